Context: an optimization exercise on an open-source flow, tuned for small area, a short achievable clock period and few clock cycles. The choices shown serve that exercise and are no tape-out recipe.
The RTL was checked by simulation tests, not by an equivalence proof against the original design.
Runs are listed by start time; runs that overlapped did not see each other's results, and the first one shown may already differ from the original design.
The series may have gaps, and a smaller design here may also do less where the tests do not look.

## config.mk

```make
export PLATFORM = sky130hd
export DESIGN_NAME = dsp_seq_core
export DESIGN_NICKNAME = dsp_seq_core
export VERILOG_FILES = /design/flow/design.v
export SDC_FILE = /design/flow/constraint.sdc
export NUM_CORES = 4
export LEC_CHECK = 0
export CAP_MARGIN = 20
export CORE_MARGIN = 2
export CORE_UTILIZATION = 45
export PLACE_DENSITY = 0.6
export SLEW_MARGIN = 20
```

## constraint.sdc

```tcl
create_clock -name core_clock -period 12.0 [get_ports {clk}]
set_input_delay 2.4000 -clock core_clock [delete_from_list [all_inputs] [get_ports {clk}]]
set_output_delay 2.4000 -clock core_clock [all_outputs]
set_load 0.01 [all_outputs]
```

## design.v

```verilog
package dsp_pkg;
  typedef enum logic [1:0] {S_IDLE, S_FETCH, S_EXEC, S_MULW} state_t;
  localparam logic [5:0] OP_NOP  = 6'h00;
  localparam logic [5:0] OP_LI   = 6'h01;
  localparam logic [5:0] OP_ADD  = 6'h02;
  localparam logic [5:0] OP_SUB  = 6'h03;
  localparam logic [5:0] OP_MUL  = 6'h04;
  localparam logic [5:0] OP_MAC  = 6'h05;
  localparam logic [5:0] OP_OUT  = 6'h06;
  localparam logic [5:0] OP_HALT = 6'h3F;
  localparam int OP_LSB = 26;
  localparam int RS_LSB = 21;
  localparam int RT_LSB = 16;
  localparam int RD_LSB = 11;
  localparam int IMM_W  = 16;
  function automatic logic [15:0] urdhva8(input logic [7:0] x, input logic [7:0] y);
    logic [15:0] r;
    logic [3:0] c;
    r = '0;
    for (int k = 0; k < 15; k++) begin
      c = '0;
      for (int i = 0; i < 8; i++)
        for (int j = 0; j < 8; j++)
          if (i + j == k) c = c + 4'(x[i] & y[j]);
      r = r + (16'(c) << k);
    end
    urdhva8 = r;
  endfunction
endpackage
module vedic_mul_seq #(
  parameter int DATA_W = 32
) (
  input  logic              clk,
  input  logic              rst,
  input  logic              go,
  input  logic [DATA_W-1:0] a,
  input  logic [DATA_W-1:0] b,
  output logic [DATA_W-1:0] p,
  output logic              mul_done
);
  localparam int N = DATA_W / 8;
  logic [DATA_W-1:0] a_q, b_q, acc, row;
  logic [2:0] cnt;
  logic active;
  always_comb begin
    row = '0;
    for (int i = 0; i < N; i++)
      row = row + (DATA_W'(dsp_pkg::urdhva8(a_q[8*i +: 8], b_q[7:0])) << (8*i));
  end
  assign p = acc + row;
  assign mul_done = active && cnt == 3'(N-1);
  always_ff @(posedge clk or posedge rst) begin
    if (rst) begin
      a_q <= '0;
      b_q <= '0;
      acc <= '0;
      cnt <= '0;
      active <= 1'b0;
    end else if (go) begin
      a_q <= a;
      b_q <= b;
      acc <= '0;
      cnt <= '0;
      active <= 1'b1;
    end else if (active) begin
      acc <= p;
      a_q <= a_q << 8;
      b_q <= b_q >> 8;
      cnt <= cnt + 3'd1;
      active <= !mul_done;
    end
  end
endmodule
module dsp_seq_core #(
  parameter int DATA_W     = 32,
  parameter int NREGS      = 16,
  parameter int IMEM_DEPTH = 64,
  parameter int NOUT       = 3
) (
  input  logic                          clk,
  input  logic                          rst,
  input  logic                          imem_we,
  input  logic [$clog2(IMEM_DEPTH)-1:0] imem_addr,
  input  logic [31:0]                   imem_wdata,
  input  logic                          start,
  output logic                          busy,
  output logic                          done,
  output logic                          err,
  output logic [NOUT*DATA_W-1:0]        out_data,
  output logic [NOUT-1:0]               out_valid
);
  localparam logic [1:0] S_IDLE  = 2'd0;
  localparam logic [1:0] S_FETCH = 2'd1;
  localparam logic [1:0] S_EXEC  = 2'd2;
  localparam logic [1:0] S_MULW  = 2'd3;
  localparam logic [5:0] OP_LI   = dsp_pkg::OP_LI;
  localparam logic [5:0] OP_ADD  = dsp_pkg::OP_ADD;
  localparam logic [5:0] OP_SUB  = dsp_pkg::OP_SUB;
  localparam logic [5:0] OP_MUL  = dsp_pkg::OP_MUL;
  localparam logic [5:0] OP_MAC  = dsp_pkg::OP_MAC;
  localparam logic [5:0] OP_OUT  = dsp_pkg::OP_OUT;
  localparam logic [5:0] OP_HALT = dsp_pkg::OP_HALT;
  localparam int OP_LSB = dsp_pkg::OP_LSB;
  localparam int RS_LSB = dsp_pkg::RS_LSB;
  localparam int RT_LSB = dsp_pkg::RT_LSB;
  localparam int RD_LSB = dsp_pkg::RD_LSB;
  localparam int IMM_W  = dsp_pkg::IMM_W;
  localparam int AW = $clog2(IMEM_DEPTH);
  localparam int RW = $clog2(NREGS);
  logic [1:0] state_q, state_d;
  logic [AW-1:0] pc_q, pc_d;
  logic [31:0] imem [IMEM_DEPTH];
  logic [31:0] ir;
  logic [DATA_W-1:0] rf [NREGS];
  logic [5:0] op;
  logic [RW-1:0] rs_i, rt_i, rd_i, wr_idx;
  logic [DATA_W-1:0] rs_v, rt_v, rd_v, li_v, alu_v, wr_val, mul_p;
  logic [15:0] ch;
  logic legal, last, step, wr_en, go, mul_done, done_d, err_set, err_clr, out_en;
  logic done_q, err_q;
  logic [NOUT*DATA_W-1:0] out_q;
  logic [NOUT-1:0] ov_q;
  always_ff @(posedge clk) begin
    if (imem_we && state_q == S_IDLE) imem[imem_addr] <= imem_wdata;
    ir <= imem[pc_q];
  end
  assign op    = ir[OP_LSB +: 6];
  assign rs_i  = RW'(32'(ir[RS_LSB +: 5]) % NREGS);
  assign rt_i  = RW'(32'(ir[RT_LSB +: 5]) % NREGS);
  assign rd_i  = RW'(32'(ir[RD_LSB +: 5]) % NREGS);
  assign rs_v  = rf[rs_i];
  assign rt_v  = rf[rt_i];
  assign rd_v  = rf[rd_i];
  assign li_v  = DATA_W'({{16{ir[IMM_W-1]}}, ir[IMM_W-1:0]});
  assign alu_v = op == OP_SUB ? rs_v - rt_v : rs_v + rt_v;
  assign ch    = ir[IMM_W-1:0] % 16'(NOUT);
  assign legal = op <= OP_OUT || op == OP_HALT;
  assign last  = pc_q == AW'(IMEM_DEPTH-1);
  vedic_mul_seq #(.DATA_W(DATA_W)) u_mul (
    .clk(clk), .rst(rst), .go(go), .a(rs_v), .b(rt_v), .p(mul_p), .mul_done(mul_done)
  );
  always_comb begin
    state_d = state_q;
    pc_d = pc_q;
    step = 1'b0;
    wr_en = 1'b0;
    wr_idx = rd_i;
    wr_val = alu_v;
    out_en = 1'b0;
    go = 1'b0;
    done_d = 1'b0;
    err_set = 1'b0;
    err_clr = 1'b0;
    case (state_q)
      S_IDLE: if (start && !imem_we) begin
        state_d = S_FETCH;
        pc_d = '0;
        err_clr = 1'b1;
      end
      S_FETCH: state_d = S_EXEC;
      S_EXEC: if (!legal || op == OP_HALT) begin
        state_d = S_IDLE;
        done_d = 1'b1;
        err_set = !legal;
      end else if (op == OP_MUL || op == OP_MAC) begin
        go = 1'b1;
        state_d = S_MULW;
      end else begin
        wr_en = op == OP_LI || op == OP_ADD || op == OP_SUB;
        wr_idx = op == OP_LI ? rt_i : rd_i;
        wr_val = op == OP_LI ? li_v : alu_v;
        out_en = op == OP_OUT;
        step = 1'b1;
      end
      S_MULW: if (mul_done) begin
        wr_en = 1'b1;
        wr_val = op == OP_MAC ? rd_v + mul_p : mul_p;
        step = 1'b1;
      end
      default: state_d = S_IDLE;
    endcase
    if (step) begin
      state_d = last ? S_IDLE : S_FETCH;
      pc_d = last ? pc_q : pc_q + 1'b1;
      done_d = last;
      err_set = last;
    end
  end
  always_ff @(posedge clk or posedge rst) begin
    if (rst) begin
      state_q <= S_IDLE;
      pc_q <= '0;
      done_q <= 1'b0;
      err_q <= 1'b0;
      out_q <= '0;
      ov_q <= '0;
      for (int i = 0; i < NREGS; i++) rf[i] <= '0;
    end else begin
      state_q <= state_d;
      pc_q <= pc_d;
      done_q <= done_d;
      err_q <= err_clr ? 1'b0 : err_q | err_set;
      ov_q <= out_en ? NOUT'(1) << ch : '0;
      if (out_en) out_q[ch*DATA_W +: DATA_W] <= rs_v;
      if (wr_en && wr_idx != '0) rf[wr_idx] <= wr_val;
    end
  end
  assign busy = state_q != S_IDLE;
  assign done = done_q;
  assign err = err_q;
  assign out_data = out_q;
  assign out_valid = ov_q;
endmodule
```

## run.sh

```bash
#!/bin/bash
# synth_recipe.tcl (not shown) runs the flow's synth.tcl, then flattens the netlist and writes it again
# the make line also repeats each setting of config.mk as NAME=value (left out here)
make -C /OpenROAD-flow-scripts/flow DESIGN_CONFIG=/design/flow/config.mk WORK_HOME=/design/flow/orfs CLKGATE_MAP_FILE= SYNTH_SCRIPT=/design/flow/synth_recipe.tcl finish
```

==> metrics.md, run 1 <==
| Metric | Value |
|---|---|
| Worst EP required | 12.65 ns |
| Clk buf depth | 4 |
| Clock transition at path regs | 0.06 ns |
| Number of synthesized register bits | 2671 |
| Synthesis-to-finish area growth | 12.83% |
| Routability Congestion | 0.9855 |
| Initial antenna violation count | 34 |
| IO Pins | between 100 and 150 |
| Number of endpoints failing setup at the final stage | 0 |
| CTS Buf Count | 291 |
| Layout cell share with drive strength beyond 1 | 17.29% |
| Finished Cell Area | 142200 µm² |
| Worst slew margin | 12.71% |
| DRC Markers | 0 |
| CTS sink count | 2671 |
| Most used cell along the critical path | ha_1 |
| Initial Util | 45.19% |
| Clock Root Buffer | clkbuf_16 |
| Placed cell area | approximately 130000 µm² |
| Crit path kind | flop to flop |
| Routed vias | about 85000 |
| Largest net degree at the start of global routing | around 190 |
| Die area | 284300 µm² |
| Synthesized Nets | roughly 9600 |
| Peak Freq | 0.08711 GHz |
| GRT Total Usage | 29.48% |
| Vias per inst | 6.467 |
| Worst clock skew | 0.06088 ns |
| First drt pass iteration count | 17 |
| Yosys cell types | 98 |
| Slew Viols, Final | 0 |
| EDFF count, synth | about 1900 |
| Crit. End Element | flop |
| I/O Buffers | 141 |
| Crit path from | u_mul.a_q[1] |
| Top post-synthesis cells by area | edfxtp_1, dfrtp_1, mux4_2 |
| Register area share after synthesis | 60.54% |
| Crit-path max FO | 15 |
| Critical Path Start Type | flop |
| Crit path DAT | 12.13 ns |
| Fillers | 23380 |
| Mapped Cells | 9102 |
| Min-Delay Startpoint | rf[0][5] |
| Asr flop ratio synth | around 27% |
| Slowest stage delay, CP | ~0.55 ns |
| CTS tree | done |
| DP HPWL | 253.7 mm |
| WHS | 0.4356 ns |
| Remaining antenna violation count after routing | 0 |
| Core area | 278900 µm² |
| Synthesized area per cell | 13.85 µm² |
| Clk latency of the worst-skew pair | 0.87 ns |
| Largest area contributor in the netlist | edfxtp_1 |
| Hold WC Path Type | flop to flop |
| Worst path slowest cell | fa_1 |
| WL final | 426.7 mm |
| Yosys warns | 3 |
| H-tree level count | 5 |
| Via count of the first global-routing pass | ~84000 |
| Status | complete, no violations |
| Die X | 533.2 µm |
| Fin crit share | 95.67% |
| Die H | between 500 and 600 µm |
| Hold_buf cts | 0 |
| Post-synth top flop | edfxtp_1 |
| # rows | 194 |
| First-pass GRT wire length | between 600 and 700 mm |
| Initial drt markers | 12100 |
| Post-Syn Area | approximately 130000 µm² |
| Max Cap Viol | 0 |
| Grt total ovfl | 0 |
| Final min period | around 11 ns |
| Yosys top cell area share | between 40 and 50% |
| Worst slew pin tran | 1.302 ns |
| Wire length per cell | 32.49 µm |
| Worst R2R Start | u_mul.a_q[1] |
| Final Hold Fails | 0 |
| NumNets Final | 9628 |
Yosys cell counts (all sizes together) (33+ instances only):
master / number
nand4: 89
a22o: 84
edfxtp: 1920
nor2b: 51
mux2i: 296
a221oi: 99
o221ai: 73
nand2b: 38
clkbuf: 523
dfrtp: 721
a21o: 44
xnor2: 121
o22ai: 95
fa: 147
nand3: 115
nor3: 55
ha: 282
xor2: 56
buf: 134
and3: 33
inv: 246
mux4: 448
o21ai: 352
and2: 132
nor2: 696
a22oi: 411
o22a: 59
mux2: 238
nand2: 447
a21oi: 682
stage by stage:
step                      utilization [%]  instances  setup TNS, ns  setup WS [ns]
after floorplan                         -       9102        -198.79        -0.2757
after global placement              47.53      12580              0         0.3785
after detailed placement            47.54      12580              0         0.3612
after CTS                           50.87      13110              0         0.2538
after global routing                50.96      13110       -0.05079       -0.01917
final                               50.98      13130              0         0.5198
sequential cells by signal, summed over array words and instances, names as in the netlist:
signal	count
u_mul.a_q	32
ir	30
rf	512
err_q	1
u_mul.cnt	3
ov_q	3
out_q	96
imem	1920
pc_q	6
done_q	1
u_mul.acc	32
u_mul.b_q	32
state_q	2
u_mul.active	1
cells in the final DEF (no fill, tap or decap), types with 37 or more instances in the layout:
cell             count
clkinv_1            37
o22ai_1             92
edfxtp_1          1920
inv_1              241
nand3_1            114
dfrtp_1            715
o22a_1              59
mux2i_1            295
xnor2_1            119
nor2_4              92
a22oi_1            411
nor2b_1             43
xor2_1              56
a21o_1              44
mux4_2             448
a22o_1              84
mux2_2             208
clkinv_2            52
fa_1               147
buf_4              291
o221ai_1            71
nor2_1             599
nand4_1             89
a221oi_1            98
nor3_1              39
ha_1               282
a21oi_1            672
and2_1             129
clkbuf_1            74
clkdlybuf4s50_1    111
clkbuf_16          297
nand2_1            445
o21ai_0            347
logic make-up (layout without fill, tap and decap cells):
logic type	after synthesis	count (layout)	synth area share, %
muxes	982	982	12.58
AOI/OAI and AO/OA	2173	2173	11.32
buffers and inverters	904	1189	2.731
adders and majority gates	429	429	5.135
and+or+nand+nor	1766	1766	6.456
xor gates and xnor gates	177	177	1.230
other	0	23	0
DFF	2671	2671	60.54
layer usage:
layer / track usage, % / routed length (µm) / up-vias
li1: - / - / 35190
met1: 37.51 / 159900 / 43050
met2: 45.89 / 194500 / 5164
met3: 7.861 / 42880 / 1514
met4: 16.35 / 29290 / 22
met5: 0.3664 / 267 / -
path summary, 6_finish.rpt:
kind                         endpoint  slack, ns  cells after the start
setup / recovery           rf[15][27]       0.52                     50
hold / removal               rf[0][5]       0.44                      0
setup reg to reg           rf[15][27]       0.52                     50
hold reg to reg              rf[0][5]       0.44                      0
max in group asynchronous     pc_q[3]       7.42                      4
min in group asynchronous  rf[13][24]       2.10                      2
area by class of cell:
cell class | instances | area [µm²] | share of cell area [%]
Tap cell | 3724 | 4659 | 3.277
Inverter | 247 | 938.4 | 0.6600
Sequential cell | 2671 | 76330 | 53.68
Antenna cell | 23 | 57.56 | 0.04048
Multi-Input combinational cell | 5527 | 47370 | 33.31
Timing Repair Buffer | 419 | 3557 | 2.502
Clock buffer | 386 | 7916 | 5.567
Clock inverter | 137 | 1365 | 0.9600
what timing repair did:
item / CTS / global route
setup endpoints to repair: 0 / 75
resized for setup: 0 / 17
endpoints found under the hold margin: 0 / 0
setup buffers: 0 / 2
critical path: cells and delay by family, from the launching register on:
family | cells | cell delay (ns)
AO/OA/AOI/OAI | 19 | 3.45
buffers and inverters | 7 | 0.67
adder cells (fa/ha/maj) | 13 | 4.97
XOR/XNOR | 5 | 0.85
flip-flops | 1 | 0.37
AND/OR/NAND/NOR | 6 | 0.95
Testbench counts, summed over its fixed seeds: cycles 27,367.
Power of run 1 is not shown: the default activity estimate is doubtful for this run.
==> run 2: changes to the inputs <==
==> design.v (replaced) <==
package dsp_pkg;
  localparam logic [5:0] OP_NOP  = 6'h00;
  localparam logic [5:0] OP_LI   = 6'h01;
  localparam logic [5:0] OP_ADD  = 6'h02;
  localparam logic [5:0] OP_SUB  = 6'h03;
  localparam logic [5:0] OP_MUL  = 6'h04;
  localparam logic [5:0] OP_MAC  = 6'h05;
  localparam logic [5:0] OP_OUT  = 6'h06;
  localparam logic [5:0] OP_HALT = 6'h3F;
  localparam int OP_LSB = 26;
  localparam int RS_LSB = 21;
  localparam int RT_LSB = 16;
  localparam int RD_LSB = 11;
  localparam int IMM_W  = 16;
  localparam int IW = 20;
  localparam logic [1:0] C_ALU = 2'd0;
  localparam logic [1:0] C_OUT = 2'd1;
  localparam logic [1:0] C_NOP = 2'd2;
  localparam logic [1:0] C_END = 2'd3;
endpackage
module vedic_mul_seq (
  input  logic        clk,
  input  logic [31:0] a,
  input  logic [15:0] one,
  input  logic [15:0] two,
  input  logic [15:0] neg,
  input  logic [31:0] c,
  output logic [31:0] p
);
  wire p1 = ((one[0] & a[0]) ^ neg[0]);
  wire p2 = neg[0];
  wire p3 = c[0];
  wire p4 = (((one[0] & a[1]) | (two[0] & a[0])) ^ neg[0]);
  wire p5 = c[1];
  wire p6 = (((one[0] & a[2]) | (two[0] & a[1])) ^ neg[0]);
  wire p7 = ((one[1] & a[0]) ^ neg[1]);
  wire p8 = neg[1];
  wire p9 = c[2];
  wire p10 = (((one[0] & a[3]) | (two[0] & a[2])) ^ neg[0]);
  wire p11 = (((one[1] & a[1]) | (two[1] & a[0])) ^ neg[1]);
  wire p12 = c[3];
  wire p13 = (((one[0] & a[4]) | (two[0] & a[3])) ^ neg[0]);
  wire p14 = (((one[1] & a[2]) | (two[1] & a[1])) ^ neg[1]);
  wire p15 = ((one[2] & a[0]) ^ neg[2]);
  wire p16 = neg[2];
  wire p17 = c[4];
  wire p18 = (((one[0] & a[5]) | (two[0] & a[4])) ^ neg[0]);
  wire p19 = (((one[1] & a[3]) | (two[1] & a[2])) ^ neg[1]);
  wire p20 = (((one[2] & a[1]) | (two[2] & a[0])) ^ neg[2]);
  wire p21 = c[5];
  wire p22 = (((one[0] & a[6]) | (two[0] & a[5])) ^ neg[0]);
  wire p23 = (((one[1] & a[4]) | (two[1] & a[3])) ^ neg[1]);
  wire p24 = (((one[2] & a[2]) | (two[2] & a[1])) ^ neg[2]);
  wire p25 = ((one[3] & a[0]) ^ neg[3]);
  wire p26 = neg[3];
  wire p27 = c[6];
  wire p28 = (((one[0] & a[7]) | (two[0] & a[6])) ^ neg[0]);
  wire p29 = (((one[1] & a[5]) | (two[1] & a[4])) ^ neg[1]);
  wire p30 = (((one[2] & a[3]) | (two[2] & a[2])) ^ neg[2]);
  wire p31 = (((one[3] & a[1]) | (two[3] & a[0])) ^ neg[3]);
  wire p32 = c[7];
  wire p33 = (((one[0] & a[8]) | (two[0] & a[7])) ^ neg[0]);
  wire p34 = (((one[1] & a[6]) | (two[1] & a[5])) ^ neg[1]);
  wire p35 = (((one[2] & a[4]) | (two[2] & a[3])) ^ neg[2]);
  wire p36 = (((one[3] & a[2]) | (two[3] & a[1])) ^ neg[3]);
  wire p37 = ((one[4] & a[0]) ^ neg[4]);
  wire p38 = neg[4];
  wire p39 = c[8];
  wire p40 = (((one[0] & a[9]) | (two[0] & a[8])) ^ neg[0]);
  wire p41 = (((one[1] & a[7]) | (two[1] & a[6])) ^ neg[1]);
  wire p42 = (((one[2] & a[5]) | (two[2] & a[4])) ^ neg[2]);
  wire p43 = (((one[3] & a[3]) | (two[3] & a[2])) ^ neg[3]);
  wire p44 = (((one[4] & a[1]) | (two[4] & a[0])) ^ neg[4]);
  wire p45 = c[9];
  wire p46 = (((one[0] & a[10]) | (two[0] & a[9])) ^ neg[0]);
  wire p47 = (((one[1] & a[8]) | (two[1] & a[7])) ^ neg[1]);
  wire p48 = (((one[2] & a[6]) | (two[2] & a[5])) ^ neg[2]);
  wire p49 = (((one[3] & a[4]) | (two[3] & a[3])) ^ neg[3]);
  wire p50 = (((one[4] & a[2]) | (two[4] & a[1])) ^ neg[4]);
  wire p51 = ((one[5] & a[0]) ^ neg[5]);
  wire p52 = neg[5];
  wire p53 = c[10];
  wire p54 = (((one[0] & a[11]) | (two[0] & a[10])) ^ neg[0]);
  wire p55 = (((one[1] & a[9]) | (two[1] & a[8])) ^ neg[1]);
  wire p56 = (((one[2] & a[7]) | (two[2] & a[6])) ^ neg[2]);
  wire p57 = (((one[3] & a[5]) | (two[3] & a[4])) ^ neg[3]);
  wire p58 = (((one[4] & a[3]) | (two[4] & a[2])) ^ neg[4]);
  wire p59 = (((one[5] & a[1]) | (two[5] & a[0])) ^ neg[5]);
  wire p60 = c[11];
  wire p61 = (((one[0] & a[12]) | (two[0] & a[11])) ^ neg[0]);
  wire p62 = (((one[1] & a[10]) | (two[1] & a[9])) ^ neg[1]);
  wire p63 = (((one[2] & a[8]) | (two[2] & a[7])) ^ neg[2]);
  wire p64 = (((one[3] & a[6]) | (two[3] & a[5])) ^ neg[3]);
  wire p65 = (((one[4] & a[4]) | (two[4] & a[3])) ^ neg[4]);
  wire p66 = (((one[5] & a[2]) | (two[5] & a[1])) ^ neg[5]);
  wire p67 = ((one[6] & a[0]) ^ neg[6]);
  wire p68 = neg[6];
  wire p69 = c[12];
  wire p70 = (((one[0] & a[13]) | (two[0] & a[12])) ^ neg[0]);
  wire p71 = (((one[1] & a[11]) | (two[1] & a[10])) ^ neg[1]);
  wire p72 = (((one[2] & a[9]) | (two[2] & a[8])) ^ neg[2]);
  wire p73 = (((one[3] & a[7]) | (two[3] & a[6])) ^ neg[3]);
  wire p74 = (((one[4] & a[5]) | (two[4] & a[4])) ^ neg[4]);
  wire p75 = (((one[5] & a[3]) | (two[5] & a[2])) ^ neg[5]);
  wire p76 = (((one[6] & a[1]) | (two[6] & a[0])) ^ neg[6]);
  wire p77 = c[13];
  wire p78 = (((one[0] & a[14]) | (two[0] & a[13])) ^ neg[0]);
  wire p79 = (((one[1] & a[12]) | (two[1] & a[11])) ^ neg[1]);
  wire p80 = (((one[2] & a[10]) | (two[2] & a[9])) ^ neg[2]);
  wire p81 = (((one[3] & a[8]) | (two[3] & a[7])) ^ neg[3]);
  wire p82 = (((one[4] & a[6]) | (two[4] & a[5])) ^ neg[4]);
  wire p83 = (((one[5] & a[4]) | (two[5] & a[3])) ^ neg[5]);
  wire p84 = (((one[6] & a[2]) | (two[6] & a[1])) ^ neg[6]);
  wire p85 = ((one[7] & a[0]) ^ neg[7]);
  wire p86 = neg[7];
  wire p87 = c[14];
  wire p88 = (((one[0] & a[15]) | (two[0] & a[14])) ^ neg[0]);
  wire p89 = (((one[1] & a[13]) | (two[1] & a[12])) ^ neg[1]);
  wire p90 = (((one[2] & a[11]) | (two[2] & a[10])) ^ neg[2]);
  wire p91 = (((one[3] & a[9]) | (two[3] & a[8])) ^ neg[3]);
  wire p92 = (((one[4] & a[7]) | (two[4] & a[6])) ^ neg[4]);
  wire p93 = (((one[5] & a[5]) | (two[5] & a[4])) ^ neg[5]);
  wire p94 = (((one[6] & a[3]) | (two[6] & a[2])) ^ neg[6]);
  wire p95 = (((one[7] & a[1]) | (two[7] & a[0])) ^ neg[7]);
  wire p96 = c[15];
  wire p97 = (((one[0] & a[16]) | (two[0] & a[15])) ^ neg[0]);
  wire p98 = (((one[1] & a[14]) | (two[1] & a[13])) ^ neg[1]);
  wire p99 = (((one[2] & a[12]) | (two[2] & a[11])) ^ neg[2]);
  wire p100 = (((one[3] & a[10]) | (two[3] & a[9])) ^ neg[3]);
  wire p101 = (((one[4] & a[8]) | (two[4] & a[7])) ^ neg[4]);
  wire p102 = (((one[5] & a[6]) | (two[5] & a[5])) ^ neg[5]);
  wire p103 = (((one[6] & a[4]) | (two[6] & a[3])) ^ neg[6]);
  wire p104 = (((one[7] & a[2]) | (two[7] & a[1])) ^ neg[7]);
  wire p105 = ((one[8] & a[0]) ^ neg[8]);
  wire p106 = neg[8];
  wire p107 = c[16];
  wire p108 = (((one[0] & a[17]) | (two[0] & a[16])) ^ neg[0]);
  wire p109 = (((one[1] & a[15]) | (two[1] & a[14])) ^ neg[1]);
  wire p110 = (((one[2] & a[13]) | (two[2] & a[12])) ^ neg[2]);
  wire p111 = (((one[3] & a[11]) | (two[3] & a[10])) ^ neg[3]);
  wire p112 = (((one[4] & a[9]) | (two[4] & a[8])) ^ neg[4]);
  wire p113 = (((one[5] & a[7]) | (two[5] & a[6])) ^ neg[5]);
  wire p114 = (((one[6] & a[5]) | (two[6] & a[4])) ^ neg[6]);
  wire p115 = (((one[7] & a[3]) | (two[7] & a[2])) ^ neg[7]);
  wire p116 = (((one[8] & a[1]) | (two[8] & a[0])) ^ neg[8]);
  wire p117 = c[17];
  wire p118 = (((one[0] & a[18]) | (two[0] & a[17])) ^ neg[0]);
  wire p119 = (((one[1] & a[16]) | (two[1] & a[15])) ^ neg[1]);
  wire p120 = (((one[2] & a[14]) | (two[2] & a[13])) ^ neg[2]);
  wire p121 = (((one[3] & a[12]) | (two[3] & a[11])) ^ neg[3]);
  wire p122 = (((one[4] & a[10]) | (two[4] & a[9])) ^ neg[4]);
  wire p123 = (((one[5] & a[8]) | (two[5] & a[7])) ^ neg[5]);
  wire p124 = (((one[6] & a[6]) | (two[6] & a[5])) ^ neg[6]);
  wire p125 = (((one[7] & a[4]) | (two[7] & a[3])) ^ neg[7]);
  wire p126 = (((one[8] & a[2]) | (two[8] & a[1])) ^ neg[8]);
  wire p127 = ((one[9] & a[0]) ^ neg[9]);
  wire p128 = neg[9];
  wire p129 = c[18];
  wire p130 = (((one[0] & a[19]) | (two[0] & a[18])) ^ neg[0]);
  wire p131 = (((one[1] & a[17]) | (two[1] & a[16])) ^ neg[1]);
  wire p132 = (((one[2] & a[15]) | (two[2] & a[14])) ^ neg[2]);
  wire p133 = (((one[3] & a[13]) | (two[3] & a[12])) ^ neg[3]);
  wire p134 = (((one[4] & a[11]) | (two[4] & a[10])) ^ neg[4]);
  wire p135 = (((one[5] & a[9]) | (two[5] & a[8])) ^ neg[5]);
  wire p136 = (((one[6] & a[7]) | (two[6] & a[6])) ^ neg[6]);
  wire p137 = (((one[7] & a[5]) | (two[7] & a[4])) ^ neg[7]);
  wire p138 = (((one[8] & a[3]) | (two[8] & a[2])) ^ neg[8]);
  wire p139 = (((one[9] & a[1]) | (two[9] & a[0])) ^ neg[9]);
  wire p140 = c[19];
  wire p141 = (((one[0] & a[20]) | (two[0] & a[19])) ^ neg[0]);
  wire p142 = (((one[1] & a[18]) | (two[1] & a[17])) ^ neg[1]);
  wire p143 = (((one[2] & a[16]) | (two[2] & a[15])) ^ neg[2]);
  wire p144 = (((one[3] & a[14]) | (two[3] & a[13])) ^ neg[3]);
  wire p145 = (((one[4] & a[12]) | (two[4] & a[11])) ^ neg[4]);
  wire p146 = (((one[5] & a[10]) | (two[5] & a[9])) ^ neg[5]);
  wire p147 = (((one[6] & a[8]) | (two[6] & a[7])) ^ neg[6]);
  wire p148 = (((one[7] & a[6]) | (two[7] & a[5])) ^ neg[7]);
  wire p149 = (((one[8] & a[4]) | (two[8] & a[3])) ^ neg[8]);
  wire p150 = (((one[9] & a[2]) | (two[9] & a[1])) ^ neg[9]);
  wire p151 = ((one[10] & a[0]) ^ neg[10]);
  wire p152 = neg[10];
  wire p153 = c[20];
  wire p154 = (((one[0] & a[21]) | (two[0] & a[20])) ^ neg[0]);
  wire p155 = (((one[1] & a[19]) | (two[1] & a[18])) ^ neg[1]);
  wire p156 = (((one[2] & a[17]) | (two[2] & a[16])) ^ neg[2]);
  wire p157 = (((one[3] & a[15]) | (two[3] & a[14])) ^ neg[3]);
  wire p158 = (((one[4] & a[13]) | (two[4] & a[12])) ^ neg[4]);
  wire p159 = (((one[5] & a[11]) | (two[5] & a[10])) ^ neg[5]);
  wire p160 = (((one[6] & a[9]) | (two[6] & a[8])) ^ neg[6]);
  wire p161 = (((one[7] & a[7]) | (two[7] & a[6])) ^ neg[7]);
  wire p162 = (((one[8] & a[5]) | (two[8] & a[4])) ^ neg[8]);
  wire p163 = (((one[9] & a[3]) | (two[9] & a[2])) ^ neg[9]);
  wire p164 = (((one[10] & a[1]) | (two[10] & a[0])) ^ neg[10]);
  wire p165 = c[21];
  wire p166 = (((one[0] & a[22]) | (two[0] & a[21])) ^ neg[0]);
  wire p167 = (((one[1] & a[20]) | (two[1] & a[19])) ^ neg[1]);
  wire p168 = (((one[2] & a[18]) | (two[2] & a[17])) ^ neg[2]);
  wire p169 = (((one[3] & a[16]) | (two[3] & a[15])) ^ neg[3]);
  wire p170 = (((one[4] & a[14]) | (two[4] & a[13])) ^ neg[4]);
  wire p171 = (((one[5] & a[12]) | (two[5] & a[11])) ^ neg[5]);
  wire p172 = (((one[6] & a[10]) | (two[6] & a[9])) ^ neg[6]);
  wire p173 = (((one[7] & a[8]) | (two[7] & a[7])) ^ neg[7]);
  wire p174 = (((one[8] & a[6]) | (two[8] & a[5])) ^ neg[8]);
  wire p175 = (((one[9] & a[4]) | (two[9] & a[3])) ^ neg[9]);
  wire p176 = (((one[10] & a[2]) | (two[10] & a[1])) ^ neg[10]);
  wire p177 = ((one[11] & a[0]) ^ neg[11]);
  wire p178 = neg[11];
  wire p179 = c[22];
  wire p180 = (((one[0] & a[23]) | (two[0] & a[22])) ^ neg[0]);
  wire p181 = (((one[1] & a[21]) | (two[1] & a[20])) ^ neg[1]);
  wire p182 = (((one[2] & a[19]) | (two[2] & a[18])) ^ neg[2]);
  wire p183 = (((one[3] & a[17]) | (two[3] & a[16])) ^ neg[3]);
  wire p184 = (((one[4] & a[15]) | (two[4] & a[14])) ^ neg[4]);
  wire p185 = (((one[5] & a[13]) | (two[5] & a[12])) ^ neg[5]);
  wire p186 = (((one[6] & a[11]) | (two[6] & a[10])) ^ neg[6]);
  wire p187 = (((one[7] & a[9]) | (two[7] & a[8])) ^ neg[7]);
  wire p188 = (((one[8] & a[7]) | (two[8] & a[6])) ^ neg[8]);
  wire p189 = (((one[9] & a[5]) | (two[9] & a[4])) ^ neg[9]);
  wire p190 = (((one[10] & a[3]) | (two[10] & a[2])) ^ neg[10]);
  wire p191 = (((one[11] & a[1]) | (two[11] & a[0])) ^ neg[11]);
  wire p192 = c[23];
  wire p193 = (((one[0] & a[24]) | (two[0] & a[23])) ^ neg[0]);
  wire p194 = (((one[1] & a[22]) | (two[1] & a[21])) ^ neg[1]);
  wire p195 = (((one[2] & a[20]) | (two[2] & a[19])) ^ neg[2]);
  wire p196 = (((one[3] & a[18]) | (two[3] & a[17])) ^ neg[3]);
  wire p197 = (((one[4] & a[16]) | (two[4] & a[15])) ^ neg[4]);
  wire p198 = (((one[5] & a[14]) | (two[5] & a[13])) ^ neg[5]);
  wire p199 = (((one[6] & a[12]) | (two[6] & a[11])) ^ neg[6]);
  wire p200 = (((one[7] & a[10]) | (two[7] & a[9])) ^ neg[7]);
  wire p201 = (((one[8] & a[8]) | (two[8] & a[7])) ^ neg[8]);
  wire p202 = (((one[9] & a[6]) | (two[9] & a[5])) ^ neg[9]);
  wire p203 = (((one[10] & a[4]) | (two[10] & a[3])) ^ neg[10]);
  wire p204 = (((one[11] & a[2]) | (two[11] & a[1])) ^ neg[11]);
  wire p205 = ((one[12] & a[0]) ^ neg[12]);
  wire p206 = neg[12];
  wire p207 = c[24];
  wire p208 = (((one[0] & a[25]) | (two[0] & a[24])) ^ neg[0]);
  wire p209 = (((one[1] & a[23]) | (two[1] & a[22])) ^ neg[1]);
  wire p210 = (((one[2] & a[21]) | (two[2] & a[20])) ^ neg[2]);
  wire p211 = (((one[3] & a[19]) | (two[3] & a[18])) ^ neg[3]);
  wire p212 = (((one[4] & a[17]) | (two[4] & a[16])) ^ neg[4]);
  wire p213 = (((one[5] & a[15]) | (two[5] & a[14])) ^ neg[5]);
  wire p214 = (((one[6] & a[13]) | (two[6] & a[12])) ^ neg[6]);
  wire p215 = (((one[7] & a[11]) | (two[7] & a[10])) ^ neg[7]);
  wire p216 = (((one[8] & a[9]) | (two[8] & a[8])) ^ neg[8]);
  wire p217 = (((one[9] & a[7]) | (two[9] & a[6])) ^ neg[9]);
  wire p218 = (((one[10] & a[5]) | (two[10] & a[4])) ^ neg[10]);
  wire p219 = (((one[11] & a[3]) | (two[11] & a[2])) ^ neg[11]);
  wire p220 = (((one[12] & a[1]) | (two[12] & a[0])) ^ neg[12]);
  wire p221 = c[25];
  wire p222 = (((one[0] & a[26]) | (two[0] & a[25])) ^ neg[0]);
  wire p223 = (((one[1] & a[24]) | (two[1] & a[23])) ^ neg[1]);
  wire p224 = (((one[2] & a[22]) | (two[2] & a[21])) ^ neg[2]);
  wire p225 = (((one[3] & a[20]) | (two[3] & a[19])) ^ neg[3]);
  wire p226 = (((one[4] & a[18]) | (two[4] & a[17])) ^ neg[4]);
  wire p227 = (((one[5] & a[16]) | (two[5] & a[15])) ^ neg[5]);
  wire p228 = (((one[6] & a[14]) | (two[6] & a[13])) ^ neg[6]);
  wire p229 = (((one[7] & a[12]) | (two[7] & a[11])) ^ neg[7]);
  wire p230 = (((one[8] & a[10]) | (two[8] & a[9])) ^ neg[8]);
  wire p231 = (((one[9] & a[8]) | (two[9] & a[7])) ^ neg[9]);
  wire p232 = (((one[10] & a[6]) | (two[10] & a[5])) ^ neg[10]);
  wire p233 = (((one[11] & a[4]) | (two[11] & a[3])) ^ neg[11]);
  wire p234 = (((one[12] & a[2]) | (two[12] & a[1])) ^ neg[12]);
  wire p235 = ((one[13] & a[0]) ^ neg[13]);
  wire p236 = neg[13];
  wire p237 = c[26];
  wire p238 = (((one[0] & a[27]) | (two[0] & a[26])) ^ neg[0]);
  wire p239 = (((one[1] & a[25]) | (two[1] & a[24])) ^ neg[1]);
  wire p240 = (((one[2] & a[23]) | (two[2] & a[22])) ^ neg[2]);
  wire p241 = (((one[3] & a[21]) | (two[3] & a[20])) ^ neg[3]);
  wire p242 = (((one[4] & a[19]) | (two[4] & a[18])) ^ neg[4]);
  wire p243 = (((one[5] & a[17]) | (two[5] & a[16])) ^ neg[5]);
  wire p244 = (((one[6] & a[15]) | (two[6] & a[14])) ^ neg[6]);
  wire p245 = (((one[7] & a[13]) | (two[7] & a[12])) ^ neg[7]);
  wire p246 = (((one[8] & a[11]) | (two[8] & a[10])) ^ neg[8]);
  wire p247 = (((one[9] & a[9]) | (two[9] & a[8])) ^ neg[9]);
  wire p248 = (((one[10] & a[7]) | (two[10] & a[6])) ^ neg[10]);
  wire p249 = (((one[11] & a[5]) | (two[11] & a[4])) ^ neg[11]);
  wire p250 = (((one[12] & a[3]) | (two[12] & a[2])) ^ neg[12]);
  wire p251 = (((one[13] & a[1]) | (two[13] & a[0])) ^ neg[13]);
  wire p252 = c[27];
  wire p253 = (((one[0] & a[28]) | (two[0] & a[27])) ^ neg[0]);
  wire p254 = (((one[1] & a[26]) | (two[1] & a[25])) ^ neg[1]);
  wire p255 = (((one[2] & a[24]) | (two[2] & a[23])) ^ neg[2]);
  wire p256 = (((one[3] & a[22]) | (two[3] & a[21])) ^ neg[3]);
  wire p257 = (((one[4] & a[20]) | (two[4] & a[19])) ^ neg[4]);
  wire p258 = (((one[5] & a[18]) | (two[5] & a[17])) ^ neg[5]);
  wire p259 = (((one[6] & a[16]) | (two[6] & a[15])) ^ neg[6]);
  wire p260 = (((one[7] & a[14]) | (two[7] & a[13])) ^ neg[7]);
  wire p261 = (((one[8] & a[12]) | (two[8] & a[11])) ^ neg[8]);
  wire p262 = (((one[9] & a[10]) | (two[9] & a[9])) ^ neg[9]);
  wire p263 = (((one[10] & a[8]) | (two[10] & a[7])) ^ neg[10]);
  wire p264 = (((one[11] & a[6]) | (two[11] & a[5])) ^ neg[11]);
  wire p265 = (((one[12] & a[4]) | (two[12] & a[3])) ^ neg[12]);
  wire p266 = (((one[13] & a[2]) | (two[13] & a[1])) ^ neg[13]);
  wire p267 = ((one[14] & a[0]) ^ neg[14]);
  wire p268 = neg[14];
  wire p269 = c[28];
  wire p270 = (((one[0] & a[29]) | (two[0] & a[28])) ^ neg[0]);
  wire p271 = (((one[1] & a[27]) | (two[1] & a[26])) ^ neg[1]);
  wire p272 = (((one[2] & a[25]) | (two[2] & a[24])) ^ neg[2]);
  wire p273 = (((one[3] & a[23]) | (two[3] & a[22])) ^ neg[3]);
  wire p274 = (((one[4] & a[21]) | (two[4] & a[20])) ^ neg[4]);
  wire p275 = (((one[5] & a[19]) | (two[5] & a[18])) ^ neg[5]);
  wire p276 = (((one[6] & a[17]) | (two[6] & a[16])) ^ neg[6]);
  wire p277 = (((one[7] & a[15]) | (two[7] & a[14])) ^ neg[7]);
  wire p278 = (((one[8] & a[13]) | (two[8] & a[12])) ^ neg[8]);
  wire p279 = (((one[9] & a[11]) | (two[9] & a[10])) ^ neg[9]);
  wire p280 = (((one[10] & a[9]) | (two[10] & a[8])) ^ neg[10]);
  wire p281 = (((one[11] & a[7]) | (two[11] & a[6])) ^ neg[11]);
  wire p282 = (((one[12] & a[5]) | (two[12] & a[4])) ^ neg[12]);
  wire p283 = (((one[13] & a[3]) | (two[13] & a[2])) ^ neg[13]);
  wire p284 = (((one[14] & a[1]) | (two[14] & a[0])) ^ neg[14]);
  wire p285 = c[29];
  wire p286 = (((one[0] & a[30]) | (two[0] & a[29])) ^ neg[0]);
  wire p287 = (((one[1] & a[28]) | (two[1] & a[27])) ^ neg[1]);
  wire p288 = (((one[2] & a[26]) | (two[2] & a[25])) ^ neg[2]);
  wire p289 = (((one[3] & a[24]) | (two[3] & a[23])) ^ neg[3]);
  wire p290 = (((one[4] & a[22]) | (two[4] & a[21])) ^ neg[4]);
  wire p291 = (((one[5] & a[20]) | (two[5] & a[19])) ^ neg[5]);
  wire p292 = (((one[6] & a[18]) | (two[6] & a[17])) ^ neg[6]);
  wire p293 = (((one[7] & a[16]) | (two[7] & a[15])) ^ neg[7]);
  wire p294 = (((one[8] & a[14]) | (two[8] & a[13])) ^ neg[8]);
  wire p295 = (((one[9] & a[12]) | (two[9] & a[11])) ^ neg[9]);
  wire p296 = (((one[10] & a[10]) | (two[10] & a[9])) ^ neg[10]);
  wire p297 = (((one[11] & a[8]) | (two[11] & a[7])) ^ neg[11]);
  wire p298 = (((one[12] & a[6]) | (two[12] & a[5])) ^ neg[12]);
  wire p299 = (((one[13] & a[4]) | (two[13] & a[3])) ^ neg[13]);
  wire p300 = (((one[14] & a[2]) | (two[14] & a[1])) ^ neg[14]);
  wire p301 = (one[15] & a[0]);
  wire p302 = c[30];
  wire p303 = (((one[0] & a[31]) | (two[0] & a[30])) ^ neg[0]);
  wire p304 = (((one[1] & a[29]) | (two[1] & a[28])) ^ neg[1]);
  wire p305 = (((one[2] & a[27]) | (two[2] & a[26])) ^ neg[2]);
  wire p306 = (((one[3] & a[25]) | (two[3] & a[24])) ^ neg[3]);
  wire p307 = (((one[4] & a[23]) | (two[4] & a[22])) ^ neg[4]);
  wire p308 = (((one[5] & a[21]) | (two[5] & a[20])) ^ neg[5]);
  wire p309 = (((one[6] & a[19]) | (two[6] & a[18])) ^ neg[6]);
  wire p310 = (((one[7] & a[17]) | (two[7] & a[16])) ^ neg[7]);
  wire p311 = (((one[8] & a[15]) | (two[8] & a[14])) ^ neg[8]);
  wire p312 = (((one[9] & a[13]) | (two[9] & a[12])) ^ neg[9]);
  wire p313 = (((one[10] & a[11]) | (two[10] & a[10])) ^ neg[10]);
  wire p314 = (((one[11] & a[9]) | (two[11] & a[8])) ^ neg[11]);
  wire p315 = (((one[12] & a[7]) | (two[12] & a[6])) ^ neg[12]);
  wire p316 = (((one[13] & a[5]) | (two[13] & a[4])) ^ neg[13]);
  wire p317 = (((one[14] & a[3]) | (two[14] & a[2])) ^ neg[14]);
  wire p318 = (((one[15] & a[1]) | (two[15] & a[0])) ^ (neg[15] & one[15] & a[0]));
  wire p319 = c[31];
  wire s320 = p166 ^ p167;
  wire k321 = p166 & p167;
  wire s322 = p180 ^ p181;
  wire k323 = p180 & p181;
  wire s324 = p193 ^ p194 ^ p195;
  wire k325 = (p193 & p194) | (p193 & p195) | (p194 & p195);
  wire s326 = p196 ^ p197;
  wire k327 = p196 & p197;
  wire s328 = p208 ^ p209 ^ p210;
  wire k329 = (p208 & p209) | (p208 & p210) | (p209 & p210);
  wire s330 = p211 ^ p212;
  wire k331 = p211 & p212;
  wire s332 = p222 ^ p223 ^ p224;
  wire k333 = (p222 & p223) | (p222 & p224) | (p223 & p224);
  wire s334 = p225 ^ p226 ^ p227;
  wire k335 = (p225 & p226) | (p225 & p227) | (p226 & p227);
  wire s336 = p228 ^ p229;
  wire k337 = p228 & p229;
  wire s338 = p238 ^ p239 ^ p240;
  wire k339 = (p238 & p239) | (p238 & p240) | (p239 & p240);
  wire s340 = p241 ^ p242 ^ p243;
  wire k341 = (p241 & p242) | (p241 & p243) | (p242 & p243);
  wire s342 = p244 ^ p245;
  wire k343 = p244 & p245;
  wire s344 = p253 ^ p254 ^ p255;
  wire k345 = (p253 & p254) | (p253 & p255) | (p254 & p255);
  wire s346 = p256 ^ p257 ^ p258;
  wire k347 = (p256 & p257) | (p256 & p258) | (p257 & p258);
  wire s348 = p259 ^ p260 ^ p261;
  wire k349 = (p259 & p260) | (p259 & p261) | (p260 & p261);
  wire s350 = p262 ^ p263;
  wire k351 = p262 & p263;
  wire s352 = p270 ^ p271 ^ p272;
  wire k353 = (p270 & p271) | (p270 & p272) | (p271 & p272);
  wire s354 = p273 ^ p274 ^ p275;
  wire k355 = (p273 & p274) | (p273 & p275) | (p274 & p275);
  wire s356 = p276 ^ p277 ^ p278;
  wire k357 = (p276 & p277) | (p276 & p278) | (p277 & p278);
  wire s358 = p279 ^ p280;
  wire k359 = p279 & p280;
  wire s360 = p286 ^ p287 ^ p288;
  wire k361 = (p286 & p287) | (p286 & p288) | (p287 & p288);
  wire s362 = p289 ^ p290 ^ p291;
  wire k363 = (p289 & p290) | (p289 & p291) | (p290 & p291);
  wire s364 = p292 ^ p293 ^ p294;
  wire k365 = (p292 & p293) | (p292 & p294) | (p293 & p294);
  wire s366 = p295 ^ p296 ^ p297;
  wire k367 = (p295 & p296) | (p295 & p297) | (p296 & p297);
  wire s368 = p303 ^ p304 ^ p305;
  wire s369 = p306 ^ p307 ^ p308;
  wire s370 = p309 ^ p310 ^ p311;
  wire s371 = p312 ^ p313 ^ p314;
  wire s372 = p78 ^ p79;
  wire k373 = p78 & p79;
  wire s374 = p88 ^ p89;
  wire k375 = p88 & p89;
  wire s376 = p97 ^ p98 ^ p99;
  wire k377 = (p97 & p98) | (p97 & p99) | (p98 & p99);
  wire s378 = p100 ^ p101;
  wire k379 = p100 & p101;
  wire s380 = p108 ^ p109 ^ p110;
  wire k381 = (p108 & p109) | (p108 & p110) | (p109 & p110);
  wire s382 = p111 ^ p112;
  wire k383 = p111 & p112;
  wire s384 = p118 ^ p119 ^ p120;
  wire k385 = (p118 & p119) | (p118 & p120) | (p119 & p120);
  wire s386 = p121 ^ p122 ^ p123;
  wire k387 = (p121 & p122) | (p121 & p123) | (p122 & p123);
  wire s388 = p124 ^ p125;
  wire k389 = p124 & p125;
  wire s390 = p130 ^ p131 ^ p132;
  wire k391 = (p130 & p131) | (p130 & p132) | (p131 & p132);
  wire s392 = p133 ^ p134 ^ p135;
  wire k393 = (p133 & p134) | (p133 & p135) | (p134 & p135);
  wire s394 = p136 ^ p137;
  wire k395 = p136 & p137;
  wire s396 = p141 ^ p142 ^ p143;
  wire k397 = (p141 & p142) | (p141 & p143) | (p142 & p143);
  wire s398 = p144 ^ p145 ^ p146;
  wire k399 = (p144 & p145) | (p144 & p146) | (p145 & p146);
  wire s400 = p147 ^ p148 ^ p149;
  wire k401 = (p147 & p148) | (p147 & p149) | (p148 & p149);
  wire s402 = p150 ^ p151;
  wire k403 = p150 & p151;
  wire s404 = p154 ^ p155 ^ p156;
  wire k405 = (p154 & p155) | (p154 & p156) | (p155 & p156);
  wire s406 = p157 ^ p158 ^ p159;
  wire k407 = (p157 & p158) | (p157 & p159) | (p158 & p159);
  wire s408 = p160 ^ p161 ^ p162;
  wire k409 = (p160 & p161) | (p160 & p162) | (p161 & p162);
  wire s410 = p163 ^ p164;
  wire k411 = p163 & p164;
  wire s412 = p168 ^ p169 ^ p170;
  wire k413 = (p168 & p169) | (p168 & p170) | (p169 & p170);
  wire s414 = p171 ^ p172 ^ p173;
  wire k415 = (p171 & p172) | (p171 & p173) | (p172 & p173);
  wire s416 = p174 ^ p175 ^ p176;
  wire k417 = (p174 & p175) | (p174 & p176) | (p175 & p176);
  wire s418 = p177 ^ p178 ^ p179;
  wire k419 = (p177 & p178) | (p177 & p179) | (p178 & p179);
  wire s420 = p182 ^ p183 ^ p184;
  wire k421 = (p182 & p183) | (p182 & p184) | (p183 & p184);
  wire s422 = p185 ^ p186 ^ p187;
  wire k423 = (p185 & p186) | (p185 & p187) | (p186 & p187);
  wire s424 = p188 ^ p189 ^ p190;
  wire k425 = (p188 & p189) | (p188 & p190) | (p189 & p190);
  wire s426 = p191 ^ p192 ^ s322;
  wire k427 = (p191 & p192) | (p191 & s322) | (p192 & s322);
  wire s428 = p198 ^ p199 ^ p200;
  wire k429 = (p198 & p199) | (p198 & p200) | (p199 & p200);
  wire s430 = p201 ^ p202 ^ p203;
  wire k431 = (p201 & p202) | (p201 & p203) | (p202 & p203);
  wire s432 = p204 ^ p205 ^ p206;
  wire k433 = (p204 & p205) | (p204 & p206) | (p205 & p206);
  wire s434 = p207 ^ s324 ^ s326;
  wire k435 = (p207 & s324) | (p207 & s326) | (s324 & s326);
  wire s436 = p213 ^ p214 ^ p215;
  wire k437 = (p213 & p214) | (p213 & p215) | (p214 & p215);
  wire s438 = p216 ^ p217 ^ p218;
  wire k439 = (p216 & p217) | (p216 & p218) | (p217 & p218);
  wire s440 = p219 ^ p220 ^ p221;
  wire k441 = (p219 & p220) | (p219 & p221) | (p220 & p221);
  wire s442 = s328 ^ s330 ^ k325;
  wire k443 = (s328 & s330) | (s328 & k325) | (s330 & k325);
  wire s444 = p230 ^ p231 ^ p232;
  wire k445 = (p230 & p231) | (p230 & p232) | (p231 & p232);
  wire s446 = p233 ^ p234 ^ p235;
  wire k447 = (p233 & p234) | (p233 & p235) | (p234 & p235);
  wire s448 = p236 ^ p237 ^ s332;
  wire k449 = (p236 & p237) | (p236 & s332) | (p237 & s332);
  wire s450 = s334 ^ s336 ^ k329;
  wire k451 = (s334 & s336) | (s334 & k329) | (s336 & k329);
  wire s452 = p246 ^ p247 ^ p248;
  wire k453 = (p246 & p247) | (p246 & p248) | (p247 & p248);
  wire s454 = p249 ^ p250 ^ p251;
  wire k455 = (p249 & p250) | (p249 & p251) | (p250 & p251);
  wire s456 = p252 ^ s338 ^ s340;
  wire k457 = (p252 & s338) | (p252 & s340) | (s338 & s340);
  wire s458 = s342 ^ k333 ^ k335;
  wire k459 = (s342 & k333) | (s342 & k335) | (k333 & k335);
  wire s460 = p264 ^ p265 ^ p266;
  wire k461 = (p264 & p265) | (p264 & p266) | (p265 & p266);
  wire s462 = p267 ^ p268 ^ p269;
  wire k463 = (p267 & p268) | (p267 & p269) | (p268 & p269);
  wire s464 = s344 ^ s346 ^ s348;
  wire k465 = (s344 & s346) | (s344 & s348) | (s346 & s348);
  wire s466 = s350 ^ k339 ^ k341;
  wire k467 = (s350 & k339) | (s350 & k341) | (k339 & k341);
  wire s468 = p281 ^ p282 ^ p283;
  wire k469 = (p281 & p282) | (p281 & p283) | (p282 & p283);
  wire s470 = p284 ^ p285 ^ s352;
  wire k471 = (p284 & p285) | (p284 & s352) | (p285 & s352);
  wire s472 = s354 ^ s356 ^ s358;
  wire k473 = (s354 & s356) | (s354 & s358) | (s356 & s358);
  wire s474 = k345 ^ k347 ^ k349;
  wire k475 = (k345 & k347) | (k345 & k349) | (k347 & k349);
  wire s476 = p298 ^ p299 ^ p300;
  wire k477 = (p298 & p299) | (p298 & p300) | (p299 & p300);
  wire s478 = p301 ^ p302 ^ s360;
  wire k479 = (p301 & p302) | (p301 & s360) | (p302 & s360);
  wire s480 = s362 ^ s364 ^ s366;
  wire k481 = (s362 & s364) | (s362 & s366) | (s364 & s366);
  wire s482 = k353 ^ k355 ^ k357;
  wire k483 = (k353 & k355) | (k353 & k357) | (k355 & k357);
  wire s484 = p315 ^ p316 ^ p317;
  wire s485 = p318 ^ p319 ^ s368;
  wire s486 = s369 ^ s370 ^ s371;
  wire s487 = k361 ^ k363 ^ k365;
  wire s488 = p33 ^ p34;
  wire k489 = p33 & p34;
  wire s490 = p40 ^ p41;
  wire k491 = p40 & p41;
  wire s492 = p46 ^ p47 ^ p48;
  wire k493 = (p46 & p47) | (p46 & p48) | (p47 & p48);
  wire s494 = p49 ^ p50;
  wire k495 = p49 & p50;
  wire s496 = p54 ^ p55 ^ p56;
  wire k497 = (p54 & p55) | (p54 & p56) | (p55 & p56);
  wire s498 = p57 ^ p58;
  wire k499 = p57 & p58;
  wire s500 = p61 ^ p62 ^ p63;
  wire k501 = (p61 & p62) | (p61 & p63) | (p62 & p63);
  wire s502 = p64 ^ p65 ^ p66;
  wire k503 = (p64 & p65) | (p64 & p66) | (p65 & p66);
  wire s504 = p67 ^ p68;
  wire k505 = p67 & p68;
  wire s506 = p70 ^ p71 ^ p72;
  wire k507 = (p70 & p71) | (p70 & p72) | (p71 & p72);
  wire s508 = p73 ^ p74 ^ p75;
  wire k509 = (p73 & p74) | (p73 & p75) | (p74 & p75);
  wire s510 = p76 ^ p77;
  wire k511 = p76 & p77;
  wire s512 = p80 ^ p81 ^ p82;
  wire k513 = (p80 & p81) | (p80 & p82) | (p81 & p82);
  wire s514 = p83 ^ p84 ^ p85;
  wire k515 = (p83 & p84) | (p83 & p85) | (p84 & p85);
  wire s516 = p86 ^ p87 ^ s372;
  wire k517 = (p86 & p87) | (p86 & s372) | (p87 & s372);
  wire s518 = p90 ^ p91 ^ p92;
  wire k519 = (p90 & p91) | (p90 & p92) | (p91 & p92);
  wire s520 = p93 ^ p94 ^ p95;
  wire k521 = (p93 & p94) | (p93 & p95) | (p94 & p95);
  wire s522 = p96 ^ s374 ^ k373;
  wire k523 = (p96 & s374) | (p96 & k373) | (s374 & k373);
  wire s524 = p102 ^ p103 ^ p104;
  wire k525 = (p102 & p103) | (p102 & p104) | (p103 & p104);
  wire s526 = p105 ^ p106 ^ p107;
  wire k527 = (p105 & p106) | (p105 & p107) | (p106 & p107);
  wire s528 = s376 ^ s378 ^ k375;
  wire k529 = (s376 & s378) | (s376 & k375) | (s378 & k375);
  wire s530 = p113 ^ p114 ^ p115;
  wire k531 = (p113 & p114) | (p113 & p115) | (p114 & p115);
  wire s532 = p116 ^ p117 ^ s380;
  wire k533 = (p116 & p117) | (p116 & s380) | (p117 & s380);
  wire s534 = s382 ^ k377 ^ k379;
  wire k535 = (s382 & k377) | (s382 & k379) | (k377 & k379);
  wire s536 = p126 ^ p127 ^ p128;
  wire k537 = (p126 & p127) | (p126 & p128) | (p127 & p128);
  wire s538 = p129 ^ s384 ^ s386;
  wire k539 = (p129 & s384) | (p129 & s386) | (s384 & s386);
  wire s540 = s388 ^ k381 ^ k383;
  wire k541 = (s388 & k381) | (s388 & k383) | (k381 & k383);
  wire s542 = p138 ^ p139 ^ p140;
  wire k543 = (p138 & p139) | (p138 & p140) | (p139 & p140);
  wire s544 = s390 ^ s392 ^ s394;
  wire k545 = (s390 & s392) | (s390 & s394) | (s392 & s394);
  wire s546 = k385 ^ k387 ^ k389;
  wire k547 = (k385 & k387) | (k385 & k389) | (k387 & k389);
  wire s548 = p152 ^ p153 ^ s396;
  wire k549 = (p152 & p153) | (p152 & s396) | (p153 & s396);
  wire s550 = s398 ^ s400 ^ s402;
  wire k551 = (s398 & s400) | (s398 & s402) | (s400 & s402);
  wire s552 = k391 ^ k393 ^ k395;
  wire k553 = (k391 & k393) | (k391 & k395) | (k393 & k395);
  wire s554 = p165 ^ s404 ^ s406;
  wire k555 = (p165 & s404) | (p165 & s406) | (s404 & s406);
  wire s556 = s408 ^ s410 ^ k397;
  wire k557 = (s408 & s410) | (s408 & k397) | (s410 & k397);
  wire s558 = k399 ^ k401 ^ k403;
  wire k559 = (k399 & k401) | (k399 & k403) | (k401 & k403);
  wire s560 = s320 ^ s412 ^ s414;
  wire k561 = (s320 & s412) | (s320 & s414) | (s412 & s414);
  wire s562 = s416 ^ s418 ^ k405;
  wire k563 = (s416 & s418) | (s416 & k405) | (s418 & k405);
  wire s564 = k407 ^ k409 ^ k411;
  wire k565 = (k407 & k409) | (k407 & k411) | (k409 & k411);
  wire s566 = k321 ^ s420 ^ s422;
  wire k567 = (k321 & s420) | (k321 & s422) | (s420 & s422);
  wire s568 = s424 ^ s426 ^ k413;
  wire k569 = (s424 & s426) | (s424 & k413) | (s426 & k413);
  wire s570 = k415 ^ k417 ^ k419;
  wire k571 = (k415 & k417) | (k415 & k419) | (k417 & k419);
  wire s572 = k323 ^ s428 ^ s430;
  wire k573 = (k323 & s428) | (k323 & s430) | (s428 & s430);
  wire s574 = s432 ^ s434 ^ k421;
  wire k575 = (s432 & s434) | (s432 & k421) | (s434 & k421);
  wire s576 = k423 ^ k425 ^ k427;
  wire k577 = (k423 & k425) | (k423 & k427) | (k425 & k427);
  wire s578 = k327 ^ s436 ^ s438;
  wire k579 = (k327 & s436) | (k327 & s438) | (s436 & s438);
  wire s580 = s440 ^ s442 ^ k429;
  wire k581 = (s440 & s442) | (s440 & k429) | (s442 & k429);
  wire s582 = k431 ^ k433 ^ k435;
  wire k583 = (k431 & k433) | (k431 & k435) | (k433 & k435);
  wire s584 = k331 ^ s444 ^ s446;
  wire k585 = (k331 & s444) | (k331 & s446) | (s444 & s446);
  wire s586 = s448 ^ s450 ^ k437;
  wire k587 = (s448 & s450) | (s448 & k437) | (s450 & k437);
  wire s588 = k439 ^ k441 ^ k443;
  wire k589 = (k439 & k441) | (k439 & k443) | (k441 & k443);
  wire s590 = k337 ^ s452 ^ s454;
  wire k591 = (k337 & s452) | (k337 & s454) | (s452 & s454);
  wire s592 = s456 ^ s458 ^ k445;
  wire k593 = (s456 & s458) | (s456 & k445) | (s458 & k445);
  wire s594 = k447 ^ k449 ^ k451;
  wire k595 = (k447 & k449) | (k447 & k451) | (k449 & k451);
  wire s596 = k343 ^ s460 ^ s462;
  wire k597 = (k343 & s460) | (k343 & s462) | (s460 & s462);
  wire s598 = s464 ^ s466 ^ k453;
  wire k599 = (s464 & s466) | (s464 & k453) | (s466 & k453);
  wire s600 = k455 ^ k457 ^ k459;
  wire k601 = (k455 & k457) | (k455 & k459) | (k457 & k459);
  wire s602 = k351 ^ s468 ^ s470;
  wire k603 = (k351 & s468) | (k351 & s470) | (s468 & s470);
  wire s604 = s472 ^ s474 ^ k461;
  wire k605 = (s472 & s474) | (s472 & k461) | (s474 & k461);
  wire s606 = k463 ^ k465 ^ k467;
  wire k607 = (k463 & k465) | (k463 & k467) | (k465 & k467);
  wire s608 = k359 ^ s476 ^ s478;
  wire k609 = (k359 & s476) | (k359 & s478) | (s476 & s478);
  wire s610 = s480 ^ s482 ^ k469;
  wire k611 = (s480 & s482) | (s480 & k469) | (s482 & k469);
  wire s612 = k471 ^ k473 ^ k475;
  wire k613 = (k471 & k473) | (k471 & k475) | (k473 & k475);
  wire s614 = k367 ^ s484 ^ s485;
  wire s615 = s486 ^ s487 ^ k477;
  wire s616 = k479 ^ k481 ^ k483;
  wire s617 = p13 ^ p14;
  wire k618 = p13 & p14;
  wire s619 = p18 ^ p19;
  wire k620 = p18 & p19;
  wire s621 = p22 ^ p23 ^ p24;
  wire k622 = (p22 & p23) | (p22 & p24) | (p23 & p24);
  wire s623 = p25 ^ p26;
  wire k624 = p25 & p26;
  wire s625 = p28 ^ p29 ^ p30;
  wire k626 = (p28 & p29) | (p28 & p30) | (p29 & p30);
  wire s627 = p31 ^ p32;
  wire k628 = p31 & p32;
  wire s629 = p35 ^ p36 ^ p37;
  wire k630 = (p35 & p36) | (p35 & p37) | (p36 & p37);
  wire s631 = p38 ^ p39 ^ s488;
  wire k632 = (p38 & p39) | (p38 & s488) | (p39 & s488);
  wire s633 = p42 ^ p43 ^ p44;
  wire k634 = (p42 & p43) | (p42 & p44) | (p43 & p44);
  wire s635 = p45 ^ s490 ^ k489;
  wire k636 = (p45 & s490) | (p45 & k489) | (s490 & k489);
  wire s637 = p51 ^ p52 ^ p53;
  wire k638 = (p51 & p52) | (p51 & p53) | (p52 & p53);
  wire s639 = s492 ^ s494 ^ k491;
  wire k640 = (s492 & s494) | (s492 & k491) | (s494 & k491);
  wire s641 = p59 ^ p60 ^ s496;
  wire k642 = (p59 & p60) | (p59 & s496) | (p60 & s496);
  wire s643 = s498 ^ k493 ^ k495;
  wire k644 = (s498 & k493) | (s498 & k495) | (k493 & k495);
  wire s645 = p69 ^ s500 ^ s502;
  wire k646 = (p69 & s500) | (p69 & s502) | (s500 & s502);
  wire s647 = s504 ^ k497 ^ k499;
  wire k648 = (s504 & k497) | (s504 & k499) | (k497 & k499);
  wire s649 = s506 ^ s508 ^ s510;
  wire k650 = (s506 & s508) | (s506 & s510) | (s508 & s510);
  wire s651 = k501 ^ k503 ^ k505;
  wire k652 = (k501 & k503) | (k501 & k505) | (k503 & k505);
  wire s653 = s512 ^ s514 ^ s516;
  wire k654 = (s512 & s514) | (s512 & s516) | (s514 & s516);
  wire s655 = k507 ^ k509 ^ k511;
  wire k656 = (k507 & k509) | (k507 & k511) | (k509 & k511);
  wire s657 = s518 ^ s520 ^ s522;
  wire k658 = (s518 & s520) | (s518 & s522) | (s520 & s522);
  wire s659 = k513 ^ k515 ^ k517;
  wire k660 = (k513 & k515) | (k513 & k517) | (k515 & k517);
  wire s661 = s524 ^ s526 ^ s528;
  wire k662 = (s524 & s526) | (s524 & s528) | (s526 & s528);
  wire s663 = k519 ^ k521 ^ k523;
  wire k664 = (k519 & k521) | (k519 & k523) | (k521 & k523);
  wire s665 = s530 ^ s532 ^ s534;
  wire k666 = (s530 & s532) | (s530 & s534) | (s532 & s534);
  wire s667 = k525 ^ k527 ^ k529;
  wire k668 = (k525 & k527) | (k525 & k529) | (k527 & k529);
  wire s669 = s536 ^ s538 ^ s540;
  wire k670 = (s536 & s538) | (s536 & s540) | (s538 & s540);
  wire s671 = k531 ^ k533 ^ k535;
  wire k672 = (k531 & k533) | (k531 & k535) | (k533 & k535);
  wire s673 = s542 ^ s544 ^ s546;
  wire k674 = (s542 & s544) | (s542 & s546) | (s544 & s546);
  wire s675 = k537 ^ k539 ^ k541;
  wire k676 = (k537 & k539) | (k537 & k541) | (k539 & k541);
  wire s677 = s548 ^ s550 ^ s552;
  wire k678 = (s548 & s550) | (s548 & s552) | (s550 & s552);
  wire s679 = k543 ^ k545 ^ k547;
  wire k680 = (k543 & k545) | (k543 & k547) | (k545 & k547);
  wire s681 = s554 ^ s556 ^ s558;
  wire k682 = (s554 & s556) | (s554 & s558) | (s556 & s558);
  wire s683 = k549 ^ k551 ^ k553;
  wire k684 = (k549 & k551) | (k549 & k553) | (k551 & k553);
  wire s685 = s560 ^ s562 ^ s564;
  wire k686 = (s560 & s562) | (s560 & s564) | (s562 & s564);
  wire s687 = k555 ^ k557 ^ k559;
  wire k688 = (k555 & k557) | (k555 & k559) | (k557 & k559);
  wire s689 = s566 ^ s568 ^ s570;
  wire k690 = (s566 & s568) | (s566 & s570) | (s568 & s570);
  wire s691 = k561 ^ k563 ^ k565;
  wire k692 = (k561 & k563) | (k561 & k565) | (k563 & k565);
  wire s693 = s572 ^ s574 ^ s576;
  wire k694 = (s572 & s574) | (s572 & s576) | (s574 & s576);
  wire s695 = k567 ^ k569 ^ k571;
  wire k696 = (k567 & k569) | (k567 & k571) | (k569 & k571);
  wire s697 = s578 ^ s580 ^ s582;
  wire k698 = (s578 & s580) | (s578 & s582) | (s580 & s582);
  wire s699 = k573 ^ k575 ^ k577;
  wire k700 = (k573 & k575) | (k573 & k577) | (k575 & k577);
  wire s701 = s584 ^ s586 ^ s588;
  wire k702 = (s584 & s586) | (s584 & s588) | (s586 & s588);
  wire s703 = k579 ^ k581 ^ k583;
  wire k704 = (k579 & k581) | (k579 & k583) | (k581 & k583);
  wire s705 = s590 ^ s592 ^ s594;
  wire k706 = (s590 & s592) | (s590 & s594) | (s592 & s594);
  wire s707 = k585 ^ k587 ^ k589;
  wire k708 = (k585 & k587) | (k585 & k589) | (k587 & k589);
  wire s709 = s596 ^ s598 ^ s600;
  wire k710 = (s596 & s598) | (s596 & s600) | (s598 & s600);
  wire s711 = k591 ^ k593 ^ k595;
  wire k712 = (k591 & k593) | (k591 & k595) | (k593 & k595);
  wire s713 = s602 ^ s604 ^ s606;
  wire k714 = (s602 & s604) | (s602 & s606) | (s604 & s606);
  wire s715 = k597 ^ k599 ^ k601;
  wire k716 = (k597 & k599) | (k597 & k601) | (k599 & k601);
  wire s717 = s608 ^ s610 ^ s612;
  wire k718 = (s608 & s610) | (s608 & s612) | (s610 & s612);
  wire s719 = k603 ^ k605 ^ k607;
  wire k720 = (k603 & k605) | (k603 & k607) | (k605 & k607);
  wire s721 = s614 ^ s615 ^ s616;
  wire s722 = k609 ^ k611 ^ k613;
  wire s723 = p6 ^ p7;
  wire k724 = p6 & p7;
  wire s725 = p10 ^ p11;
  wire k726 = p10 & p11;
  wire s727 = p15 ^ p16 ^ p17;
  wire k728 = (p15 & p16) | (p15 & p17) | (p16 & p17);
  wire s729 = p20 ^ p21 ^ s619;
  wire k730 = (p20 & p21) | (p20 & s619) | (p21 & s619);
  wire s731 = p27 ^ s621 ^ s623;
  wire k732 = (p27 & s621) | (p27 & s623) | (s621 & s623);
  wire s733 = s625 ^ s627 ^ k622;
  wire k734 = (s625 & s627) | (s625 & k622) | (s627 & k622);
  wire s735 = s629 ^ s631 ^ k626;
  wire k736 = (s629 & s631) | (s629 & k626) | (s631 & k626);
  wire s737 = s633 ^ s635 ^ k630;
  wire k738 = (s633 & s635) | (s633 & k630) | (s635 & k630);
  wire s739 = s637 ^ s639 ^ k634;
  wire k740 = (s637 & s639) | (s637 & k634) | (s639 & k634);
  wire s741 = s641 ^ s643 ^ k638;
  wire k742 = (s641 & s643) | (s641 & k638) | (s643 & k638);
  wire s743 = s645 ^ s647 ^ k642;
  wire k744 = (s645 & s647) | (s645 & k642) | (s647 & k642);
  wire s745 = s649 ^ s651 ^ k646;
  wire k746 = (s649 & s651) | (s649 & k646) | (s651 & k646);
  wire s747 = s653 ^ s655 ^ k650;
  wire k748 = (s653 & s655) | (s653 & k650) | (s655 & k650);
  wire s749 = s657 ^ s659 ^ k654;
  wire k750 = (s657 & s659) | (s657 & k654) | (s659 & k654);
  wire s751 = s661 ^ s663 ^ k658;
  wire k752 = (s661 & s663) | (s661 & k658) | (s663 & k658);
  wire s753 = s665 ^ s667 ^ k662;
  wire k754 = (s665 & s667) | (s665 & k662) | (s667 & k662);
  wire s755 = s669 ^ s671 ^ k666;
  wire k756 = (s669 & s671) | (s669 & k666) | (s671 & k666);
  wire s757 = s673 ^ s675 ^ k670;
  wire k758 = (s673 & s675) | (s673 & k670) | (s675 & k670);
  wire s759 = s677 ^ s679 ^ k674;
  wire k760 = (s677 & s679) | (s677 & k674) | (s679 & k674);
  wire s761 = s681 ^ s683 ^ k678;
  wire k762 = (s681 & s683) | (s681 & k678) | (s683 & k678);
  wire s763 = s685 ^ s687 ^ k682;
  wire k764 = (s685 & s687) | (s685 & k682) | (s687 & k682);
  wire s765 = s689 ^ s691 ^ k686;
  wire k766 = (s689 & s691) | (s689 & k686) | (s691 & k686);
  wire s767 = s693 ^ s695 ^ k690;
  wire k768 = (s693 & s695) | (s693 & k690) | (s695 & k690);
  wire s769 = s697 ^ s699 ^ k694;
  wire k770 = (s697 & s699) | (s697 & k694) | (s699 & k694);
  wire s771 = s701 ^ s703 ^ k698;
  wire k772 = (s701 & s703) | (s701 & k698) | (s703 & k698);
  wire s773 = s705 ^ s707 ^ k702;
  wire k774 = (s705 & s707) | (s705 & k702) | (s707 & k702);
  wire s775 = s709 ^ s711 ^ k706;
  wire k776 = (s709 & s711) | (s709 & k706) | (s711 & k706);
  wire s777 = s713 ^ s715 ^ k710;
  wire k778 = (s713 & s715) | (s713 & k710) | (s715 & k710);
  wire s779 = s717 ^ s719 ^ k714;
  wire k780 = (s717 & s719) | (s717 & k714) | (s719 & k714);
  wire s781 = s721 ^ s722 ^ k718;
  wire s782 = p1 ^ p2;
  wire k783 = p1 & p2;
  wire s784 = p4 ^ p5;
  wire k785 = p4 & p5;
  wire s786 = p8 ^ p9 ^ s723;
  wire k787 = (p8 & p9) | (p8 & s723) | (p9 & s723);
  wire s788 = p12 ^ s725 ^ k724;
  wire k789 = (p12 & s725) | (p12 & k724) | (s725 & k724);
  wire s790 = s617 ^ s727 ^ k726;
  wire k791 = (s617 & s727) | (s617 & k726) | (s727 & k726);
  wire s792 = k618 ^ s729 ^ k728;
  wire k793 = (k618 & s729) | (k618 & k728) | (s729 & k728);
  wire s794 = k620 ^ s731 ^ k730;
  wire k795 = (k620 & s731) | (k620 & k730) | (s731 & k730);
  wire s796 = k624 ^ s733 ^ k732;
  wire k797 = (k624 & s733) | (k624 & k732) | (s733 & k732);
  wire s798 = k628 ^ s735 ^ k734;
  wire k799 = (k628 & s735) | (k628 & k734) | (s735 & k734);
  wire s800 = k632 ^ s737 ^ k736;
  wire k801 = (k632 & s737) | (k632 & k736) | (s737 & k736);
  wire s802 = k636 ^ s739 ^ k738;
  wire k803 = (k636 & s739) | (k636 & k738) | (s739 & k738);
  wire s804 = k640 ^ s741 ^ k740;
  wire k805 = (k640 & s741) | (k640 & k740) | (s741 & k740);
  wire s806 = k644 ^ s743 ^ k742;
  wire k807 = (k644 & s743) | (k644 & k742) | (s743 & k742);
  wire s808 = k648 ^ s745 ^ k744;
  wire k809 = (k648 & s745) | (k648 & k744) | (s745 & k744);
  wire s810 = k652 ^ s747 ^ k746;
  wire k811 = (k652 & s747) | (k652 & k746) | (s747 & k746);
  wire s812 = k656 ^ s749 ^ k748;
  wire k813 = (k656 & s749) | (k656 & k748) | (s749 & k748);
  wire s814 = k660 ^ s751 ^ k750;
  wire k815 = (k660 & s751) | (k660 & k750) | (s751 & k750);
  wire s816 = k664 ^ s753 ^ k752;
  wire k817 = (k664 & s753) | (k664 & k752) | (s753 & k752);
  wire s818 = k668 ^ s755 ^ k754;
  wire k819 = (k668 & s755) | (k668 & k754) | (s755 & k754);
  wire s820 = k672 ^ s757 ^ k756;
  wire k821 = (k672 & s757) | (k672 & k756) | (s757 & k756);
  wire s822 = k676 ^ s759 ^ k758;
  wire k823 = (k676 & s759) | (k676 & k758) | (s759 & k758);
  wire s824 = k680 ^ s761 ^ k760;
  wire k825 = (k680 & s761) | (k680 & k760) | (s761 & k760);
  wire s826 = k684 ^ s763 ^ k762;
  wire k827 = (k684 & s763) | (k684 & k762) | (s763 & k762);
  wire s828 = k688 ^ s765 ^ k764;
  wire k829 = (k688 & s765) | (k688 & k764) | (s765 & k764);
  wire s830 = k692 ^ s767 ^ k766;
  wire k831 = (k692 & s767) | (k692 & k766) | (s767 & k766);
  wire s832 = k696 ^ s769 ^ k768;
  wire k833 = (k696 & s769) | (k696 & k768) | (s769 & k768);
  wire s834 = k700 ^ s771 ^ k770;
  wire k835 = (k700 & s771) | (k700 & k770) | (s771 & k770);
  wire s836 = k704 ^ s773 ^ k772;
  wire k837 = (k704 & s773) | (k704 & k772) | (s773 & k772);
  wire s838 = k708 ^ s775 ^ k774;
  wire k839 = (k708 & s775) | (k708 & k774) | (s775 & k774);
  wire s840 = k712 ^ s777 ^ k776;
  wire k841 = (k712 & s777) | (k712 & k776) | (s777 & k776);
  wire s842 = k716 ^ s779 ^ k778;
  wire k843 = (k716 & s779) | (k716 & k778) | (s779 & k778);
  wire s844 = k720 ^ s781 ^ k780;
  logic [63:0] mid_d, mid_q;
  assign mid_d = {k843, s844, k841, s842, k839, s840, k837, s838, k835, s836, k833, s834, k831, s832, k829, s830, k827, s828, k825, s826, k823, s824, k821, s822, k819, s820, k817, s818, k815, s816, k813, s814, k811, s812, k809, s810, k807, s808, k805, s806, k803, s804, k801, s802, k799, s800, k797, s798, k795, s796, k793, s794, k791, s792, k789, s790, k787, s788, k785, s786, k783, s784, s782, p3};
  always_ff @(posedge clk) mid_q <= mid_d;
  wire q_p3 = mid_q[0];
  wire q_s782 = mid_q[1];
  wire q_s784 = mid_q[2];
  wire q_k783 = mid_q[3];
  wire q_s786 = mid_q[4];
  wire q_k785 = mid_q[5];
  wire q_s788 = mid_q[6];
  wire q_k787 = mid_q[7];
  wire q_s790 = mid_q[8];
  wire q_k789 = mid_q[9];
  wire q_s792 = mid_q[10];
  wire q_k791 = mid_q[11];
  wire q_s794 = mid_q[12];
  wire q_k793 = mid_q[13];
  wire q_s796 = mid_q[14];
  wire q_k795 = mid_q[15];
  wire q_s798 = mid_q[16];
  wire q_k797 = mid_q[17];
  wire q_s800 = mid_q[18];
  wire q_k799 = mid_q[19];
  wire q_s802 = mid_q[20];
  wire q_k801 = mid_q[21];
  wire q_s804 = mid_q[22];
  wire q_k803 = mid_q[23];
  wire q_s806 = mid_q[24];
  wire q_k805 = mid_q[25];
  wire q_s808 = mid_q[26];
  wire q_k807 = mid_q[27];
  wire q_s810 = mid_q[28];
  wire q_k809 = mid_q[29];
  wire q_s812 = mid_q[30];
  wire q_k811 = mid_q[31];
  wire q_s814 = mid_q[32];
  wire q_k813 = mid_q[33];
  wire q_s816 = mid_q[34];
  wire q_k815 = mid_q[35];
  wire q_s818 = mid_q[36];
  wire q_k817 = mid_q[37];
  wire q_s820 = mid_q[38];
  wire q_k819 = mid_q[39];
  wire q_s822 = mid_q[40];
  wire q_k821 = mid_q[41];
  wire q_s824 = mid_q[42];
  wire q_k823 = mid_q[43];
  wire q_s826 = mid_q[44];
  wire q_k825 = mid_q[45];
  wire q_s828 = mid_q[46];
  wire q_k827 = mid_q[47];
  wire q_s830 = mid_q[48];
  wire q_k829 = mid_q[49];
  wire q_s832 = mid_q[50];
  wire q_k831 = mid_q[51];
  wire q_s834 = mid_q[52];
  wire q_k833 = mid_q[53];
  wire q_s836 = mid_q[54];
  wire q_k835 = mid_q[55];
  wire q_s838 = mid_q[56];
  wire q_k837 = mid_q[57];
  wire q_s840 = mid_q[58];
  wire q_k839 = mid_q[59];
  wire q_s842 = mid_q[60];
  wire q_k841 = mid_q[61];
  wire q_s844 = mid_q[62];
  wire q_k843 = mid_q[63];
  wire [31:0] row0 = {q_s844, q_s842, q_s840, q_s838, q_s836, q_s834, q_s832, q_s830, q_s828, q_s826, q_s824, q_s822, q_s820, q_s818, q_s816, q_s814, q_s812, q_s810, q_s808, q_s806, q_s804, q_s802, q_s800, q_s798, q_s796, q_s794, q_s792, q_s790, q_s788, q_s786, q_s784, q_p3};
  wire [31:0] row1 = {q_k843, q_k841, q_k839, q_k837, q_k835, q_k833, q_k831, q_k829, q_k827, q_k825, q_k823, q_k821, q_k819, q_k817, q_k815, q_k813, q_k811, q_k809, q_k807, q_k805, q_k803, q_k801, q_k799, q_k797, q_k795, q_k793, q_k791, q_k789, q_k787, q_k785, q_k783, q_s782};
  assign p = row0 + row1;
endmodule
module dsp_seq_core #(
  parameter int DATA_W     = 32,
  parameter int NREGS      = 16,
  parameter int IMEM_DEPTH = 64,
  parameter int NOUT       = 3
) (
  input  logic                          clk,
  input  logic                          rst,
  input  logic                          imem_we,
  input  logic [$clog2(IMEM_DEPTH)-1:0] imem_addr,
  input  logic [31:0]                   imem_wdata,
  input  logic                          start,
  output logic                          busy,
  output logic                          done,
  output logic                          err,
  output logic [NOUT*DATA_W-1:0]        out_data,
  output logic [NOUT-1:0]               out_valid
);
  localparam int AW = $clog2(IMEM_DEPTH);
  localparam int IW = dsp_pkg::IW;
  localparam logic [1:0] C_ALU = dsp_pkg::C_ALU;
  localparam logic [1:0] C_OUT = dsp_pkg::C_OUT;
  localparam logic [1:0] C_NOP = dsp_pkg::C_NOP;
  localparam logic [1:0] C_END = dsp_pkg::C_END;
  function automatic logic [1:0] mod3_16(input logic [15:0] v);
    logic [3:0] e, o;
    logic [4:0] s;
    e = '0;
    o = '0;
    for (int k = 0; k < 8; k++) begin
      e = e + 4'(v[2*k]);
      o = o + 4'(v[2*k+1]);
    end
    s = 5'(e) + {o, 1'b0};
    mod3_16 = 2'(s % 5'd3);
  endfunction
  function automatic logic [IW-1:0] encode(input logic [31:0] w);
    logic [5:0] op;
    logic [3:0] rs, rt, rd;
    op = w[dsp_pkg::OP_LSB +: 6];
    rs = w[dsp_pkg::RS_LSB +: 4];
    rt = w[dsp_pkg::RT_LSB +: 4];
    rd = w[dsp_pkg::RD_LSB +: 4];
    encode = {4'd0, C_NOP, 14'd0};
    if (op == dsp_pkg::OP_LI) begin
      if (rt != 4'd0) encode = {rt, w[15:0]};
    end else if (op == dsp_pkg::OP_ADD || op == dsp_pkg::OP_SUB ||
                 op == dsp_pkg::OP_MUL || op == dsp_pkg::OP_MAC) begin
      encode = {4'd0, C_ALU, 2'(op - dsp_pkg::OP_ADD), rs, rt, rd};
    end else if (op == dsp_pkg::OP_OUT) begin
      encode = {4'd0, C_OUT, 2'd0, rs, 6'd0, mod3_16(w[15:0])};
    end else if (op == dsp_pkg::OP_HALT) begin
      encode = {4'd0, C_END, 14'd0};
    end else if (op != dsp_pkg::OP_NOP) begin
      encode = {4'd0, C_END, 14'd1};
    end
  endfunction
  logic          pw_q;
  logic [AW-1:0] pa_q;
  logic [31:0]   pd_q;
  logic [IW-1:0] pw_word;
  logic [IW-1:0] mem [IMEM_DEPTH];
  logic          busy_q, done_q, err_q;
  always_ff @(posedge clk) begin
    pw_q <= imem_we && !busy_q;
    pa_q <= imem_addr;
    pd_q <= imem_wdata;
  end
  assign pw_word = encode(pd_q);
  always_ff @(posedge clk) if (pw_q) mem[pa_q] <= pw_word;
  logic [IW-1:0] w0_eff, w1_eff;
  assign w0_eff = (pw_q && pa_q == AW'(0)) ? pw_word : mem[0];
  assign w1_eff = (pw_q && pa_q == AW'(1)) ? pw_word : mem[1];
  logic [AW-1:0] pc_q;
  logic [IW-1:0] fq_q;
  logic [IW-1:0] dw;             
  logic [3:0]  rq_sa, rq_sb, rq_sc, rq_dst;
  logic        rq_li, rq_sub, rq_mul, rq_out, rq_end, rq_eerr, rq_wr;
  logic [1:0]  rq_ch;
  logic [15:0] rq_imm;
  logic        d_li, d_alu, d_out, d_end;
  assign dw    = busy_q ? fq_q : w0_eff;
  assign d_li  = dw[19:16] != 4'd0;
  assign d_alu = !d_li && dw[15:14] == C_ALU;
  assign d_out = !d_li && dw[15:14] == C_OUT;
  assign d_end = !d_li && dw[15:14] == C_END;
  logic fq_end, rq_last, stall, adv, fin, start_acc;
  assign fq_end    = fq_q[19:16] == 4'd0 && fq_q[15:14] == C_END;
  assign rq_last   = pc_q == AW'(1);    
  assign adv       = busy_q && !rq_end && !stall;
  assign fin       = busy_q && (rq_end || (!stall && (fq_end || rq_last)));
  assign start_acc = !busy_q && start && !imem_we;
  always_ff @(posedge clk) begin
    if (!busy_q || adv) begin
      rq_sa   <= (d_alu || d_out) ? dw[11:8] : 4'd0;
      rq_sb   <= d_alu ? dw[7:4] : 4'd0;
      rq_sc   <= (d_alu && dw[13:12] == 2'd3) ? dw[3:0] : 4'd0;
      rq_dst  <= d_li ? dw[19:16] : (d_alu ? dw[3:0] : 4'd0);
      rq_wr   <= d_li || (d_alu && dw[3:0] != 4'd0);
      rq_li   <= d_li;
      rq_sub  <= d_alu && dw[13:12] == 2'd1;
      rq_mul  <= d_alu && dw[13];
      rq_out  <= d_out;
      rq_end  <= d_end;
      rq_eerr <= dw[0];
      rq_ch   <= dw[1:0];
      rq_imm  <= dw[15:0];
    end
    if (!busy_q) begin
      fq_q <= w1_eff;
      pc_q <= AW'(2);
    end else if (adv) begin
      fq_q <= mem[pc_q];
      pc_q <= pc_q + 1'b1;
    end
  end
  logic [31:0] rf [1:15];
  logic        wb_aw, wb_mw, wb_we;
  logic [3:0]  wb_dst;
  logic [31:0] wb_res, wb_val, mul_p;
  logic        ex_aw, ex_mw, ex_sub;
  logic [3:0]  ex_dst;
  logic [31:0] ex_a, ex_b, ex_c, alu;
  logic [15:0] ex_one, ex_two, ex_neg;
  function automatic logic [31:0] rf_rd(input logic [3:0] s);
    rf_rd = '0;
    for (int i = 1; i < 16; i++) if (s == 4'(i)) rf_rd = rf[i];
  endfunction
  function automatic logic [31:0] fwd(input logic [3:0] s);
    if (ex_aw && ex_dst == s) fwd = alu;
    else if (wb_we && wb_dst == s) fwd = wb_val;
    else fwd = rf_rd(s);
  endfunction
  logic [31:0] op_a, op_b, op_c;
  logic [15:0] b_one, b_two, b_neg;
  assign op_a = fwd(rq_sa);
  assign op_b = rq_li ? {{16{rq_imm[15]}}, rq_imm} : fwd(rq_sb);
  assign op_c = fwd(rq_sc);
  assign stall = ex_mw && (rq_sa == ex_dst || rq_sb == ex_dst || rq_sc == ex_dst);
  always_comb begin
    for (int k = 0; k < 16; k++) begin
      logic b2, b1, b0;
      b2 = op_b[2*k+1];
      b1 = op_b[2*k];
      b0 = (k == 0) ? 1'b0 : op_b[2*k-1];
      b_one[k] = b1 ^ b0;
      b_two[k] = (b2 & ~b1 & ~b0) | (~b2 & b1 & b0);
      b_neg[k] = b2;
    end
  end
  always_ff @(posedge clk) begin
    ex_dst <= rq_dst;
    ex_sub <= rq_sub;
    ex_a   <= op_a;
    ex_b   <= op_b;
    ex_c   <= op_c;
    ex_one <= b_one;
    ex_two <= b_two;
    ex_neg <= b_neg;
    wb_dst <= ex_dst;
    wb_res <= alu;
  end
  assign alu = ex_a + (ex_b ^ {32{ex_sub}}) + 32'(ex_sub);
  vedic_mul_seq u_mul (
    .clk(clk), .a(ex_a), .one(ex_one), .two(ex_two), .neg(ex_neg), .c(ex_c), .p(mul_p)
  );
  assign wb_we  = wb_aw || wb_mw;
  assign wb_val = wb_mw ? mul_p : wb_res;
  logic [NOUT*DATA_W-1:0] out_q;
  logic [NOUT-1:0] ov_q;
  always_ff @(posedge clk or posedge rst) begin
    if (rst) begin
      busy_q <= 1'b0;
      done_q <= 1'b0;
      err_q  <= 1'b0;
      ex_aw  <= 1'b0;
      ex_mw  <= 1'b0;
      wb_aw  <= 1'b0;
      wb_mw  <= 1'b0;
      out_q  <= '0;
      ov_q   <= '0;
      for (int i = 1; i < 16; i++) rf[i] <= '0;
    end else begin
      busy_q <= busy_q ? !fin : start_acc;
      done_q <= fin;
      if (start_acc) err_q <= 1'b0;
      else if (fin) err_q <= rq_end ? rq_eerr : (rq_last || fq_q[0]);
      ex_aw <= adv && rq_wr && !rq_mul;
      ex_mw <= adv && rq_wr && rq_mul;
      wb_aw <= ex_aw;
      wb_mw <= ex_mw;
      ov_q  <= '0;
      if (adv && rq_out) begin
        ov_q <= NOUT'(1) << rq_ch;
        out_q[rq_ch*DATA_W +: DATA_W] <= op_a;
      end
      if (wb_we) rf[wb_dst] <= wb_val;
    end
  end
  assign busy = busy_q;
  assign done = done_q;
  assign err = err_q;
  assign out_data = out_q;
  assign out_valid = ov_q;
endmodule
==> run 2 against run 1 <==
Wire length is 4.9% lower. Via count is 6.6% lower. Register-to-register slack better by 3.9 ns. Core utilization is 0.12 points lower. Synthesized cell count is 5.6% lower.
==> metrics.md, run 2 <==
| Metric | Value |
|---|---|
| Status | complete, no violations |
| Count leader, synth | edfxtp_1 |
| Initial antenna violation count | 32 |
| # rows | 180 |
| Layout cell share with drive strength beyond 1 | roughly 16% |
| Initial drt markers | roughly 13000 |
| Largest net degree at the start of global routing | between 150 and 200 |
| Critical Path Start Type | flop |
| Initial Util | 45.15% |
| Top post-synthesis cells by area | edfxtp_1, dfrtp_1, mux4_2 |
| Yosys cell types | 102 |
| CTS Buf Count | 223 |
| Slew Viols, Final | 0 |
| Clock transition at path regs | 0.06 ns |
| Routability Congestion | about 0.99 |
| Post-layout util | 50.86% |
| WL final | 405.9 mm |
| Commonest non-fill, non-tap cell in the layout | edfxtp_1 |
| Worst clock skew | approximately 0.077 ns |
| IO Pins | 144 |
| Die H | 494.6 µm |
| Final Hold Fails | 0 |
| Post-Syn Area | between 100000 and 150000 µm² |
| Final setup margin | approximately 4.4 ns |
| I/O Buffers | 141 |
| CTS sink count | 2205 |
| Via count of the first global-routing pass | 75410 |
| Asr flop ratio synth | 26.58% |
| DP Cell Count | around 12000 |
| Die X | 494.6 µm |
| Routed vias | between 70000 and 80000 |
| Synthesized area per cell | between 10 and 15 µm² |
| Max Cap Viol | 0 |
| Worst slew pin tran | 1.263 ns |
| Postcts setup bufs | 0 |
| RSZ-0062 raised after global routing | false |
| Final setup TNS | 0 ns |
| Mapped Cells | 8596 |
| Core area | 239900 µm² |
| Worst slew margin | 14.75% |
| Yosys warns | 3 |
| Hold WC Path Type | flop to flop |
| Clock Root Buffer | clkbuf_16 |
| Number of endpoints failing setup at the final stage | 0 |
| Clk buf depth | 3 |
| Vias per inst | approximately 6.6 |
| EDFF count, synth | 1338 |
| Worst EP required | 12.78 ns |
| Met3 WL post-DR | 54.54 mm |
| Hold_buf cts | 0 |
| Commonest cells after routing, fill and taps aside | edfxtp_1, nand2_1, o21ai_0 |
| First-pass GRT wire length | 572.1 mm |
| Clk latency of the worst-skew pair | 0.93 ns |
| GRT Total Usage | 32.76% |
| Max reg flops | 1280 |
| Crit path DAT | between 8 and 9 ns |
| Register area share after synthesis | 55.83% |
| DR top layer | met5 |
| First drt pass iteration count | 10 |
| DP HPWL | 268.3 mm |
| Crit path kind | flop to flop |
| Grt total ovfl | 0 |
| Top reg by flops | mem |
| Number of synthesized register bits | 2205 |
| Peak Freq | 0.1313 GHz |
| Remaining antenna violation count after routing | 0 |
| NumNets Final | 8992 |
| Place WS | about 4.4 ns |
| Crit-path max FO | 66 |
| H-tree level count | 4 |
| Synthesized Nets | 8976 |
| Final std cells w/o fill | 12010 |
| CTS resizes | 0 |
| Post-Route M1 WL | between 150 and 200 mm |
| DRC Markers | 0 |
| Final min period | roughly 7.6 ns |
| Post-synth top flop | edfxtp_1 |
| Yosys top cell area share | 37.10% |
| Largest registers | mem: 1280 flops, rf: 480 flops, out_q: 96 flops |
| Die area | 244600 µm² |
| CTS tree | done |
| Crit. End Element | flop |
| Synthesis-to-finish area growth | 12.64% |
| Wire length per cell | 33.79 µm |
| Met2 WL | about 170 mm |
| Largest area contributor in the netlist | edfxtp_1 |
| Most common library cells after synthesis | edfxtp_1, nand2_1, o21ai_0 |
| Fin crit share | 63.47% |
==> run 2: cell types whose count changed after synthesis, moves of 135 or more <==
cell,delta
a21oi_1,-321
o21ai_0,+433
nand2_1,+414
dfxtp_1,+251
dfrtp_1,-135
edfxtp_1,-582
xor2_1,+149
mux2i_1,-200
nor2_1,-293
ha_1,-172
==> run 2: cells by family after synthesis <==
kind of cell    after synthesis  synth area share, %
fa+ha+maj                   338                5.485
compound gates             2323                14.07
buf+inv                     971                3.410
mux                         610                10.78
xor+xnor                    412                3.351
flops                      2205                55.83
simple gates               1737                7.078
==> run 2: area by class of cell <==
type / instances / area (µm²)
sequential: 2205 / 60500
multi-input combinational: 5420 / 44700
antenna: 17 / 42.54
clock inverter: 131 / 1594
clock buffer: 291 / 6118
tap: 3185 / 3985
timing repair buffer: 463 / 3914
fill: 20490 / 117900
inverter: 299 / 1145
==> run 2: routing by layer <==
metal,vias to the layer above,GRT usage [%]
met5,-,0
met3,1034,10.45
met1,40230,47.99
met4,12,13.77
li1,32450,-
met2,5608,44.59
==> run 2: path summary, 6_finish.rpt <==
path	startpoint	endpoint	slack, ns	cells past startpoint
setup / recovery	pd_q[1]	rq_dst[0]	4.38	24
hold / removal	ex_c[0]	u_mul.mid_q[0]	0.34	0
setup reg to reg	pd_q[1]	rq_dst[0]	4.38	24
hold reg to reg	ex_c[0]	u_mul.mid_q[0]	0.34	0
max in group asynchronous	rst	rf[6][12]	7.77	4
min in group asynchronous	rst	rf[15][4]	2.06	2
==> run 2: worst max-delay path: stages, from the launching register on <==
cell      delay [ns]
dfxtp_1         0.33
inv_1           0.06
fa_1            0.55
fa_1            0.44
fa_1            0.49
inv_1           0.04
ha_1            0.20
fa_1            0.55
ha_1            0.23
ha_1            0.38
xor2_1          0.40
a211oi_1        0.14
nor4_1          0.48
nand2_1         0.09
o21ai_0         0.11
ha_1            0.26
inv_1           0.09
o211a_1         0.24
o41ai_1         0.74
o211ai_1        0.24
o21ai_4         0.10
buf_4           0.54
o21ai_0         0.39
nand2_1         0.16
a21bo_2         0.14
==> run 2: through the flow <==
step / hold slack [ns] / instance area [µm²]
3_5_place_dp: 0.3184 / 114200
3_3_place_gp: 0.3223 / 114200
4_1_cts: 0.3323 / 121900
6_report: 0.3358 / 122000
5_1_grt: 0.3421 / 122000
2_1_floorplan: 0.3096 / 108300
Testbench counts for the RTL of run 2, summed over its fixed seeds: cycles 8,755.
Power of run 2 is not shown: the default activity estimate is doubtful for this run.
==> run 3: changes to the inputs <==
--- a/design.v
+++ b/design.v
@@ -968,13 +968,19 @@
   localparam logic [1:0] C_END = dsp_pkg::C_END;
+  function automatic logic [2:0] add_mod3(input logic [2:0] x, input logic [2:0] y);
+    add_mod3[0] = (x[0] & y[0]) | (x[1] & y[2]) | (x[2] & y[1]);
+    add_mod3[1] = (x[0] & y[1]) | (x[1] & y[0]) | (x[2] & y[2]);
+    add_mod3[2] = (x[0] & y[2]) | (x[2] & y[0]) | (x[1] & y[1]);
+  endfunction
   function automatic logic [1:0] mod3_16(input logic [15:0] v);
-    logic [3:0] e, o;
-    logic [4:0] s;
-    e = '0;
-    o = '0;
+    logic [2:0] r [8];
+    logic [2:0] q [4];
+    logic [2:0] t;
     for (int k = 0; k < 8; k++) begin
-      e = e + 4'(v[2*k]);
-      o = o + 4'(v[2*k+1]);
-    end
-    s = 5'(e) + {o, 1'b0};
-    mod3_16 = 2'(s % 5'd3);
+      r[k][0] = v[2*k+1] == v[2*k];
+      r[k][1] = !v[2*k+1] && v[2*k];
+      r[k][2] = v[2*k+1] && !v[2*k];
+    end
+    for (int k = 0; k < 4; k++) q[k] = add_mod3(r[2*k], r[2*k+1]);
+    t = add_mod3(add_mod3(q[0], q[1]), add_mod3(q[2], q[3]));
+    mod3_16 = {t[2], t[1]};
   endfunction
@@ -1014,8 +1020,13 @@
   always_ff @(posedge clk) if (pw_q) mem[pa_q] <= pw_word;
-  logic [IW-1:0] w0_eff, w1_eff;
-  assign w0_eff = (pw_q && pa_q == AW'(0)) ? pw_word : mem[0];
-  assign w1_eff = (pw_q && pa_q == AW'(1)) ? pw_word : mem[1];
+  logic w01_busy;
+  assign w01_busy = pw_q && pa_q[AW-1:1] == '0;
   logic [AW-1:0] pc_q;
+  logic [IW-1:0] mem_rd;
+  always_comb begin
+    mem_rd = '0;
+    for (int i = 0; i < IMEM_DEPTH; i++) mem_rd = mem_rd | (mem[i] & {IW{pc_q == AW'(i)}});
+  end
   logic [IW-1:0] fq_q;
   logic [IW-1:0] dw;             
+  logic          rq_v;           
   logic [3:0]  rq_sa, rq_sb, rq_sc, rq_dst;
@@ -1025,3 +1036,3 @@
   logic        d_li, d_alu, d_out, d_end;
-  assign dw    = busy_q ? fq_q : w0_eff;
+  assign dw    = (busy_q && rq_v) ? fq_q : mem[0];
   assign d_li  = dw[19:16] != 4'd0;
@@ -1030,13 +1041,29 @@
   assign d_end = !d_li && dw[15:14] == C_END;
-  logic fq_end, rq_last, stall, adv, fin, start_acc;
+  logic fq_end, fq_last, rq_last, mr_end, fq_safe, stall, adv, fin_b, fin_c, fin, start_acc;
+  logic [3:0] d_sa, d_sb, d_sc;
+  assign d_sa      = (d_alu || d_out) ? dw[11:8] : 4'd0;
+  assign d_sb      = d_alu ? dw[7:4] : 4'd0;
+  assign d_sc      = (d_alu && dw[13:12] == 2'd3) ? dw[3:0] : 4'd0;
   assign fq_end    = fq_q[19:16] == 4'd0 && fq_q[15:14] == C_END;
+  assign mr_end    = mem_rd[19:16] == 4'd0 && mem_rd[15:14] == C_END;
+  assign fq_last   = pc_q == AW'(0);    
   assign rq_last   = pc_q == AW'(1);    
-  assign adv       = busy_q && !rq_end && !stall;
-  assign fin       = busy_q && (rq_end || (!stall && (fq_end || rq_last)));
+  logic f_alu, f_out;
+  logic [3:0] f_sa, f_sb, f_sc;
+  assign f_alu     = fq_q[19:16] == 4'd0 && fq_q[15:14] == C_ALU;
+  assign f_out     = fq_q[19:16] == 4'd0 && fq_q[15:14] == C_OUT;
+  assign f_sa      = (f_alu || f_out) ? fq_q[11:8] : 4'd0;
+  assign f_sb      = f_alu ? fq_q[7:4] : 4'd0;
+  assign f_sc      = (f_alu && fq_q[13:12] == 2'd3) ? fq_q[3:0] : 4'd0;
+  assign fq_safe   = !f_out && !(rq_mul && rq_wr && (f_sa == rq_dst || f_sb == rq_dst || f_sc == rq_dst));
+  assign adv       = rq_v && !rq_end && !stall;
+  assign fin_c     = busy_q && ((rq_v && rq_end) || (adv && (fq_end || rq_last)));
+  assign fin_b     = busy_q && adv && !fq_end && !rq_last && (mr_end || fq_last) && fq_safe;
+  assign fin       = fin_c || fin_b;
   assign start_acc = !busy_q && start && !imem_we;
   always_ff @(posedge clk) begin
-    if (!busy_q || adv) begin
-      rq_sa   <= (d_alu || d_out) ? dw[11:8] : 4'd0;
-      rq_sb   <= d_alu ? dw[7:4] : 4'd0;
-      rq_sc   <= (d_alu && dw[13:12] == 2'd3) ? dw[3:0] : 4'd0;
+    if (!busy_q || !rq_v || adv) begin
+      rq_sa   <= d_sa;
+      rq_sb   <= d_sb;
+      rq_sc   <= d_sc;
       rq_dst  <= d_li ? dw[19:16] : (d_alu ? dw[3:0] : 4'd0);
@@ -1052,7 +1079,7 @@
     end
-    if (!busy_q) begin
-      fq_q <= w1_eff;
+    if (!busy_q || !rq_v) begin
+      fq_q <= mem[1];
       pc_q <= AW'(2);
     end else if (adv) begin
-      fq_q <= mem[pc_q];
+      fq_q <= mem_rd;
       pc_q <= pc_q + 1'b1;
@@ -1061,2 +1088,3 @@
   logic [31:0] rf [1:15];
+  logic [15:1] rf_v;
   logic        wb_aw, wb_mw, wb_we;
@@ -1070,3 +1098,3 @@
     rf_rd = '0;
-    for (int i = 1; i < 16; i++) if (s == 4'(i)) rf_rd = rf[i];
+    for (int i = 1; i < 16; i++) if (s == 4'(i) && rf_v[i]) rf_rd = rf[i];
   endfunction
@@ -1117,2 +1145,3 @@
       busy_q <= 1'b0;
+      rq_v   <= 1'b0;
       done_q <= 1'b0;
@@ -1125,8 +1154,10 @@
       ov_q   <= '0;
-      for (int i = 1; i < 16; i++) rf[i] <= '0;
+      rf_v   <= '0;
     end else begin
       busy_q <= busy_q ? !fin : start_acc;
+      rq_v   <= busy_q ? (!rq_v || !fin_c) : (start_acc && !w01_busy);
       done_q <= fin;
       if (start_acc) err_q <= 1'b0;
-      else if (fin) err_q <= rq_end ? rq_eerr : (rq_last || fq_q[0]);
+      else if (fin_c) err_q <= rq_end ? rq_eerr : (rq_last || fq_q[0]);
+      else if (fin_b) err_q <= fq_last || mem_rd[0];
       ex_aw <= adv && rq_wr && !rq_mul;
@@ -1140,5 +1171,6 @@
       end
-      if (wb_we) rf[wb_dst] <= wb_val;
+      if (wb_we) rf_v[wb_dst] <= 1'b1;
     end
   end
+  always_ff @(posedge clk) if (wb_we) rf[wb_dst] <= wb_val;
   assign busy = busy_q;
==> flow/run.sh (new file) <==
#!/bin/bash
set -euo pipefail
bash standard.sh SETUP_SLACK_MARGIN=8 finish > standard_flow.log 2>&1
==> standard.sh (new file) <==
#!/bin/bash
# synth_recipe.tcl (not shown) runs the flow's synth.tcl, then flattens the netlist and writes it again
# the make line also repeats each setting of config.mk as NAME=value (left out here)
make -C /OpenROAD-flow-scripts/flow DESIGN_CONFIG=/design/flow/config.mk WORK_HOME=/design/flow/orfs CLKGATE_MAP_FILE= SYNTH_SCRIPT=/design/flow/synth_recipe.tcl "${@:-finish}"
removed: run.sh
==> run 3 against run 2 <==
Still clean on timing, DRC and antenna. Worst setup slack better by 3.2 ns. Non-clock buffer count is 144 higher. First-iteration DRC count is 44% higher. Synthesized cell count is 8.9% lower. Final area is 2.5% lower. Hold slack worse by 0.014 ns. Synthesized area is 6.3% lower. Wire length is 8.8% higher. Critical path depth is 8 lower. Fmax is 74% higher.
==> metrics.md, run 3 <==
| Metric | Value |
|---|---|
| Status | complete, no violations |
| Yosys cell types | 95 |
| Multi-input gate area | approximately 37000 µm² |
| Yosys top cell area share | a little over half |
| Most common library cells after synthesis | edfxtp_1, a22oi_1, nor2_1 |
| Clock Root Buffer | clkbuf_16 |
| Max reg flops | 1280 |
| R2r setup slk | approximately 7.6 ns |
| Commonest cells after routing, fill and taps aside | edfxtp_1, a22oi_1, nand2_1 |
| Worst slew pin tran | 1.286 ns |
| Compound-Gate Fraction of Synth Area | 16.67% |
| Largest net degree at the start of global routing | 75 |
| R2R cell count | 16 |
| Number of synthesized register bits | 2215 |
| Synthesized area per cell | around 13 µm² |
| Most used routing layer | met1 |
| Crit. End Element | flop |
| Largest area contributor in the netlist | edfxtp_1 |
| Die H | 478.8 µm |
| Crit path kind | flop to flop |
| Area share of xor/xnor cells in the synthesized design | 3.755% |
| Routed vias | around 80000 |
| Clock transition at path regs | around 0.070 ns |
| CTS Buf Count | between 200 and 250 |
| Synthesis-to-finish area growth | 17.26% |
| Post-synthesis mux area share | less than 1% |
| DRC Markers | 0 |
| Final min period | 4.370 ns |
| Worst EP required | roughly 13 ns |
| Fillers | 18600 |
| Min-Delay Startpoint | ex_c[0] |
| Core area | about 220000 µm² |
| Clk latency of the worst-skew pair | 0.95 ns |
| Top reg by flops | mem |
| Fin crit share | 36.42% |
| First drt pass iteration count | 13 |
| Post-Syn Area | slightly above 100000 µm² |
| Hold Path Depth | 0 |
| Synthesized-area fraction occupied by adder cells | 5.908% |
| Post-synth top flop | edfxtp_1 |
| Layout cell share with drive strength beyond 1 | between 10% and 20% |
| Met3 usage | around 15% |
| I/O Buffers | 141 |
| Met2 Use GR | 50.64% |
| Count leader, synth | edfxtp_1 |
| Initial Util | 45.20% |
| Yosys warns | 4 |
| Crit-path max FO | 3 |
| Remaining antenna violation count after routing | 0 |
| NumNets Final | about 8500 |
| Min-Delay Endpoint | u_mul.mid_q[0] |
| EDFF count, synth | 1818 |
| Routability Congestion | 0.9777 |
| Worst R2R End | u_mul.mid_q[62] |
| Hold_buf cts | 0 |
| Crit path from | ex_two[0] |
| Final setup TNS | 0 ns |
| Wire length per cell | just under 40 µm |
| Via count of the first global-routing pass | 73300 |
| WL final | 441.7 mm |
| Number of endpoints failing setup at the final stage | 0 |
| H-tree level count | 4 |
| First-pass GRT wire length | 598.5 mm |
| Commonest non-fill, non-tap cell in the layout | edfxtp_1 |
| Clk buf depth | 3 |
| Peak Freq | ~0.23 GHz |
| Largest registers | mem: 1280 flops, rf: 480 flops, out_q: 96 flops |
| Simple-Gate Fraction of Synth Area | 7.851% |
| Worst slew margin | 14.15% |
| Critical Path Start Type | flop |
| Initial drt markers | between 15000 and 20000 |
| Mapped Cells | 7835 |
| Worst R2R Start | ex_two[0] |
| Asr flop ratio synth | 5.508% |
| Top post-synthesis cells by area | edfxtp_1, a22oi_1, dfxtp_1 |
| CTS sink count | roughly 2200 |
| Vias per inst | around 7.1 |
| Die X | 478.8 µm |
| Hold WC Path Type | flop to flop |
| M1 GR Usage | between 50% and 60% |
| Die area | 229300 µm² |
| Final Hold Fails | 0 |
| DP HPWL | 272.5 mm |
| Sequential cell area | between 60000 and 70000 µm² |
| Slew Viols, Final | 0 |
| RSZ-0062 raised after global routing | true |
| Grt total ovfl | 0 |
| Register area share after synthesis | 62.25% |
| Crit path DAT | 5.13 ns |
| Initial antenna violation count | 27 |
| Largest family of logic cells by synthesized area | compound AO/OA/AOI/OAI gates |
| CTS tree | done |
| Worst clock skew | 0.1068 ns |
| GRT Total Usage | between 30% and 40% |
| IO Pins | 144 |
| Synthesized Nets | 8224 |
| Max Cap Viol | 0 |
| # rows | ~170 |
-- run 3: worst max-delay path, stage by stage (launching register included) --
cell,delay [ns]
dfxtp_4,0.35
buf_12,0.13
a22oi_2,0.16
xor2_1,0.24
fa_1,0.49
fa_1,0.54
inv_2,0.05
fa_1,0.47
inv_1,0.06
fa_1,0.47
fa_2,0.35
xor2_1,0.17
xnor2_1,0.21
xnor2_1,0.17
xnor2_1,0.16
xnor2_1,0.15
xnor2_1,0.09
-- run 3: worst max-delay path by stage --
stage / to / slack, ns
finish: u_mul.mid_q[62] / 7.63
global route: u_mul.mid_q[62] / 7.45
CTS: u_mul.mid_q[62] / 7.65
detailed placement: out_q[89] / 7.13
global placement: err_q / 7.18
floorplan: u_mul.mid_q[62] / 7.84
-- run 3: kinds of logic after synthesis --
family | count (synthesis)
muxes | 45
AOI/OAI and AO/OA | 2320
and+or+nand+nor | 1649
buffers and inverters | 824
adders and majority gates | 347
DFF | 2215
xor gates and xnor gates | 435
-- run 3: cell type report --
class	count	share of cell area, %
diodes	9	0.01893
clock buffers	296	5.157
clock inverters	129	1.439
inverters	281	0.9003
multi-input cells	4796	31.31
flip-flops and latches	2215	53.20
well taps	2992	3.147
repair buffers	607	4.833
-- run 3: through the flow --
step | util (%) | hold slack (ns) | std cells | area (µm²) | setup WS (ns)
5_1_grt | 52.99 | 0.3421 | 11320 | 118900 | 7.451
3_5_place_dp | 48.11 | 0.3161 | 10780 | 108000 | 7.127
3_3_place_gp | 48.11 | 0.3157 | 10780 | 108000 | 7.178
4_1_cts | 52.31 | 0.3258 | 11250 | 117400 | 7.652
2_1_floorplan | - | 0.3096 | 7835 | 101700 | 7.838
6_report | 53.00 | 0.3218 | 11330 | 119000 | 7.630
-- run 3: timing repair --
action,CTS,global route
resized for setup,519,226
setup endpoints to repair,350,183
pin swaps,45,61
gates cloned,10,2
setup buffers,36,66
-- run 3: per-layer routing --
| metal | routed length, µm | vias to the layer above |
|---|---|---|
| li1 | - | 31120 |
| met1 | 159600 | 39810 |
| met2 | 175100 | 7999 |
| met3 | 79590 | 1472 |
| met4 | 26990 | 30 |
| met5 | 437 | - |
Testbench counts for the RTL of run 3, summed over its fixed seeds: cycles 8,594.
Power of run 3 is not shown: the default activity estimate is doubtful for this run.
==> run 4: changes to the inputs <==
--- a/design.v
+++ b/design.v
@@ -809,136 +809,139 @@
   wire k780 = (s717 & s719) | (s717 & k714) | (s719 & k714);
-  wire s781 = s721 ^ s722 ^ k718;
-  wire s782 = p1 ^ p2;
-  wire k783 = p1 & p2;
-  wire s784 = p4 ^ p5;
-  wire k785 = p4 & p5;
-  wire s786 = p8 ^ p9 ^ s723;
-  wire k787 = (p8 & p9) | (p8 & s723) | (p9 & s723);
-  wire s788 = p12 ^ s725 ^ k724;
-  wire k789 = (p12 & s725) | (p12 & k724) | (s725 & k724);
-  wire s790 = s617 ^ s727 ^ k726;
-  wire k791 = (s617 & s727) | (s617 & k726) | (s727 & k726);
-  wire s792 = k618 ^ s729 ^ k728;
-  wire k793 = (k618 & s729) | (k618 & k728) | (s729 & k728);
-  wire s794 = k620 ^ s731 ^ k730;
-  wire k795 = (k620 & s731) | (k620 & k730) | (s731 & k730);
-  wire s796 = k624 ^ s733 ^ k732;
-  wire k797 = (k624 & s733) | (k624 & k732) | (s733 & k732);
-  wire s798 = k628 ^ s735 ^ k734;
-  wire k799 = (k628 & s735) | (k628 & k734) | (s735 & k734);
-  wire s800 = k632 ^ s737 ^ k736;
-  wire k801 = (k632 & s737) | (k632 & k736) | (s737 & k736);
-  wire s802 = k636 ^ s739 ^ k738;
-  wire k803 = (k636 & s739) | (k636 & k738) | (s739 & k738);
-  wire s804 = k640 ^ s741 ^ k740;
-  wire k805 = (k640 & s741) | (k640 & k740) | (s741 & k740);
-  wire s806 = k644 ^ s743 ^ k742;
-  wire k807 = (k644 & s743) | (k644 & k742) | (s743 & k742);
-  wire s808 = k648 ^ s745 ^ k744;
-  wire k809 = (k648 & s745) | (k648 & k744) | (s745 & k744);
-  wire s810 = k652 ^ s747 ^ k746;
-  wire k811 = (k652 & s747) | (k652 & k746) | (s747 & k746);
-  wire s812 = k656 ^ s749 ^ k748;
-  wire k813 = (k656 & s749) | (k656 & k748) | (s749 & k748);
-  wire s814 = k660 ^ s751 ^ k750;
-  wire k815 = (k660 & s751) | (k660 & k750) | (s751 & k750);
-  wire s816 = k664 ^ s753 ^ k752;
-  wire k817 = (k664 & s753) | (k664 & k752) | (s753 & k752);
-  wire s818 = k668 ^ s755 ^ k754;
-  wire k819 = (k668 & s755) | (k668 & k754) | (s755 & k754);
-  wire s820 = k672 ^ s757 ^ k756;
-  wire k821 = (k672 & s757) | (k672 & k756) | (s757 & k756);
-  wire s822 = k676 ^ s759 ^ k758;
-  wire k823 = (k676 & s759) | (k676 & k758) | (s759 & k758);
-  wire s824 = k680 ^ s761 ^ k760;
-  wire k825 = (k680 & s761) | (k680 & k760) | (s761 & k760);
-  wire s826 = k684 ^ s763 ^ k762;
-  wire k827 = (k684 & s763) | (k684 & k762) | (s763 & k762);
-  wire s828 = k688 ^ s765 ^ k764;
-  wire k829 = (k688 & s765) | (k688 & k764) | (s765 & k764);
-  wire s830 = k692 ^ s767 ^ k766;
-  wire k831 = (k692 & s767) | (k692 & k766) | (s767 & k766);
-  wire s832 = k696 ^ s769 ^ k768;
-  wire k833 = (k696 & s769) | (k696 & k768) | (s769 & k768);
-  wire s834 = k700 ^ s771 ^ k770;
-  wire k835 = (k700 & s771) | (k700 & k770) | (s771 & k770);
-  wire s836 = k704 ^ s773 ^ k772;
-  wire k837 = (k704 & s773) | (k704 & k772) | (s773 & k772);
-  wire s838 = k708 ^ s775 ^ k774;
-  wire k839 = (k708 & s775) | (k708 & k774) | (s775 & k774);
-  wire s840 = k712 ^ s777 ^ k776;
-  wire k841 = (k712 & s777) | (k712 & k776) | (s777 & k776);
-  wire s842 = k716 ^ s779 ^ k778;
-  wire k843 = (k716 & s779) | (k716 & k778) | (s779 & k778);
-  wire s844 = k720 ^ s781 ^ k780;
-  logic [63:0] mid_d, mid_q;
-  assign mid_d = {k843, s844, k841, s842, k839, s840, k837, s838, k835, s836, k833, s834, k831, s832, k829, s830, k827, s828, k825, s826, k823, s824, k821, s822, k819, s820, k817, s818, k815, s816, k813, s814, k811, s812, k809, s810, k807, s808, k805, s806, k803, s804, k801, s802, k799, s800, k797, s798, k795, s796, k793, s794, k791, s792, k789, s790, k787, s788, k785, s786, k783, s784, s782, p3};
+  wire s781 = p1 ^ p2;
+  wire k782 = p1 & p2;
+  wire s783 = p4 ^ p5;
+  wire k784 = p4 & p5;
+  wire s785 = p8 ^ p9 ^ s723;
+  wire k786 = (p8 & p9) | (p8 & s723) | (p9 & s723);
+  wire s787 = p12 ^ s725 ^ k724;
+  wire k788 = (p12 & s725) | (p12 & k724) | (s725 & k724);
+  wire s789 = s617 ^ s727 ^ k726;
+  wire k790 = (s617 & s727) | (s617 & k726) | (s727 & k726);
+  wire s791 = k618 ^ s729 ^ k728;
+  wire k792 = (k618 & s729) | (k618 & k728) | (s729 & k728);
+  wire s793 = k620 ^ s731 ^ k730;
+  wire k794 = (k620 & s731) | (k620 & k730) | (s731 & k730);
+  wire s795 = k624 ^ s733 ^ k732;
+  wire k796 = (k624 & s733) | (k624 & k732) | (s733 & k732);
+  wire s797 = k628 ^ s735 ^ k734;
+  wire k798 = (k628 & s735) | (k628 & k734) | (s735 & k734);
+  wire s799 = k632 ^ s737 ^ k736;
+  wire k800 = (k632 & s737) | (k632 & k736) | (s737 & k736);
+  wire s801 = k636 ^ s739 ^ k738;
+  wire k802 = (k636 & s739) | (k636 & k738) | (s739 & k738);
+  wire s803 = k640 ^ s741 ^ k740;
+  wire k804 = (k640 & s741) | (k640 & k740) | (s741 & k740);
+  wire s805 = k644 ^ s743 ^ k742;
+  wire k806 = (k644 & s743) | (k644 & k742) | (s743 & k742);
+  wire s807 = k648 ^ s745 ^ k744;
+  wire k808 = (k648 & s745) | (k648 & k744) | (s745 & k744);
+  wire s809 = k652 ^ s747 ^ k746;
+  wire k810 = (k652 & s747) | (k652 & k746) | (s747 & k746);
+  wire s811 = k656 ^ s749 ^ k748;
+  wire k812 = (k656 & s749) | (k656 & k748) | (s749 & k748);
+  wire s813 = k660 ^ s751 ^ k750;
+  wire k814 = (k660 & s751) | (k660 & k750) | (s751 & k750);
+  wire s815 = k664 ^ s753 ^ k752;
+  wire k816 = (k664 & s753) | (k664 & k752) | (s753 & k752);
+  wire s817 = k668 ^ s755 ^ k754;
+  wire k818 = (k668 & s755) | (k668 & k754) | (s755 & k754);
+  wire s819 = k672 ^ s757 ^ k756;
+  wire k820 = (k672 & s757) | (k672 & k756) | (s757 & k756);
+  wire s821 = k676 ^ s759 ^ k758;
+  wire k822 = (k676 & s759) | (k676 & k758) | (s759 & k758);
+  wire s823 = k680 ^ s761 ^ k760;
+  wire k824 = (k680 & s761) | (k680 & k760) | (s761 & k760);
+  wire s825 = k684 ^ s763 ^ k762;
+  wire k826 = (k684 & s763) | (k684 & k762) | (s763 & k762);
+  wire s827 = k688 ^ s765 ^ k764;
+  wire k828 = (k688 & s765) | (k688 & k764) | (s765 & k764);
+  wire s829 = k692 ^ s767 ^ k766;
+  wire k830 = (k692 & s767) | (k692 & k766) | (s767 & k766);
+  wire s831 = k696 ^ s769 ^ k768;
+  wire k832 = (k696 & s769) | (k696 & k768) | (s769 & k768);
+  wire s833 = k700 ^ s771 ^ k770;
+  wire k834 = (k700 & s771) | (k700 & k770) | (s771 & k770);
+  wire s835 = k704 ^ s773 ^ k772;
+  wire k836 = (k704 & s773) | (k704 & k772) | (s773 & k772);
+  wire s837 = k708 ^ s775 ^ k774;
+  wire k838 = (k708 & s775) | (k708 & k774) | (s775 & k774);
+  wire s839 = k712 ^ s777 ^ k776;
+  wire k840 = (k712 & s777) | (k712 & k776) | (s777 & k776);
+  wire s841 = k716 ^ s779 ^ k778;
+  wire k842 = (k716 & s779) | (k716 & k778) | (s779 & k778);
+  logic [67:0] mid_d, mid_q;
+  assign mid_d = {k842, k780, k720, k718, s722, s721, k840, s841, k838, s839, k836, s837, k834, s835, k832, s833, k830, s831, k828, s829, k826, s827, k824, s825, k822, s823, k820, s821, k818, s819, k816, s817, k814, s815, k812, s813, k810, s811, k808, s809, k806, s807, k804, s805, k802, s803, k800, s801, k798, s799, k796, s797, k794, s795, k792, s793, k790, s791, k788, s789, k786, s787, k784, s785, k782, s783, s781, p3};
   always_ff @(posedge clk) mid_q <= mid_d;
   wire q_p3 = mid_q[0];
-  wire q_s782 = mid_q[1];
-  wire q_s784 = mid_q[2];
-  wire q_k783 = mid_q[3];
-  wire q_s786 = mid_q[4];
-  wire q_k785 = mid_q[5];
-  wire q_s788 = mid_q[6];
-  wire q_k787 = mid_q[7];
-  wire q_s790 = mid_q[8];
-  wire q_k789 = mid_q[9];
-  wire q_s792 = mid_q[10];
-  wire q_k791 = mid_q[11];
-  wire q_s794 = mid_q[12];
-  wire q_k793 = mid_q[13];
-  wire q_s796 = mid_q[14];
-  wire q_k795 = mid_q[15];
-  wire q_s798 = mid_q[16];
-  wire q_k797 = mid_q[17];
-  wire q_s800 = mid_q[18];
-  wire q_k799 = mid_q[19];
-  wire q_s802 = mid_q[20];
-  wire q_k801 = mid_q[21];
-  wire q_s804 = mid_q[22];
-  wire q_k803 = mid_q[23];
-  wire q_s806 = mid_q[24];
-  wire q_k805 = mid_q[25];
-  wire q_s808 = mid_q[26];
-  wire q_k807 = mid_q[27];
-  wire q_s810 = mid_q[28];
-  wire q_k809 = mid_q[29];
-  wire q_s812 = mid_q[30];
-  wire q_k811 = mid_q[31];
-  wire q_s814 = mid_q[32];
-  wire q_k813 = mid_q[33];
-  wire q_s816 = mid_q[34];
-  wire q_k815 = mid_q[35];
-  wire q_s818 = mid_q[36];
-  wire q_k817 = mid_q[37];
-  wire q_s820 = mid_q[38];
-  wire q_k819 = mid_q[39];
-  wire q_s822 = mid_q[40];
-  wire q_k821 = mid_q[41];
-  wire q_s824 = mid_q[42];
-  wire q_k823 = mid_q[43];
-  wire q_s826 = mid_q[44];
-  wire q_k825 = mid_q[45];
-  wire q_s828 = mid_q[46];
-  wire q_k827 = mid_q[47];
-  wire q_s830 = mid_q[48];
-  wire q_k829 = mid_q[49];
-  wire q_s832 = mid_q[50];
-  wire q_k831 = mid_q[51];
-  wire q_s834 = mid_q[52];
-  wire q_k833 = mid_q[53];
-  wire q_s836 = mid_q[54];
-  wire q_k835 = mid_q[55];
-  wire q_s838 = mid_q[56];
-  wire q_k837 = mid_q[57];
-  wire q_s840 = mid_q[58];
-  wire q_k839 = mid_q[59];
-  wire q_s842 = mid_q[60];
-  wire q_k841 = mid_q[61];
-  wire q_s844 = mid_q[62];
-  wire q_k843 = mid_q[63];
-  wire [31:0] row0 = {q_s844, q_s842, q_s840, q_s838, q_s836, q_s834, q_s832, q_s830, q_s828, q_s826, q_s824, q_s822, q_s820, q_s818, q_s816, q_s814, q_s812, q_s810, q_s808, q_s806, q_s804, q_s802, q_s800, q_s798, q_s796, q_s794, q_s792, q_s790, q_s788, q_s786, q_s784, q_p3};
-  wire [31:0] row1 = {q_k843, q_k841, q_k839, q_k837, q_k835, q_k833, q_k831, q_k829, q_k827, q_k825, q_k823, q_k821, q_k819, q_k817, q_k815, q_k813, q_k811, q_k809, q_k807, q_k805, q_k803, q_k801, q_k799, q_k797, q_k795, q_k793, q_k791, q_k789, q_k787, q_k785, q_k783, q_s782};
-  assign p = row0 + row1;
+  wire q_s781 = mid_q[1];
+  wire q_s783 = mid_q[2];
+  wire q_k782 = mid_q[3];
+  wire q_s785 = mid_q[4];
+  wire q_k784 = mid_q[5];
+  wire q_s787 = mid_q[6];
+  wire q_k786 = mid_q[7];
+  wire q_s789 = mid_q[8];
+  wire q_k788 = mid_q[9];
+  wire q_s791 = mid_q[10];
+  wire q_k790 = mid_q[11];
+  wire q_s793 = mid_q[12];
+  wire q_k792 = mid_q[13];
+  wire q_s795 = mid_q[14];
+  wire q_k794 = mid_q[15];
+  wire q_s797 = mid_q[16];
+  wire q_k796 = mid_q[17];
+  wire q_s799 = mid_q[18];
+  wire q_k798 = mid_q[19];
+  wire q_s801 = mid_q[20];
+  wire q_k800 = mid_q[21];
+  wire q_s803 = mid_q[22];
+  wire q_k802 = mid_q[23];
+  wire q_s805 = mid_q[24];
+  wire q_k804 = mid_q[25];
+  wire q_s807 = mid_q[26];
+  wire q_k806 = mid_q[27];
+  wire q_s809 = mid_q[28];
+  wire q_k808 = mid_q[29];
+  wire q_s811 = mid_q[30];
+  wire q_k810 = mid_q[31];
+  wire q_s813 = mid_q[32];
+  wire q_k812 = mid_q[33];
+  wire q_s815 = mid_q[34];
+  wire q_k814 = mid_q[35];
+  wire q_s817 = mid_q[36];
+  wire q_k816 = mid_q[37];
+  wire q_s819 = mid_q[38];
+  wire q_k818 = mid_q[39];
+  wire q_s821 = mid_q[40];
+  wire q_k820 = mid_q[41];
+  wire q_s823 = mid_q[42];
+  wire q_k822 = mid_q[43];
+  wire q_s825 = mid_q[44];
+  wire q_k824 = mid_q[45];
+  wire q_s827 = mid_q[46];
+  wire q_k826 = mid_q[47];
+  wire q_s829 = mid_q[48];
+  wire q_k828 = mid_q[49];
+  wire q_s831 = mid_q[50];
+  wire q_k830 = mid_q[51];
+  wire q_s833 = mid_q[52];
+  wire q_k832 = mid_q[53];
+  wire q_s835 = mid_q[54];
+  wire q_k834 = mid_q[55];
+  wire q_s837 = mid_q[56];
+  wire q_k836 = mid_q[57];
+  wire q_s839 = mid_q[58];
+  wire q_k838 = mid_q[59];
+  wire q_s841 = mid_q[60];
+  wire q_k840 = mid_q[61];
+  wire q_s721 = mid_q[62];
+  wire q_s722 = mid_q[63];
+  wire q_k718 = mid_q[64];
+  wire q_k720 = mid_q[65];
+  wire q_k780 = mid_q[66];
+  wire q_k842 = mid_q[67];
+  wire [31:0] row0 = {1'b0, q_s841, q_s839, q_s837, q_s835, q_s833, q_s831, q_s829, q_s827, q_s825, q_s823, q_s821, q_s819, q_s817, q_s815, q_s813, q_s811, q_s809, q_s807, q_s805, q_s803, q_s801, q_s799, q_s797, q_s795, q_s793, q_s791, q_s789, q_s787, q_s785, q_s783, q_p3};
+  wire [31:0] row1 = {1'b0, q_k840, q_k838, q_k836, q_k834, q_k832, q_k830, q_k828, q_k826, q_k824, q_k822, q_k820, q_k818, q_k816, q_k814, q_k812, q_k810, q_k808, q_k806, q_k804, q_k802, q_k800, q_k798, q_k796, q_k794, q_k792, q_k790, q_k788, q_k786, q_k784, q_k782, q_s781};
+  wire [31:0] low = row0 + row1;
+  assign p = {low[31] ^ q_s721 ^ q_s722 ^ q_k718 ^ q_k720 ^ q_k780 ^ q_k842, low[30:0]};
 endmodule
@@ -1141,3 +1144,3 @@
   logic [NOUT*DATA_W-1:0] out_q;
-  logic [NOUT-1:0] ov_q;
+  logic [NOUT-1:0] ov_q, ch_v;
   always_ff @(posedge clk or posedge rst) begin
@@ -1152,3 +1155,3 @@
       wb_mw  <= 1'b0;
-      out_q  <= '0;
+      ch_v   <= '0;
       ov_q   <= '0;
@@ -1169,3 +1172,3 @@
         ov_q <= NOUT'(1) << rq_ch;
-        out_q[rq_ch*DATA_W +: DATA_W] <= op_a;
+        ch_v[rq_ch] <= 1'b1;
       end
@@ -1178,3 +1181,4 @@
   assign err = err_q;
-  assign out_data = out_q;
+  always_ff @(posedge clk) if (adv && rq_out) out_q[rq_ch*DATA_W +: DATA_W] <= op_a;
+  always_comb for (int k = 0; k < NOUT; k++) out_data[k*DATA_W +: DATA_W] = out_q[k*DATA_W +: DATA_W] & {DATA_W{ch_v[k]}};
   assign out_valid = ov_q;
==> run 4 against run 3 <==
Still clean. Fmax rose by 0.54%. Synthesized cell count rose by 3.4%. Global-route usage rose by 0.68 points. Clock-buffer cell count fell by 24. Non-clock buffer count rose by 67. Flip-flop and latch count rose by 7. Synthesized area rose by 2.6%. Register-to-register slack improved by 0.21 ns. Critical path type is now flop to output pin. Critical endpoint is now out_data[31].
==> metrics.md, run 4 <==
| Metric | Value |
|---|---|
| Largest net degree at the start of global routing | 65 |
| EDFF count, synth | 1914 |
| R2R cell count | 12 |
| Wire length per cell | between 30 and 40 µm |
| Critical Path Start Type | flop |
| Crit path DAT | between 1.5 and 2 ns |
| Synthesized Nets | 8491 |
| Core area | 229900 µm² |
| Commonest cells after routing, fill and taps aside | edfxtp_1, a22oi_1, nand2_1 |
| Remaining antenna violation count after routing | 0 |
| Mapped Cells | 8101 |
| Routability Congestion | 0.9670 |
| # rows | 176 |
| Delay-heaviest family, CP | flip-flops |
| CTS tree | done |
| Initial drt markers | 17840 |
| H-tree level count | 4 |
| Via count of the first global-routing pass | 76360 |
| Worst R2R Start | rq_sb[2] |
| Die X | 484.8 µm |
| Clk latency of the worst-skew pair | roughly 0.95 ns |
| Routed vias | 83720 |
| Count leader, synth | edfxtp_1 |
| Status | complete, no violations |
| Number of buffers and inverters on the critical path | 3 |
| Worst slew margin | 13.82% |
| Top reg by flops | mem |
| R2r setup slk | roughly 7.8 ns |
| Largest registers | mem: 1280 flops, rf: 480 flops, out_q: 96 flops |
| Peak Freq | 0.2300 GHz |
| First drt pass iteration count | 13 |
| Post-Syn Area | between 100000 and 150000 µm² |
| Final setup TNS | 0 ns |
| Worst R2R End | ex_two[15] |
| Vias per inst | 7.175 |
| GRT Total Usage | approximately two fifths |
| Commonest non-fill, non-tap cell in the layout | edfxtp_1 |
| Yosys cell types | 106 |
| Yosys warns | 4 |
| Largest area contributor in the netlist | edfxtp_1 |
| Min-Delay Endpoint | u_mul.mid_q[0] |
| CTS Buf Count | 218 |
| Yosys top cell area share | 55.24% |
| IO Pins | 144 |
| Crit-path max FO | 6 |
| Clock transition at path regs | 0.06 ns |
| First-pass GRT wire length | 625.7 mm |
| Worst EP required | about 9.6 ns |
| Worst path slowest cell | dfrtp_4 |
| Slowest stage delay, CP | about 0.50 ns |
| Min-Delay Startpoint | ex_c[0] |
| Synthesized area per cell | 12.84 µm² |
| Post-synth top flop | edfxtp_1 |
| Worst slew pin tran | ~1.3 ns |
| DRC Markers | 0 |
| Clock Root Buffer | clkbuf_16 |
| NumNets Final | around 9000 |
| Hold WC Path Type | flop to flop |
| Layout cell share with drive strength beyond 1 | 18.69% |
| Number of endpoints failing setup at the final stage | 0 |
| Initial Util | between 40% and 50% |
| Die H | 484.8 µm |
| Number of synthesized register bits | 2222 |
| Crit path cell chain | buf_12 -> buf_8 -> and2_4 -> buf_6 |
| Initial antenna violation count | 27 |
| RSZ-0062 raised after global routing | true |
| WL final | 464.6 mm |
| Fillers | 19030 |
| Final Hold Fails | 0 |
| Top post-synthesis cells by area | edfxtp_1, a22oi_1, dfxtp_1 |
| Final min period | about 4.3 ns |
| Worst clock skew | approximately 0.087 ns |
| Hold Path Depth | 0 |
| Register area share after synthesis | 61.31% |
| Asr flop ratio synth | under 10% |
| Fin crit share | 36.22% |
| Slew Viols, Final | 0 |
| Crit. End Element | output pin |
| I/O Buffers | 141 |
| Max Cap Viol | 0 |
| Crit path kind | flop to output pin |
| Synthesis-to-finish area growth | 17.87% |
| Clk buf depth | 3 |
| Die area | ~240000 µm² |
| Grt total ovfl | 0 |
| CTS sink count | between 2000 and 2500 |
| DP HPWL | 276.9 mm |
| Most common library cells after synthesis | edfxtp_1, a22oi_1, nor2_1 |
| Max reg flops | 1280 |
## run 4: timing repair
item                       in CTS  in global routing
hold buffers                    0                  0
gates cloned                   21                  8
setup endpoints to repair     350                301
pin swaps                      64                 98
setup buffers                 106                 48
resized for setup             951                238
## run 4: metrics by stage
stage	hold slack [ns]	cells	util (%)	instance area, µm²	setup WS [ns]
floorplan	0.3096	8101	-	104400	7.976
global placement	0.3205	11050	48.02	110400	6.842
detailed placement	0.3135	11050	48.06	110500	6.798
CTS	0.3288	11600	52.64	121000	7.624
global route	0.3340	11650	53.33	122600	7.625
finish	0.3290	11670	53.35	122600	7.653
## run 4: how the worst max path moves through the flow
stage / cells past startpoint / slack, ns / from / endpoint
2_1_floorplan: 13 / 7.98 / ex_one[3] / u_mul.mid_q[60]
3_3_place_gp: 11 / 6.84 / rq_sa[0] / out_q[26]
3_5_place_dp: 12 / 6.80 / u_mul.mid_q[1] / out_q[18]
4_1_cts: 4 / 7.62 / ch_v[0] / out_data[31]
5_1_grt: 4 / 7.63 / ch_v[2] / out_data[65]
6_report: 4 / 7.65 / ch_v[0] / out_data[31]
## run 4: per-layer routing
layer | GRT usage, % | vias to the layer above | routed length, µm
li1 | - | 32190 | -
met1 | 52.56 | 41550 | 166000
met3 | 14.48 | 1606 | 82810
met5 | 0 | - | 197
met4 | 18.00 | 24 | 29100
met2 | 52.62 | 8345 | 186500
## run 4: area by class of cell
| cell class | instances | area [µm²] | area share [%] |
|---|---|---|---|
| sequential | 2222 | 63970 | 52.16 |
| multi-input combinational | 5003 | 39480 | 32.19 |
| timing repair buffer | 674 | 6890 | 5.618 |
| clock buffer | 272 | 5873 | 4.789 |
| tap | 3026 | 3786 | 3.087 |
| clock inverter | 142 | 1411 | 1.151 |
| inverter | 312 | 1186 | 0.9671 |
| antenna | 17 | 42.54 | 0.03469 |
## run 4: kinds of logic after synthesis
logic type	synth area share, %
AO/OA/AOI/OAI	16.64
flip-flops	61.31
AND/OR/NAND/NOR	8.893
buffers and inverters	3.320
XOR/XNOR	3.510
adder cells (fa/ha/maj)	5.772
multiplexers	0.5616
Testbench counts for the RTL of run 4, summed over its fixed seeds: cycles 8,594.
Power of run 4 is not shown: the default activity estimate is doubtful for this run.
==> run 5: changes to the inputs <==
--- a/design.v
+++ b/design.v
@@ -1001,3 +1001,3 @@
                  op == dsp_pkg::OP_MUL || op == dsp_pkg::OP_MAC) begin
-      encode = {4'd0, C_ALU, 2'(op - dsp_pkg::OP_ADD), rs, rt, rd};
+      if (rd != 4'd0) encode = {4'd0, C_ALU, 2'(op - dsp_pkg::OP_ADD), rs, rt, rd};
     end else if (op == dsp_pkg::OP_OUT) begin
@@ -1024,3 +1024,6 @@
   logic w01_busy;
-  assign w01_busy = pw_q && pa_q[AW-1:1] == '0;
+  assign w01_busy = pw_q && pa_q < AW'(3);
+  logic [IMEM_DEPTH-2:0] sk;
+  always_ff @(posedge clk)
+    if (pw_q && pa_q != AW'(0)) sk[pa_q - 1'b1] <= pw_word[19:14] == {4'd0, C_NOP};
   logic [AW-1:0] pc_q;
@@ -1031,4 +1034,10 @@
   end
+  logic sk_rd;
+  always_comb begin
+    sk_rd = 1'b0;
+    for (int i = 0; i < IMEM_DEPTH - 1; i++) sk_rd = sk_rd | (sk[i] & (pc_q == AW'(i)));
+  end
   logic [IW-1:0] fq_q;
   logic [IW-1:0] dw;             
+  logic          fq_last, rq_last;
   logic          rq_v;           
@@ -1044,3 +1053,3 @@
   assign d_end = !d_li && dw[15:14] == C_END;
-  logic fq_end, fq_last, rq_last, mr_end, fq_safe, stall, adv, fin_b, fin_c, fin, start_acc;
+  logic fq_end, mr_end, fq_safe, stall, adv, fin_b, fin_c, fin, start_acc;
   logic [3:0] d_sa, d_sb, d_sc;
@@ -1051,4 +1060,2 @@
   assign mr_end    = mem_rd[19:16] == 4'd0 && mem_rd[15:14] == C_END;
-  assign fq_last   = pc_q == AW'(0);    
-  assign rq_last   = pc_q == AW'(1);    
   logic f_alu, f_out;
@@ -1081,9 +1088,12 @@
       rq_imm  <= dw[15:0];
+      rq_last <= busy_q && rq_v && fq_last;
     end
     if (!busy_q || !rq_v) begin
-      fq_q <= mem[1];
-      pc_q <= AW'(2);
+      fq_q    <= mem[1];
+      fq_last <= 1'b0;
+      pc_q    <= sk[1] ? AW'(3) : AW'(2);
     end else if (adv) begin
-      fq_q <= mem_rd;
-      pc_q <= pc_q + 1'b1;
+      fq_q    <= mem_rd;
+      fq_last <= pc_q == AW'(IMEM_DEPTH-1) || (pc_q == AW'(IMEM_DEPTH-2) && sk_rd);
+      pc_q    <= pc_q + (sk_rd ? AW'(2) : AW'(1));
     end
==> run 5 against run 4 <==
Synthesized cell count rose by 3.6%. Flip-flop and latch count is 65 higher. Non-clock buffer count stayed put. Largest cell class unchanged. Sequential share of layout area rose by 0.40 points.
==> metrics.md, run 5 <==
| Metric | Value |
|---|---|
| Mapped Cells | roughly 8400 |
| Final setup TNS | 0 ns |
| Die X | between 400 and 500 µm |
| CTS tree | done |
| IO Pins | 144 |
| Count leader, synth | edfxtp_1 |
| Top reg by flops | mem |
| Delay-heaviest family, CP | buffers and inverters |
| Fin crit share | 36.48% |
| Number of synthesized register bits | 2287 |
| First drt pass iteration count | 10 |
| Worst path slowest cell | dfrtp_2 |
| Clock transition at path regs | 0.06 ns |
| EDFF count, synth | 1984 |
| Slowest stage delay, CP | 0.47 ns |
| Final min period | roughly 4.4 ns |
| Crit-path max FO | 10 |
| Initial Util | 45.18% |
| RSZ-0062 raised after global routing | true |
| Peak Freq | 0.2284 GHz |
| Clk latency of the worst-skew pair | 0.95 ns |
| Register area share after synthesis | around 61% |
| Largest area contributor in the netlist | edfxtp_1 |
| Routed vias | 86440 |
| Met2 Use GR | 52.29% |
| Most common library cells after synthesis | edfxtp_1, a22oi_1, clkbuf_1 |
| Crit path DAT | between 1.5 and 2 ns |
| Top post-synthesis cells by area | edfxtp_1, a22oi_1, dfxtp_1 |
| Die H | 492.2 µm |
| Slew Viols, Final | 0 |
| First-pass GRT wire length | between 600 and 700 mm |
| Clk buf depth | 3 |
| WL final | 482.1 mm |
| Max reg flops | 1280 |
| Status | complete, no violations |
| Synthesized Nets | 8783 |
| Initial antenna violation count | 38 |
| CTS Buf Count | ~230 |
| Worst clock skew | 0.09621 ns |
| Fillers | 19960 |
| Hold WC Path Type | flop to flop |
| Critical Path Start Type | flop |
| Number of buffers and inverters on the critical path | 3 |
| Commonest cells after routing, fill and taps aside | edfxtp_1, a22oi_1, nand2_1 |
| Synthesis-to-finish area growth | 17.00% |
| Remaining antenna violation count after routing | 0 |
| Worst slew pin tran | 1.236 ns |
| Worst slew margin | 17.41% |
| Core area | 237400 µm² |
| Crit. End Element | output pin |
| M1 GR Usage | 52.78% |
| Grt total ovfl | 0 |
| Layout cell share with drive strength beyond 1 | 17.19% |
| R2r setup slk | 7.79 ns |
| Crit path kind | flop to output pin |
| Yosys top cell area share | about 56% |
| Synthesized area per cell | 12.79 µm² |
| Worst EP required | 9.60 ns |
| Vias per inst | ~7.2 |
| Die area | 242300 µm² |
| Post-synth top flop | edfxtp_1 |
| Most used routing layer | met1 |
| Via count of the first global-routing pass | between 70000 and 80000 |
| Yosys cell types | around 110 |
| NumNets Final | 9068 |
| CTS sink count | 2287 |
| Asr flop ratio synth | 1.268% |
| Yosys warns | 4 |
| Number of endpoints failing setup at the final stage | 0 |
| Max Cap Viol | 0 |
| DRC Markers | 0 |
| Routability Congestion | 0.9935 |
| H-tree level count | 4 |
| Crit path cell chain | buf_16 -> buf_4 -> and2_1 -> buf_2 |
| DP HPWL | 298.1 mm |
| Wire length per cell | 39.96 µm |
| Clock Root Buffer | clkbuf_16 |
| # rows | 179 |
| Met3 usage | between 10% and 20% |
| Commonest non-fill, non-tap cell in the layout | edfxtp_1 |
| I/O Buffers | 141 |
| Largest net degree at the start of global routing | 77 |
| Largest registers | mem: 1280 flops, rf: 480 flops, out_q: 96 flops |
| Initial drt markers | between 15000 and 20000 |
| Final Hold Fails | 0 |
| Post-Syn Area | 107300 µm² |
| GRT Total Usage | 38.52% |
## run 5: routing by layer
metal  wire (µm)  vias to the layer above
met5         278                        -
met4       30690                       30
met3       83870                     1724
met2      191400                     8335
met1      175900                    43160
li1            -                    33190
## run 5: final timing paths
path                       startpoint        endpoint  depth (start not counted)
setup reg to reg              pc_q[3]        fq_q[11]                         11
max in group asynchronous         rst         ch_v[2]                          3
hold reg to reg               ex_c[0]  u_mul.mid_q[0]                          0
setup / recovery              ch_v[1]    out_data[58]                          4
min in group asynchronous         rst           ex_aw                          3
hold / removal                ex_c[0]  u_mul.mid_q[0]                          0
## run 5: cell families after synthesis
family,synth area share (%)
DFF,61.34
AOI/OAI and AO/OA,15.88
and+or+nand+nor,9.441
xor gates and xnor gates,3.577
adders and majority gates,5.653
muxes,0.6358
buffers and inverters,3.473
## run 5: final cells by class
type	instances	area [µm²]	share of cell area, %
multi-input combinational	5158	39930	31.82
timing repair buffer	674	6604	5.263
clock inverter	116	1272	1.014
antenna	29	72.57	0.05783
tap	3167	3963	3.158
sequential	2287	65950	52.56
clock buffer	314	6461	5.149
inverter	321	1234	0.9831
## run 5: worst reg2reg max path, cell delays in order, from the launching register on
cell and delay [ns]:
edfxtp_1 0.49, buf_4 0.20, nor2b_4 0.16, clkbuf_16 0.23, and2_2 0.42, buf_4 0.26, buf_4 0.27, a22oi_1 0.19
nand2_1 0.07, nor2_1 0.94, nand4_1 0.42, o22a_1 0.33
## run 5: stage by stage
| stage | utilization [%] | instance area, µm² | std cells | hold WS [ns] | setup slack, ns |
|---|---|---|---|---|---|
| global route | 52.83 | 125400 | 12040 | 0.3776 | 7.597 |
| CTS | 52.31 | 124200 | 12000 | 0.3761 | 7.570 |
| detailed placement | 47.94 | 113800 | 11440 | 0.3568 | 6.909 |
| global placement | 47.92 | 113800 | 11440 | 0.3282 | 6.796 |
| floorplan | - | 107600 | 8389 | 0.3096 | 7.570 |
| finish | 52.86 | 125500 | 12070 | 0.3803 | 7.622 |
## run 5: repair_timing
item                       in CTS  in global routing
setup buffers                 107                 37
gates cloned                   17                  4
setup endpoints to repair     399                269
resized for setup             741                238
hold buffers                    0                  0
pin swaps                      56                 74
Testbench counts for the RTL of run 5, summed over its fixed seeds: cycles 8,026.
Power of run 5 is not shown: the default activity estimate is doubtful for this run.

==> what the ideal ports hide <==
The flow's constraints put no driver on any port. The routed layouts listed below were extracted and timed again, unchanged, in two steps. Step 1: set_driving_cell puts a clkbuf_16 on clk and a buf_2 on each other input, an assumption about the parent block. Step 2 moves the port delays by t, midway between the first and last clock arrival at a register: inputs arrive t later, outputs are due t later. That takes back most of the time a late clock gives input paths. Three values: ideal, step 1, step 2; two values: the first two.
run | t (ns) | slack for setup (ns) | worst setup path after step 2
run 1 | 0.946 | 0.520 / 0.520 / 0.520 | register to register
run 2 | 0.983 | 4.384 / 4.384 / 4.384 | register to register
run 3 | 0.994 | 7.630 / 7.630 / 7.350 | input, reset recovery
run 4 | 0.985 | 7.653 / 7.565 / 7.836 | register to register
run 5 | 1.009 | 7.622 / 7.525 / 7.792 | register to register
After both steps setup and hold are still met in every run listed. For run 3, which loses most, drivers alone change the setup slack by 0.000 ns; drivers and shift together by -0.280 ns. Setup slack includes reset recovery checks.
